This design comes from an exercise in tuning for small area and a short achievable clock period on the open sky130 flow, not from production work.
Only simulation tests tie the RTL to the original design; equivalence was not proved.
Order is by start time. A run may have started before the one above it ended, and the first run may already hold edits.
The series may have gaps, and a smaller design here may also do less where the tests do not look.
Power is estimated from default activity; no workload was simulated.

==> flow/design.v <==
package lsu_pkg;
  localparam int ILEN           = 32;
  localparam int EXCEPTION_SIZE = 16;
  localparam logic [4:0] OPC_LOAD  = 5'b00000;
  localparam logic [4:0] OPC_STORE = 5'b01000;
  localparam logic [2:0] F3_B  = 3'b000;
  localparam logic [2:0] F3_H  = 3'b001;
  localparam logic [2:0] F3_W  = 3'b010;
  localparam logic [2:0] F3_BU = 3'b100;
  localparam logic [2:0] F3_HU = 3'b101;
  typedef struct packed {
    logic       is_load;
    logic [2:0] func3;
    logic [1:0] offset;
  } lsu_load_info_t;
endpackage
module lsu_req
(
  input  logic                                clk,
  input  logic                                rstn,
  input  logic                                ex_stall,
  input  logic                                id_bubble,
  input  logic                                pipe_flush,
  input  logic [lsu_pkg::ILEN          -1:0]  id_instr,
  input  logic [lsu_pkg::EXCEPTION_SIZE-1:0]  id_exception,
  input  logic [31:0]                         opa,
  input  logic [31:0]                         opb,
  output logic                                lsu_bubble,
  output logic [lsu_pkg::EXCEPTION_SIZE-1:0]  lsu_exception,
  output logic                                req_ld,
  output logic [3:0]                          req_we,
  output logic [7:0]                          req_lo,
  output logic [15:0]                         req_hi,
  output logic [1:0]                          req_off,
  output logic [2:0]                          req_f3,
  output logic [31:0]                         req_d
);
  logic [4:0]  opcode;
  logic [2:0]  func3;
  logic        is_load;
  logic        is_store;
  logic        accept;
  logic [8:0]  adr_ld;
  logic [8:0]  adr_st;
  logic [7:0]  lo_ld, lo_st;
  logic [15:0] hi_ld, hi_st;
  logic [1:0]  off;
  logic        accepted;
  logic        sw;
  logic [3:0]  be;
  logic [31:0] wd;
  assign opcode   = id_instr[6:2];
  assign func3    = id_instr[14:12];
  assign is_load  = (opcode == lsu_pkg::OPC_LOAD);
  assign is_store = (opcode == lsu_pkg::OPC_STORE);
  assign accept   = !ex_stall && !id_bubble && !pipe_flush &&
                    !(|id_exception) && (is_load || is_store);
  assign adr_ld   = opa[8:0] + opb[8:0];
  assign adr_st   = opa[8:0] + {id_instr[28:25], id_instr[11:7]};
  assign off      = is_store ? adr_st[1:0] : adr_ld[1:0];
  always_comb
  begin
    for (int i = 0; i < 8; i++)
    begin
      lo_ld[i] = (adr_ld[4:2] == 3'(i));
      lo_st[i] = (adr_st[4:2] == 3'(i));
    end
    for (int i = 0; i < 16; i++)
    begin
      hi_ld[i] = (adr_ld[8:5] == 4'(i));
      hi_st[i] = (adr_st[8:5] == 4'(i));
    end
  end
  assign sw       = func3[1];
  assign be[0] = sw || (off == 2'd0);
  assign be[1] = sw || (off == 2'd1) || (func3[0] && off == 2'd0);
  assign be[2] = sw || (off == 2'd2) || (func3[0] && off == 2'd1);
  assign be[3] = sw || (off == 2'd3) || (func3[0] && off == 2'd2);
  assign wd[ 7: 0] = opb[7:0];
  assign wd[15: 8] = (!sw && off == 2'd1) ? opb[7:0] : opb[15:8];
  assign wd[23:16] = sw ? opb[23:16] : (off == 2'd1) ? opb[15:8] : opb[7:0];
  assign wd[31:24] = sw ? opb[31:24] : (off == 2'd2) ? opb[15:8] : opb[7:0];
  always_ff @(posedge clk, negedge rstn)
    if (!rstn)
    begin
      req_ld   <= 1'b0;
      req_we   <= '0;
      accepted <= 1'b0;
    end
    else
    begin
      req_ld <= accept && is_load;
      req_we <= {4{accept && is_store}} & be;
      if (!ex_stall)
        accepted <= accept;
    end
  assign lsu_bubble = !accepted;
  always_ff @(posedge clk)
  begin
    req_lo   <= is_store ? lo_st : lo_ld;
    req_hi   <= is_store ? hi_st : hi_ld;
    req_off <= off;
    req_f3  <= func3;
    req_d   <= wd;
  end
  always_ff @(posedge clk, negedge rstn)
    if (!rstn)
      lsu_exception <= '0;
    else if (!ex_stall)
      lsu_exception <= id_exception;
endmodule
module lsu_load_align
(
  input  logic        clk,
  input  logic        rstn,
  input  logic        req_ld,
  input  logic [1:0]  req_off,
  input  logic [2:0]  req_f3,
  input  logic [31:0] q0,
  input  logic [31:0] q1,
  output logic [31:0] lsu_r,
  output logic        lsu_r_valid
);
  logic        ld_q;
  logic [2:0]  f3_q;
  logic [1:0]  off_q;
  logic [31:0] s;
  logic [31:0] result;
  always_ff @(posedge clk, negedge rstn)
    if (!rstn)
    begin
      ld_q        <= 1'b0;
      lsu_r_valid <= 1'b0;
    end
    else
    begin
      ld_q        <= req_ld;
      lsu_r_valid <= ld_q;
    end
  always_ff @(posedge clk)
  begin
    f3_q  <= req_f3;
    off_q <= req_off;
  end
  assign s = (q0 | q1) >> {off_q, 3'b000};
  always_comb
    case (f3_q)
      lsu_pkg::F3_B  : result = 32'($signed(s[7:0]));
      lsu_pkg::F3_BU : result = 32'(s[7:0]);
      lsu_pkg::F3_H  : result = 32'($signed(s[15:0]));
      lsu_pkg::F3_HU : result = 32'(s[15:0]);
      default        : result = s;
    endcase
  always_ff @(posedge clk)
    lsu_r <= result;
endmodule
module dmem_sram
(
  input  logic        clk,
  input  logic [3:0]  we,
  input  logic [7:0]  lo,
  input  logic [15:0] hi,
  input  logic [31:0] d,
  output logic [31:0] q0,
  output logic [31:0] q1
);
  dmem_half u_half0 (
    .clk (clk),
    .we  (we),
    .lo  (lo),
    .hi  (hi[7:0]),
    .d   (d),
    .q   (q0)
  );
  dmem_half u_half1 (
    .clk (clk),
    .we  (we),
    .lo  (lo),
    .hi  (hi[15:8]),
    .d   (d),
    .q   (q1)
  );
endmodule
module dmem_half
(
  input  logic        clk,
  input  logic [3:0]  we,
  input  logic [7:0]  lo,
  input  logic [7:0]  hi,
  input  logic [31:0] d,
  output logic [31:0] q
);
  logic [63:0][31:0] mem;
  logic [7:0][3:0]   hw;
  logic [63:0][3:0]  en;
  logic [31:0][7:0]  grp;
  logic [31:0]       rd;
  for (genvar j = 0; j < 8; j++)
  begin : g_hw
    assign hw[j] = {4{hi[j]}} & we;
  end
  for (genvar w = 0; w < 64; w++)
  begin : g_word
    assign en[w] = {4{lo[w % 8]}} & hw[w / 8];
    for (genvar k = 0; k < 4; k++)
    begin : g_lane
      always_ff @(posedge clk)
        if (en[w][k])
          mem[w][8*k +: 8] <= d[8*k +: 8];
    end
  end
  for (genvar b = 0; b < 32; b++)
  begin : g_bit
    for (genvar j = 0; j < 8; j++)
    begin : g_grp
      dmem_sel8 u_sel (
        .a ({mem[8*j+7][b], mem[8*j+6][b], mem[8*j+5][b], mem[8*j+4][b],
             mem[8*j+3][b], mem[8*j+2][b], mem[8*j+1][b], mem[8*j][b]}),
        .s (lo),
        .y (grp[b][j])
      );
    end
    dmem_sel8 u_grp (
      .a (grp[b]),
      .s (hi),
      .y (rd[b])
    );
  end
  always_ff @(posedge clk)
    q <= rd;
endmodule
module dmem_sel8
(
  input  logic [7:0] a,
  input  logic [7:0] s,
  output logic       y
);
  assign y = |(a & s);
endmodule
module lsu_top
#(
  parameter int XLEN      = 32,
  parameter int MEM_WORDS = 128
)
(
  input  logic                      clk,
  input  logic                      rstn,
  input  logic                      ex_stall,
  input  logic                      id_bubble,
  input  logic                      pipe_flush,
  input  logic [lsu_pkg::ILEN          -1:0] id_instr,
  input  logic [lsu_pkg::EXCEPTION_SIZE-1:0] id_exception,
  input  logic [XLEN          -1:0] opa,
  input  logic [XLEN          -1:0] opb,
  output logic                      lsu_bubble,
  output logic [lsu_pkg::EXCEPTION_SIZE-1:0] lsu_exception,
  output logic [XLEN          -1:0] lsu_r,
  output logic                      lsu_r_valid
);
  logic        req_ld;
  logic [3:0]  req_we;
  logic [7:0]  req_lo;
  logic [15:0] req_hi;
  logic [1:0]  req_off;
  logic [2:0]  req_f3;
  logic [31:0] req_d;
  logic [31:0] q0;
  logic [31:0] q1;
  lsu_req u_lsu_req (
    .clk           (clk),
    .rstn          (rstn),
    .ex_stall      (ex_stall),
    .id_bubble     (id_bubble),
    .pipe_flush    (pipe_flush),
    .id_instr      (id_instr),
    .id_exception  (id_exception),
    .opa           (opa),
    .opb           (opb),
    .lsu_bubble    (lsu_bubble),
    .lsu_exception (lsu_exception),
    .req_ld        (req_ld),
    .req_we        (req_we),
    .req_lo        (req_lo),
    .req_hi        (req_hi),
    .req_off       (req_off),
    .req_f3        (req_f3),
    .req_d         (req_d)
  );
  dmem_sram u_dmem_sram (
    .clk (clk),
    .we  (req_we),
    .lo  (req_lo),
    .hi  (req_hi),
    .d   (req_d),
    .q0  (q0),
    .q1  (q1)
  );
  lsu_load_align u_lsu_load_align (
    .clk         (clk),
    .rstn        (rstn),
    .req_ld      (req_ld),
    .req_off     (req_off),
    .req_f3      (req_f3),
    .q0          (q0),
    .q1          (q1),
    .lsu_r       (lsu_r),
    .lsu_r_valid (lsu_r_valid)
  );
endmodule
==> flow/run.sh <==
#!/bin/bash
# synth_recipe.tcl (not shown) runs the flow's synth.tcl, then flattens the netlist and writes it again
# the make line also repeats each setting of config.mk as NAME=value (left out here)
make -C /OpenROAD-flow-scripts/flow DESIGN_CONFIG=/design/flow/config.mk WORK_HOME=/design/flow/orfs CLKGATE_MAP_FILE= SYNTH_SCRIPT=/design/flow/synth_recipe.tcl finish
==> flow/config.mk <==
export PLATFORM = sky130hd
export DESIGN_NAME = lsu_top
export DESIGN_NICKNAME = lsu_top
export VERILOG_FILES = /design/flow/design.v
export SDC_FILE = /design/flow/constraint.sdc
export NUM_CORES = 4
export LEC_CHECK = 0
export CAP_MARGIN = 20
export CELL_PAD_IN_SITES_DETAIL_PLACEMENT = 1
export CORE_MARGIN = 2
export CORE_UTILIZATION = 42
export CTS_CLUSTER_DIAMETER = 100
export CTS_CLUSTER_SIZE = 30
export PLACE_DENSITY = 0.55
export SETUP_SLACK_MARGIN = 2.5
export SLEW_MARGIN = 20
export SYNTH_HIERARCHICAL = 1
==> flow/constraint.sdc <==
create_clock -name core_clock -period 5.0 [get_ports {clk}]
set_input_delay 1.0000 -clock core_clock [delete_from_list [all_inputs] [get_ports {clk}]]
set_output_delay 1.0000 -clock core_clock [all_outputs]
set_load 0.01 [all_outputs]
==> reports/results.txt, run 1 <==
Final Max Slew Viols: 0
CTS tree: done
Die W: 610 um
Reg2Reg Launch Point: u_lsu_req.req_lo[1]$_DFF_P_
ANT nets after route: 0
Reg-to-reg endpoint: u_dmem_sram.u_half1.q[9]$_DFF_P_
Rows: 222
Synthesis-stage register bit count: 4282
Largest net degree at the start of global routing: 140
Router iterations before antenna repair: 7
Htree depth: 4
Total Wirelength: 441000 um
Chip height: 610 um
Netlist cell types: 60
Crit Path Class: reg2reg
Critical path endpoint category: register
Critical Path AT: 3460 ps
Achievable frequency: 0.367 GHz
YS warnings: 9
Fillers: 33700
Register Area: 127000 um^2
CTS Sinks: 4282
Vias: 86000
Clk Latency, worst-skew pair: 930 ps
Avg WL per Cell: 32.6 um
Initial antenna violation count: 20
Clock transition at the registers of the reported paths: 120 ps
Startpoint types: register
Family with the most delay on the worst path: compound AO/OA/AOI/OAI gates
Syn nets: 8378
Max stage delay on crit path: 500 ps
Worst Path Required: 5730 ps
Core area: 366000 um^2
First-pass GRT wire length: 632000 um
I/O Pins: 167
Clock Skew: 62.7 ps
NetSw: 18.9 mW
Max-cap violations: 0
Predominant post-synthesis flop cell: edfxtp_1
Share of cells above drive strength 1: 12.2%
CP Cell Sequence: buf_12 -> buf_12 -> a22oi_1 -> nand4_1 -> a22oi_1 -> nand4_1
Hold Crit Class: in2async
Root Driver: clkbuf_16
Total GRT Usage: 23.0%
Int Power: 49.7 mW
EDFF count, synth: 4096
R2r setup slk: 2270 ps
Switch share: 27.6%
Crit share post-route: 54.5%
Final setup TNS: 0 ps
Synth async-reset ratio: 0.560%
Maximum fanout along the worst path: 135
CTS max path bufs: 4
Slew @ Worst Pin: 1150 ps
Pwr Density: 404 nW/um^2
Status: finished clean
P&R area growth vs syn: 10.0%
Final GP Congestion: 0.812
Detailed Place HPWL: 258000 um
Total grt overflow: 0
Post-cts hold buffer count: 0
Clock power frac: 25.2%
Worst VDD drop: 0.259 mV
Slowest-stage cell, CP: dfxtp_4
Worst relative slew slack: 23.4%
TritonCTS Buffers: 168
Seq/Total Area, Yosys: 82.2%
Setup Viol. Count Final: 0
Synth Cell Area: 154000 um^2
Multi-input logic area: 27800 um^2
Die area: 372000 um^2
DP Worst Slack: 1070 ps
Post-DR vias/cell: 6.36
Initial DRC count: 11000
FF-to-FF path depth: 6
Gate Count Post-Synth: 8243
Input/output buffers: 128
WP buf/inv: 2
Post-Syn Area per Cell: 18.7 um^2
Residual DRC: 0
Crit path time final: 2730 ps
RSZ-0062 raised after global routing: true
Initial Utilization: 42.2%
Cell leakage power: 50.9 nW
Gate power share: 14.7%
Vias in the first global route: 86100
Final worst slack: 2270 ps
Flop pwr share: 60.1%
Final net count: 8718
Fin. Hold Viols: 0
==> final cells by class <==
class / count / share of cell area, %
multi-input cells: 3786 / 16.4
repair buffers: 338 / 2.31
flip-flops and latches: 4282 / 74.9
inverters: 7 / 0.0155
clock buffers: 263 / 2.75
clock inverters: 15 / 0.127
diodes: 12 / 0.0177
well taps: 4816 / 3.55
==> per-module statistics from Yosys (local to each module, per instance), excerpt <==
module | cells inside | cell area (um^2)
dmem_half | 2410 | 64100
lsu_req | 348 | 3640
lsu_load_align | 195 | 1640
dmem_sel8 | 5 | 36.3
==> how the worst max path moves through the flow <==
stage,startpoint,endpoint,cells after the start
final,u_lsu_req.req_lo[1]$_DFF_P_,u_dmem_sram.u_half1.q[9]$_DFF_P_,6
after global routing,u_lsu_req.req_lo[1]$_DFF_P_,u_dmem_sram.u_half1.q[9]$_DFF_P_,6
after CTS,u_lsu_load_align.lsu_r[7]$_DFF_P_,lsu_r[7],1
after detailed placement,opb[0],u_lsu_req.req_hi[8]$_DFF_P_,10
after global placement,opb[0],u_lsu_req.req_hi[10]$_DFF_P_,10
after floorplan,u_lsu_req.req_lo[1]$_DFF_P_,u_dmem_sram.u_half0.mem[1824]$_DFFE_PP_,1
==> sequential cells by signal (all words and copies together), names as in the netlist, 8 cells and up <==
register,flops
u_lsu_req.req_hi,16
u_lsu_req.req_lo,8
u_dmem_sram.u_half0.mem,2048
u_lsu_req.req_d,32
u_dmem_sram.u_half1.q,32
u_lsu_load_align.lsu_r,32
u_lsu_req.lsu_exception,16
u_dmem_sram.u_half1.mem,2048
u_dmem_sram.u_half0.q,32
==> worst reg2reg max path, cell delays in order (launching register included) <==
cell and delay (ps):
dfxtp_4 500, buf_12 210, buf_12 180, a22oi_1 670
nand4_1 250, a22oi_1 420, nand4_1 310
==> cells by family (layout without fill, tap and decap cells) <==
family / Yosys count / after routing / synth area share (%)
buf+inv: 176 / 623 / 0.490
flops: 4282 / 4282 / 82.2
compound gates: 2438 / 2438 / 11.8
mux: 48 / 48 / 0.342
other cells: 0 / 12 / 0
simple gates: 1267 / 1268 / 4.99
xor+xnor: 14 / 14 / 0.0795
fa+ha+maj: 18 / 18 / 0.156
==> power by group through the flow <==
| stage | sequential [mW] | combinational, mW | clock, mW |
|---|---|---|---|
| after floorplan | 42.6 | 3.80 | 0 |
| after global placement | 42.2 | 9.13 | 0 |
| after detailed placement | 42.2 | 9.31 | 0 |
| after CTS | 41.3 | 9.91 | 17.6 |
| after global routing | 41.3 | 10.7 | 18.7 |
| final | 41.2 | 10.1 | 17.3 |
==> repair_timing <==
action | 4_1_cts | 5_1_grt
setup buffers | 43 | 12
resized for setup | 286 | 94
setup endpoints to repair | 1437 | 226
gates cloned | 7 | 2
pin swaps | 29 | 14
==> synth_stat cells (3+ instances only) <==
| cell | count | area, um^2 |
|---|---|---|
| a21o_1 | 7 | 52.6 |
| o31ai_1 | 7 | 52.6 |
| a21boi_0 | 4 | 30.0 |
| o21a_1 | 15 | 113 |
| nand2b_1 | 5 | 31.3 |
| a221oi_1 | 3 | 26.3 |
| mux2_2 | 24 | 270 |
| dfrtp_1 | 24 | 601 |
| and3_1 | 486 | 3040 |
| o21ai_0 | 54 | 270 |
| nor2_1 | 39 | 146 |
| or2_2 | 3 | 18.8 |
| nor2b_1 | 4 | 25.0 |
| dfxtp_1 | 162 | 3240 |
| clkbuf_1 | 107 | 402 |
| nor4_1 | 5 | 31.3 |
| nand3_1 | 18 | 90.1 |
| o22ai_1 | 16 | 100 |
| ha_1 | 16 | 200 |
| clkbuf_2 | 26 | 130 |
| o211ai_1 | 3 | 22.5 |
| xnor2_1 | 6 | 52.6 |
| and3_2 | 28 | 210 |
| edfxtp_1 | 4096 | 123000 |
| nand2_1 | 71 | 267 |
| a21oi_1 | 17 | 85.1 |
| and2_1 | 4 | 25.0 |
| nor3_1 | 15 | 75.1 |
| xor2_1 | 8 | 70.1 |
| buf_2 | 32 | 160 |
| a22oi_1 | 2304 | 17300 |
| nand4_1 | 577 | 3610 |
| inv_1 | 5 | 18.8 |
| mux2i_1 | 21 | 210 |
==> through the flow <==
stage | cell area (um^2) | hold WS (ps) | instances | power, mW | utilization [%]
after floorplan | 155000 | 310 | 8243 | 46.4 | -
after global placement | 163000 | 312 | 13200 | 51.3 | 44.6
after detailed placement | 163000 | 313 | 13200 | 51.5 | 44.6
after CTS | 169000 | 339 | 13500 | 68.8 | 46.2
after global routing | 170000 | 78.2 | 13500 | 70.7 | 46.4
final | 170000 | 75.8 | 13500 | 68.6 | 46.4
==> metal layers <==
metal / up-vias / wire, um / GRT usage, %
li1: 36200 / - / -
met1: 46200 / 191000 / 33.9
met2: 3192 / 213000 / 37.4
met3: 409 / 27800 / 2.42
met4: 8 / 9250 / 4.66
met5: - / 50 / 0
==> placed cells by master (no fill, tap or decap), drive strengths merged, types with 6 or more instances in the layout <==
master	n
diode	12
a22oi	2304
mux2	25
buf	244
xor2	8
clkbuf	265
dfrtp	24
edfxtp	4096
nand3	19
clkdlybuf4s15	10
o31ai	7
a21oi	17
nor3	17
o22ai	16
inv	16
dfxtp	162
o21a	15
a21o	7
and2	6
clkinv	6
nand4	577
nor2	41
ha	16
nand2	71
mux2i	23
bufbuf	6
and3	514
xnor2	6
o21ai	55
clkdlybuf4s50	69
nor4	6
==> inputs of run 2 (changes only) <==
--- a/flow/design.v
+++ b/flow/design.v
@@ -29,8 +29,8 @@
   output logic [lsu_pkg::EXCEPTION_SIZE-1:0]  lsu_exception,
   output logic                                req_ld,
   output logic [3:0]                          req_we,
-  output logic [7:0]                          req_lo,
-  output logic [15:0]                         req_hi,
+  output logic [7:0]                          lo,
+  output logic [15:0]                         hi,
   output logic [1:0]                          req_off,
   output logic [2:0]                          req_f3,
   output logic [31:0]                         req_d
@@ -95,10 +95,10 @@
         accepted <= accept;
     end
   assign lsu_bubble = !accepted;
+  assign lo = is_store ? lo_st : lo_ld;
+  assign hi = is_store ? hi_st : hi_ld;
   always_ff @(posedge clk)
   begin
-    req_lo   <= is_store ? lo_st : lo_ld;
-    req_hi   <= is_store ? hi_st : hi_ld;
     req_off <= off;
     req_f3  <= func3;
     req_d   <= wd;
@@ -191,17 +191,45 @@
   output logic [31:0] q
 );
   logic [63:0][31:0] mem;
-  logic [7:0][3:0]   hw;
+  logic [7:0][3:0]   hw_n;
   logic [63:0][3:0]  en;
   logic [31:0][7:0]  grp;
   logic [31:0]       rd;
+  logic [1:0][7:0]   lo_q;
+  logic [7:0]        lo_n_q;
+  logic [7:0]        hi_q;
+  dmem_reg8 u_hi_r (
+    .clk (clk),
+    .d   (hi),
+    .q   (hi_q)
+  );
+  dmem_reg8 u_lo_n_r (
+    .clk (clk),
+    .d   (~lo),
+    .q   (lo_n_q)
+  );
+  for (genvar c = 0; c < 2; c++)
+  begin : g_lo
+    dmem_reg8 u_lo_r (
+      .clk (clk),
+      .d   (lo),
+      .q   (lo_q[c])
+    );
+  end
   for (genvar j = 0; j < 8; j++)
   begin : g_hw
-    assign hw[j] = {4{hi[j]}} & we;
+    assign hw_n[j] = ~({4{hi_q[j]}} & we);
   end
   for (genvar w = 0; w < 64; w++)
   begin : g_word
-    assign en[w] = {4{lo[w % 8]}} & hw[w / 8];
+    for (genvar k = 0; k < 4; k++)
+    begin : g_en
+      dmem_nor2 u_en (
+        .a (lo_n_q[w % 8]),
+        .b (hw_n[w / 8][k]),
+        .y (en[w][k])
+      );
+    end
     for (genvar k = 0; k < 4; k++)
     begin : g_lane
       always_ff @(posedge clk)
@@ -216,13 +244,13 @@
       dmem_sel8 u_sel (
         .a ({mem[8*j+7][b], mem[8*j+6][b], mem[8*j+5][b], mem[8*j+4][b],
              mem[8*j+3][b], mem[8*j+2][b], mem[8*j+1][b], mem[8*j][b]}),
-        .s (lo),
+        .s (lo_q[b / 16]),
         .y (grp[b][j])
       );
     end
     dmem_sel8 u_grp (
       .a (grp[b]),
-      .s (hi),
+      .s (hi_q),
       .y (rd[b])
     );
   end
@@ -237,6 +265,23 @@
 );
   assign y = |(a & s);
 endmodule
+module dmem_nor2
+(
+  input  logic a,
+  input  logic b,
+  output logic y
+);
+  assign y = ~(a | b);
+endmodule
+module dmem_reg8
+(
+  input  logic       clk,
+  input  logic [7:0] d,
+  output logic [7:0] q
+);
+  always_ff @(posedge clk)
+    q <= d;
+endmodule
 module lsu_top
 #(
   parameter int XLEN      = 32,
@@ -259,8 +304,8 @@
 );
   logic        req_ld;
   logic [3:0]  req_we;
-  logic [7:0]  req_lo;
-  logic [15:0] req_hi;
+  logic [7:0]  lo;
+  logic [15:0] hi;
   logic [1:0]  req_off;
   logic [2:0]  req_f3;
   logic [31:0] req_d;
@@ -280,8 +325,8 @@
     .lsu_exception (lsu_exception),
     .req_ld        (req_ld),
     .req_we        (req_we),
-    .req_lo        (req_lo),
-    .req_hi        (req_hi),
+    .lo            (lo),
+    .hi            (hi),
     .req_off       (req_off),
     .req_f3        (req_f3),
     .req_d         (req_d)
@@ -289,8 +334,8 @@
   dmem_sram u_dmem_sram (
     .clk (clk),
     .we  (req_we),
-    .lo  (req_lo),
-    .hi  (req_hi),
+    .lo  (lo),
+    .hi  (hi),
     .d   (req_d),
     .q0  (q0),
     .q1  (q1)
--- a/flow/config.mk
+++ b/flow/config.mk
@@ -9,9 +9,9 @@
 export CELL_PAD_IN_SITES_DETAIL_PLACEMENT = 1
 export CORE_MARGIN = 2
 export CORE_UTILIZATION = 42
-export CTS_CLUSTER_DIAMETER = 100
-export CTS_CLUSTER_SIZE = 30
+export CTS_CLUSTER_DIAMETER = 90
+export CTS_CLUSTER_SIZE = 25
 export PLACE_DENSITY = 0.55
-export SETUP_SLACK_MARGIN = 2.5
+export SETUP_SLACK_MARGIN = 2.6
 export SLEW_MARGIN = 20
 export SYNTH_HIERARCHICAL = 1
==> run 2 against run 1 <==
Still clean. Flip-flop and latch count increased by 40. Via count increased by 0.27%. Critical path depth increased by 4. Highest routed layer unchanged.
==> reports/results.txt, run 2 <==
Status: finished clean
Fillers: 33600
Total grt overflow: 0
RSZ-0062 raised after global routing: true
CTS Sinks: 4322
Clock Skew: 43.1 ps
Most instantiated cells after synthesis: 4096 x edfxtp_1, 2304 x a22oi_1, 578 x nand4_1
Commonest non-fill, non-tap cells in the layout: 4096 x edfxtp_1, 2267 x a22oi_1, 578 x nand4_1, 268 x nor2_2, 249 x nor2_1
Total GRT Usage: 23.6%
First-pass GRT wire length: 639000 um
Max-cap violations: 0
Final Max Slew Viols: 0
Crit share post-route: 51.4%
Post-cts hold buffer count: 0
Worst VDD drop: 0.289 mV
P&R area growth vs syn: 11.3%
Netlist cell types: 62
Total Wirelength: 453000 um
Leading area contributor after synthesis: edfxtp_1
Seq/Total Area, Yosys: 83.2%
Synthesis-stage register bit count: 4322
Multi-input logic area: 27200 um^2
Achievable frequency: 0.389 GHz
Count leader, synth: edfxtp_1
Post-synth top area share: 80.1%
Detailed Place HPWL: 267000 um
Initial DRC count: 9972
Worst relative slew slack: 10.7%
Pwr Density: 416 nW/um^2
Fin. Hold Viols: 0
YS warnings: 10
Vias in the first global route: 86100
Largest regs: u_dmem_sram.u_half0.mem: 2048 flops, u_dmem_sram.u_half1.mem: 2048 flops
Final Instance Area: 171000 um^2
Final GP Congestion: 0.909
Maximum fanout along the worst path: 4
Gate Count Post-Synth: 8211
Rows: 221
Fin Hold WS: 167 ps
Total power: 71.0 mW
Synth Cell Area: 154000 um^2
Initial Utilization: 42.3%
Core area: 363000 um^2
Share of cells above drive strength 1: 12.1%
Placed Instances: 13300
Final setup TNS: 0 ps
Final std cells w/o fill: 13700
Slew @ Worst Pin: 1340 ps
Commonest non-fill, non-tap cell in the layout: edfxtp_1
Router iterations before antenna repair: 5
Crit Path Class: in2reg
I/O Pins: 167
Startpoint types: input port
Avg WL per Cell: 33.2 um
Post-Syn Area per Cell: 18.7 um^2
Chip height: 609 um
CTS max path bufs: 4
Die W: 609 um
Crit path time final: 2570 ps
Input/output buffers: 128
Critical path endpoint category: register
Critical Path AT: 3450 ps
Post-DR vias/cell: 6.31
Clock transition at the registers of the reported paths: 100 ps
Die area: 370000 um^2
EDFF count, synth: 4096
DP Worst Slack: 979 ps
Vias: 86200
Cell leakage power: 49.2 nW
Area contributors post-synth: edfxtp_1 80%, a22oi_1 11%, dfxtp_1 2.6%
Final net count: 8864
CTS tree: done
Register Area: 128000 um^2
Synth async-reset ratio: 0.555%
Residual DRC: 0
Syn nets: 8346
ANT nets after route: 0
Predominant post-synthesis flop cell: edfxtp_1
Worst Path Required: 5880 ps
Root Driver: clkbuf_16
Setup Viol. Count Final: 0
Clk Latency, worst-skew pair: 960 ps
Final worst slack: 2430 ps
Initial antenna violation count: 13
Hold Crit Class: in2async
Htree depth: 4
Util after Layout: 47.1%
Largest net degree at the start of global routing: 113
TritonCTS Buffers: 202
Post-placement cell area: 162000 um^2
run 2: power by group:
part,internal (mW),switching [mW]
clock,7.96,11.2
combinational,2.87,6.27
sequential,40.4,2.34
run 2: layout make-up:
class                   count  share of cell area, %
repair buffers            340                   2.09
clock inverters            25                  0.228
clock buffers             312                   3.27
diodes                      7                 0.0102
flip-flops and latches   4322                   74.9
multi-input cells        3843                   15.9
well taps                4794                   3.51
inverters                  20                 0.0483
run 2: worst max-delay path, stage by stage:
cell and delay [ps]:
buf_6 90, buf_8 140, ha_4 230, fa_2 380, a21o_1 220, a221oi_4 310, xor2_2 260, nor2_2 60
or4_4 600, a21oi_2 130
run 2: metal layers:
metal	vias up	wire length, um	GRT usage [%]
met5	-	23	0
met4	4	18500	8.81
met3	544	28600	2.56
met2	3377	219000	38.6
met1	46100	187000	32.8
li1	36200	-	-
run 2: timing repair:
action / in CTS / in global routing
gates cloned: 2 / 1
setup endpoints to repair: 3007 / 1284
setup buffers: 32 / 15
gates resized for setup: 580 / 203
pin swaps: 32 / 25
run 2: Yosys stat by module, one instance, submodules excluded, a selection:
module | flip-flops and latches | area (um^2) | times used | cells inside
lsu_req | 59 | 3140 | 1 | 312
lsu_load_align | 39 | 1640 | 1 | 195
dmem_half | 2080 | 62300 | 2 | 2124
dmem_reg8 | 8 | 160 | 8 | 8
dmem_nor2 | 0 | 3.75 | 512 | 1
dmem_sel8 | 0 | 36.3 | 576 | 5
run 2: kinds of logic (layout without fill, tap and decap cells):
kind of cell	Yosys count	in the layout	synth area share (%)
muxes	47	47	0.339
DFF	4322	4322	83.2
other	0	7	0
buffers and inverters	47	697	0.144
and+or+nand+nor	1318	1319	4.30
adders and majority gates	18	18	0.156
AOI/OAI and AO/OA	2447	2447	11.8
xor gates and xnor gates	12	12	0.0685
run 2: final timing paths:
kind / slack [ps] / start / end / cells after the start
setup / recovery: 2430 / id_instr[7] / u_dmem_sram.u_half0.u_hi_r.q[5]$_DFF_P_ / 10
hold / removal: 170 / rstn / u_lsu_req.lsu_exception[8]$_DFFE_PN0N_ / 1
setup reg to reg: 2440 / u_dmem_sram.u_half1.u_hi_r.q[1]$_DFF_P_ / u_dmem_sram.u_half1.mem[275]$_DFFE_PP_ / 3
hold reg to reg: 340 / u_lsu_req.req_f3[2]$_DFF_P_ / u_lsu_load_align.f3_q[2]$_DFF_P_ / 0
max in group asynchronous: 4130 / rstn / u_lsu_req.req_we[0]$_DFF_PN0_ / 1
min in group core_clock: 340 / u_lsu_req.req_f3[2]$_DFF_P_ / u_lsu_load_align.f3_q[2]$_DFF_P_ / 0
==> inputs of run 3 (changes only) <==
==> flow/flow/run.sh (new file) <==
#!/bin/bash
# The standard layout (standard.sh, unchanged synthesis and steps) with two
# changes to how the layout is made:
#  - CTS puts tree buffers at most 200 um apart (CTS_BUF_DISTANCE), which
#    gives this design's clock tree less insertion delay than the default;
#  - the port buffers start as buf_4 (BUFFER_PORTS_ARGS) instead of the slow
#    delay cell buffer_ports picks by default.
# make's full output goes to standard.log here; each ORFS step keeps its own
# log under orfs/logs/.
set -euo pipefail
export CTS_BUF_DISTANCE=200
export BUFFER_PORTS_ARGS="-buffer_cell sky130_fd_sc_hd__buf_4"
bash standard.sh > standard.log 2>&1
==> flow/standard.sh (new file) <==
#!/bin/bash
# synth_recipe.tcl (not shown) runs the flow's synth.tcl, then flattens the netlist and writes it again
# the make line also repeats each setting of config.mk as NAME=value (left out here)
make -C /OpenROAD-flow-scripts/flow DESIGN_CONFIG=/design/flow/config.mk WORK_HOME=/design/flow/orfs CLKGATE_MAP_FILE= SYNTH_SCRIPT=/design/flow/synth_recipe.tcl "${@:-finish}"
removed: flow/run.sh
==> run 3 against run 2 <==
Area after synthesis unchanged. Setup slack worse by 34 ps. Sequential share of layout area up 0.44 points. Final cell count down 0.15%. Clock skew up 17 ps. Largest cell class unchanged. Die area unchanged. Still clean on timing, DRC and antenna. Flip-flop and latch count unchanged.
==> reports/results.txt, run 3 <==
Status: finished clean
Maximum fanout along the worst path: 4
Initial Utilization: 42.3%
Critical Path AT: 3410 ps
Largest net degree at the start of global routing: 129
Clock power frac: 26.6%
Avg WL per Cell: 33.3 um
RSZ-0062 raised after global routing: true
P&R area growth vs syn: 10.7%
Slew @ Worst Pin: 1300 ps
Residual DRC: 0
Root Driver: clkbuf_16
Crit path time final: 2600 ps
Setup Viol. Count Final: 0
Input/output buffers: 128
Syn nets: 8346
Final net count: 8838
Cell mode on critical path: buf_6
Total Wirelength: 455000 um
Worst relative slew slack: 13.6%
Cell leakage power: 49.0 nW
Clock Skew: 60.6 ps
Switch share: 27.5%
Share of cells above drive strength 1: 10.9%
CTS Sinks: 4322
Total GRT Usage: 23.7%
Rows: 221
Worst Path Required: 5800 ps
Netlist cell types: 62
Worst VDD drop: 0.301 mV
Final worst slack: 2400 ps
CTS max path bufs: 4
CP Cell Sequence: buf_12 -> ha_4 -> fa_2 -> a21o_1 -> a21oi_2 -> xor2_2 -> mux2i_4 -> buf_12 -> buf_6 -> buf_6 -> nor3b_4 -> buf_6 -> inv_2
Commonest non-fill, non-tap cell in the layout: edfxtp_1
First-pass GRT wire length: 641000 um
Slowest-stage cell, CP: fa_2
TritonCTS Buffers: 199
Max-cap violations: 0
Core area: 363000 um^2
Gate power share: 12.8%
Synth Cell Area: 154000 um^2
Int Power: 51.2 mW
Vias: 85900
NetSw: 19.4 mW
Area contributors post-synth: edfxtp_1 80%, a22oi_1 11%, dfxtp_1 2.6%
Leading area contributor after synthesis: edfxtp_1
Pwr Density: 415 nW/um^2
Achievable frequency: 0.384 GHz
Hold Crit Class: in2async
Router iterations before antenna repair: 6
Synth async-reset ratio: 0.555%
Synthesis-stage register bit count: 4322
Flop pwr share: 60.6%
Initial DRC count: 10300
Max stage delay on crit path: 390 ps
Clk Latency, worst-skew pair: 900 ps
Vias in the first global route: 86700
Die W: 609 um
Final setup TNS: 0 ps
Count leader, synth: edfxtp_1
Post-Syn Area per Cell: 18.7 um^2
Total grt overflow: 0
Crit Path Class: in2reg
I/O Pins: 167
Crit share post-route: 52.0%
CTS tree: done
Largest regs: u_dmem_sram.u_half0.mem: 2048 flops, u_dmem_sram.u_half1.mem: 2048 flops
DP Worst Slack: 590 ps
Fillers: 33700
Commonest non-fill, non-tap cells in the layout: 4096 x edfxtp_1, 2260 x a22oi_1, 578 x nand4_1, 388 x nor2_1, 210 x clkbuf_16
Initial antenna violation count: 38
Critical path endpoint category: register
Final GP Congestion: 0.887
Most instantiated cells after synthesis: 4096 x edfxtp_1, 2304 x a22oi_1, 578 x nand4_1
Predominant post-synthesis flop cell: edfxtp_1
EDFF count, synth: 4096
Final Max Slew Viols: 0
Post-synth top area share: 80.1%
Htree depth: 4
Fin Hold WS: 55.1 ps
Startpoint types: input port
Register Area: 128000 um^2
Die area: 370000 um^2
Multi-input logic area: 26700 um^2
Fin. Hold Viols: 0
ANT nets after route: 0
YS warnings: 10
Chip height: 609 um
Post-cts hold buffer count: 0
Post-DR vias/cell: 6.30
Gate Count Post-Synth: 8211
Seq/Total Area, Yosys: 83.2%
Clock transition at the registers of the reported paths: 100 ps
Detailed Place HPWL: 266000 um
[run 3: logic make-up after synthesis]
kind of cell	after synthesis	synth area share, %
flip-flops	4322	83.2
AO/OA/AOI/OAI	2447	11.8
AND/OR/NAND/NOR	1318	4.30
buffers and inverters	47	0.144
multiplexers	47	0.339
adder cells (fa/ha/maj)	18	0.156
XOR/XNOR	12	0.0685
[run 3: per-layer routing]
metal / track usage, % / vias to the layer above / routed length [um]
li1: - / 36100 / -
met1: 32.3 / 45900 / 185000
met2: 39.1 / 3277 / 221000
met3: 2.59 / 592 / 28600
met4: 9.48 / 0 / 20100
met5: 0 / - / 0
[run 3: power by group through the flow]
stage	combinational (mW)	sequential [mW]	clock (mW)
floorplan	3.39	43.1	0
global placement	8.04	43.6	0
detailed placement	8.20	43.6	0
CTS	8.70	42.7	19.1
global route	9.50	42.8	20.2
finish	9.05	42.7	18.8
[run 3: Yosys stat by module (local to each module, per instance), excerpt]
| module | flip-flops and latches | times used | cells inside | cell area (um^2) |
|---|---|---|---|---|
| dmem_half | 2080 | 2 | 2124 | 62300 |
| lsu_req | 59 | 1 | 312 | 3140 |
| lsu_load_align | 39 | 1 | 195 | 1640 |
| dmem_reg8 | 8 | 8 | 8 | 160 |
| dmem_sel8 | 0 | 576 | 5 | 36.3 |
| dmem_nor2 | 0 | 512 | 1 | 3.75 |
[run 3: critical path, delay by kind of cell]
family / cells / cell delay [ps]
buffers and inverters: 6 / 710
adder cells (fa/ha/maj): 2 / 620
AO/OA/AOI/OAI: 2 / 420
XOR/XNOR: 1 / 260
AND/OR/NAND/NOR: 1 / 260
multiplexers: 1 / 110
[run 3: path summary, 6_finish.rpt]
kind	start	end	slack [ps]	depth (start not counted)
setup reg to reg	u_dmem_sram.u_half1.u_hi_r.q[6]$_DFF_P_	u_dmem_sram.u_half1.mem[1590]$_DFFE_PP_	2430	3
hold / removal	rstn	u_lsu_req.lsu_exception[8]$_DFFE_PN0N_	60	1
hold reg to reg	u_lsu_req.req_off[1]$_DFF_P_	u_lsu_load_align.off_q[1]$_DFF_P_	330	0
max in group asynchronous	rstn	u_lsu_req.lsu_exception[2]$_DFFE_PN0N_	4460	1
min in group core_clock	id_instr[14]	u_lsu_req.req_f3[2]$_DFF_P_	190	1
setup / recovery	opa[0]	u_dmem_sram.u_half0.u_lo_n_r.q[3]$_DFF_P_	2400	13
[run 3: cell type report]
cell class | instances | share of cell area (%)
diodes | 23 | 0.0339
clock buffers | 308 | 3.28
clock inverters | 16 | 0.124
inverters | 20 | 0.0442
multi-input cells | 3843 | 15.7
flip-flops and latches | 4322 | 75.3
well taps | 4794 | 3.53
repair buffers | 317 | 1.92
[run 3: what timing repair did]
item,in CTS,in global routing
gates cloned,1,3
pin swaps,10,21
endpoints found under the setup margin,1777,1119
setup buffers,26,22
resized for setup,206,172
[run 3: metrics by stage]
step	total power [mW]	area [um^2]	std cells	util (%)
2_1_floorplan	46.5	154000	8211	-
3_3_place_gp	51.6	162000	13200	44.6
3_5_place_dp	51.8	162000	13200	44.6
4_1_cts	70.6	169000	13600	46.5
5_1_grt	72.5	170000	13600	46.8
6_report	70.6	170000	13600	46.8
==> inputs of run 4 (changes only) <==
--- a/flow/design.v
+++ b/flow/design.v
@@ -40,8 +40,7 @@
   logic        is_load;
   logic        is_store;
   logic        accept;
-  logic [8:0]  adr_ld;
-  logic [8:0]  adr_st;
+  logic [1:0]  off_ld, off_st;
   logic [7:0]  lo_ld, lo_st;
   logic [15:0] hi_ld, hi_st;
   logic [1:0]  off;
@@ -55,22 +54,21 @@
   assign is_store = (opcode == lsu_pkg::OPC_STORE);
   assign accept   = !ex_stall && !id_bubble && !pipe_flush &&
                     !(|id_exception) && (is_load || is_store);
-  assign adr_ld   = opa[8:0] + opb[8:0];
-  assign adr_st   = opa[8:0] + {id_instr[28:25], id_instr[11:7]};
-  assign off      = is_store ? adr_st[1:0] : adr_ld[1:0];
-  always_comb
-  begin
-    for (int i = 0; i < 8; i++)
-    begin
-      lo_ld[i] = (adr_ld[4:2] == 3'(i));
-      lo_st[i] = (adr_st[4:2] == 3'(i));
-    end
-    for (int i = 0; i < 16; i++)
-    begin
-      hi_ld[i] = (adr_ld[8:5] == 4'(i));
-      hi_st[i] = (adr_st[8:5] == 4'(i));
-    end
-  end
+  lsu_adec u_adec_ld (
+    .a   (opa[8:0]),
+    .b   (opb[8:0]),
+    .off (off_ld),
+    .lo  (lo_ld),
+    .hi  (hi_ld)
+  );
+  lsu_adec u_adec_st (
+    .a   (opa[8:0]),
+    .b   ({id_instr[28:25], id_instr[11:7]}),
+    .off (off_st),
+    .lo  (lo_st),
+    .hi  (hi_st)
+  );
+  assign off      = is_store ? off_st : off_ld;
   assign sw       = func3[1];
   assign be[0] = sw || (off == 2'd0);
   assign be[1] = sw || (off == 2'd1) || (func3[0] && off == 2'd0);
@@ -109,6 +107,35 @@
     else if (!ex_stall)
       lsu_exception <= id_exception;
 endmodule
+module lsu_adec
+(
+  input  logic [8:0]  a,
+  input  logic [8:0]  b,
+  output logic [1:0]  off,
+  output logic [7:0]  lo,
+  output logic [15:0] hi
+);
+  logic [2:0]  s_off;
+  logic [5:0]  s_c5;
+  logic [2:0]  m;
+  logic [3:0]  n;
+  logic [7:0]  lo0;
+  logic [15:0] hi0;
+  assign s_off = {1'b0, a[1:0]} + {1'b0, b[1:0]};
+  assign s_c5  = {1'b0, a[4:0]} + {1'b0, b[4:0]};
+  assign m     = a[4:2] + b[4:2];
+  assign n     = a[8:5] + b[8:5];
+  assign off   = s_off[1:0];
+  always_comb
+  begin
+    for (int i = 0; i < 8; i++)
+      lo0[i] = (m == 3'(i));
+    for (int i = 0; i < 16; i++)
+      hi0[i] = (n == 4'(i));
+  end
+  assign lo = s_off[2] ? {lo0[6:0], lo0[7]}   : lo0;
+  assign hi = s_c5[5]  ? {hi0[14:0], hi0[15]} : hi0;
+endmodule
 module lsu_load_align
 (
   input  logic        clk,
@@ -198,11 +225,17 @@
   logic [1:0][7:0]   lo_q;
   logic [7:0]        lo_n_q;
   logic [7:0]        hi_q;
+  logic [7:0]        hi_w_q;
   dmem_reg8 u_hi_r (
     .clk (clk),
     .d   (hi),
     .q   (hi_q)
   );
+  dmem_reg8 u_hi_w_r (
+    .clk (clk),
+    .d   (hi),
+    .q   (hi_w_q)
+  );
   dmem_reg8 u_lo_n_r (
     .clk (clk),
     .d   (~lo),
@@ -218,7 +251,7 @@
   end
   for (genvar j = 0; j < 8; j++)
   begin : g_hw
-    assign hw_n[j] = ~({4{hi_q[j]}} & we);
+    assign hw_n[j] = ~({4{hi_w_q[j]}} & we);
   end
   for (genvar w = 0; w < 64; w++)
   begin : g_word
==> flow/run.sh (new file) <==
#!/bin/bash
# synth_recipe.tcl (not shown) runs the flow's synth.tcl, then flattens the netlist and writes it again
# the make line also repeats each setting of config.mk as NAME=value (left out here)
make -C /OpenROAD-flow-scripts/flow DESIGN_CONFIG=/design/flow/config.mk WORK_HOME=/design/flow/orfs CLKGATE_MAP_FILE= SYNTH_SCRIPT=/design/flow/synth_recipe.tcl finish
removed: flow/flow/run.sh
removed: flow/standard.sh
==> run 4 against run 3 <==
Sequential power fell by 0.9%. Clock-buffer cell count fell by 3. Synthesized cell count rose by 0.85%. Setup slack got worse by 19 ps. Hold slack improved by 25 ps. Routed wire length rose by 4.1%. Design area rose by 1.3%. Register-to-register slack got worse by 50 ps. Flip-flop and latch count rose by 16. Maximum frequency fell by 0.72%. Critical endpoint is now u_dmem_sram.u_half0.mem[1704]$_DFFE_PP_.
==> reports/results.txt, run 4 <==
Crit share post-route: 52.4%
Count leader, synth: edfxtp_1
Synth async-reset ratio: 0.553%
Die area: 373000 um^2
Slew @ Worst Pin: 1370 ps
Residual DRC: 0
Area contributors post-synth: edfxtp_1 80%, a22oi_1 11%, dfxtp_1 2.8%
Total GRT Usage: 24.4%
Die W: 610 um
Vias in the first global route: 87700
Detailed Place HPWL: 277000 um
Commonest non-fill, non-tap cells in the layout: 4096 x edfxtp_1, 2244 x a22oi_1, 578 x nand4_1, 278 x nor2_2, 271 x nor2_1
Fin Hold WS: 80.3 ps
ANT nets after route: 0
Startpoint types: register
Vias: 87900
Synthesis-stage register bit count: 4338
Htree depth: 4
Share of cells above drive strength 1: 12.6%
Critical path endpoint category: register
Final GP Congestion: 0.858
Largest regs: u_dmem_sram.u_half0.mem: 2048 flops, u_dmem_sram.u_half1.mem: 2048 flops
Max stage delay on crit path: 880 ps
Most instantiated cells after synthesis: 4096 x edfxtp_1, 2304 x a22oi_1, 578 x nand4_1
TritonCTS Buffers: 200
Chip height: 610 um
Status: finished clean
Critical Path AT: 3170 ps
Worst Path Required: 5550 ps
Rows: 222
Clock Skew: 53.8 ps
Achievable frequency: 0.382 GHz
Crit path time final: 2620 ps
Root Driver: clkbuf_16
Initial DRC count: 11300
Syn nets: 8420
Input/output buffers: 128
Seq/Total Area, Yosys: 82.9%
Final Max Slew Viols: 0
Avg WL per Cell: 34.3 um
Initial antenna violation count: 27
Cell leakage power: 50.6 nW
Pwr Density: 404 nW/um^2
I/O Pins: 167
Worst relative slew slack: 7.51%
Total Wirelength: 473000 um
Initial Utilization: 42.2%
Clk Latency, worst-skew pair: 950 ps
Predominant post-synthesis flop cell: edfxtp_1
CTS Sinks: 4338
Slowest-stage cell, CP: dfxtp_1
Final net count: 8952
Synth Cell Area: 154000 um^2
Clock transition at the registers of the reported paths: 90 ps
YS warnings: 11
Fin. Hold Viols: 0
Post-Syn Area per Cell: 18.7 um^2
Worst VDD drop: 0.313 mV
Max-cap violations: 0
Gate Count Post-Synth: 8281
Crit Path Class: reg2reg
Hold Crit Class: in2async
CTS tree: done
CP Cell Sequence: nand2_1 -> nor2_1
Netlist cell types: 61
Router iterations before antenna repair: 5
Post-cts hold buffer count: 0
Largest net degree at the start of global routing: 118
RSZ-0062 raised after global routing: true
Total grt overflow: 0
Leading area contributor after synthesis: edfxtp_1
Commonest non-fill, non-tap cell in the layout: edfxtp_1
Post-DR vias/cell: 6.38
CTS max path bufs: 4
Core area: 366000 um^2
Final setup TNS: 0 ps
First-pass GRT wire length: 657000 um
EDFF count, synth: 4096
P&R area growth vs syn: 11.4%
Maximum fanout along the worst path: 8
Setup Viol. Count Final: 0
Post-synth top area share: 79.6%
==> run 4: changes by cell type after synthesis, sizes merged, moves of 7 or more <==
cell and delta:
a21oi -22, nor2 +12, nand2 -19, mux2 +21, dfxtp +16, o21ai -12
mux2i -10, o22a +16, a21boi +16, nor3 +14, a31o +16, o22ai +7
==> run 4: final cells by class <==
class,count,area [um^2]
Sequential cell,4338,128000
Tap cell,4816,6030
Fill cell,33800,194000
Clock inverter,30,342
Inverter,26,97.6
Antenna cell,12,30.0
Timing Repair Buffer,364,4210
Multi-Input combinational cell,3883,27600
Clock buffer,305,5460
==> run 4: path summary, 6_finish.rpt <==
kind                            cells past startpoint  slack (ps)                                       to                                       from
worst max-delay path                                2        2380  u_dmem_sram.u_half0.mem[1704]$_DFFE_PP_  u_dmem_sram.u_half0.u_hi_w_r.q[6]$_DFF_P_
worst min-delay path                                1          80   u_lsu_req.lsu_exception[8]$_DFFE_PN0N_                                       rstn
worst max register to register                      2        2380  u_dmem_sram.u_half0.mem[1704]$_DFFE_PP_  u_dmem_sram.u_half0.u_hi_w_r.q[6]$_DFF_P_
worst min register to register                      0         340         u_lsu_load_align.f3_q[0]$_DFF_P_                u_lsu_req.req_f3[0]$_DFF_P_
max in group asynchronous                           1        4460            u_lsu_req.req_we[3]$_DFF_PN0_                                       rstn
min in group core_clock                             0         340         u_lsu_load_align.f3_q[0]$_DFF_P_                u_lsu_req.req_f3[0]$_DFF_P_
==> run 4: metal layers <==
layer	global-route usage [%]	vias up	share of wire [%]
met4	9.57	2	3.9
met2	39.7	3841	49
met5	0	-	0.0042
met3	2.77	600	7.1
met1	33.6	47000	40
li1	-	36500	-
==> run 4: critical path, delay by kind of cell, from the launching register on <==
family        cells  cell delay (ps)
simple gates      2             1320
flops             1              880
==> run 4: kinds of logic (layout without fill, tap and decap cells) <==
| group | after synthesis | in the layout | synth area share (%) |
|---|---|---|---|
| other | 0 | 12 | 0 |
| adder cells (fa/ha/maj) | 22 | 22 | 0.207 |
| XOR/XNOR | 16 | 16 | 0.100 |
| AND/OR/NAND/NOR | 1327 | 1328 | 4.31 |
| AO/OA/AOI/OAI | 2459 | 2459 | 11.9 |
| buffers and inverters | 61 | 725 | 0.177 |
| multiplexers | 58 | 58 | 0.415 |
| flip-flops | 4338 | 4338 | 82.9 |
==> run 4: through the flow <==
stage / utilization (%) / setup WS (ps) / std cells / total power, mW / instance area, um^2
floorplan: - / 2360 / 8281 / 45.8 / 155000
global placement: 44.7 / 952 / 13300 / 50.4 / 163000
detailed placement: 44.7 / 926 / 13300 / 50.6 / 163000
CTS: 46.7 / 2430 / 13700 / 69.6 / 171000
global route: 47.0 / 2360 / 13800 / 71.4 / 172000
finish: 47.0 / 2380 / 13800 / 69.6 / 172000
==> run 4: modules after synthesis, one instance, submodules excluded, excerpt <==
module,cells,flip-flops and latches
dmem_sel8,5,0
lsu_load_align,195,39
lsu_req,212,59
lsu_adec,77,0
dmem_half,2124,2080
dmem_reg8,8,8
dmem_nor2,1,0
==> run 4: repair_timing <==
| action | 4_1_cts | 5_1_grt |
|---|---|---|
| endpoints found under the hold margin | 0 | 0 |
| gates cloned | 6 | 3 |
| endpoints found under the setup margin | 3580 | 1145 |
| setup buffers | 29 | 49 |
| resized for setup | 532 | 188 |
| pin swaps | 21 | 24 |
==> run 4: report_power, final <==
group	switching (mW)	internal (mW)	leakage (nW)
sequential	1.71	40.6	39.4
combinational	5.86	2.52	8.42
clock	11.1	7.84	2.79
==> inputs of run 5 (changes only) <==
==> flow/flow/run.sh (new file) <==
#!/bin/bash
# The standard layout (standard.sh, unchanged synthesis and steps) with two
# changes to how the layout is made:
#  - CTS puts tree buffers at most 200 um apart (CTS_BUF_DISTANCE), which
#    gives this design's clock tree less insertion delay than the default;
#  - the port buffers start as buf_4 (BUFFER_PORTS_ARGS) instead of the slow
#    delay cell buffer_ports picks by default.
# make's full output goes to standard.log here; each ORFS step keeps its own
# log under orfs/logs/.
set -euo pipefail
export CTS_BUF_DISTANCE=200
export BUFFER_PORTS_ARGS="-buffer_cell sky130_fd_sc_hd__buf_4"
bash standard.sh > standard.log 2>&1
==> flow/standard.sh (new file) <==
#!/bin/bash
# synth_recipe.tcl (not shown) runs the flow's synth.tcl, then flattens the netlist and writes it again
# the make line also repeats each setting of config.mk as NAME=value (left out here)
make -C /OpenROAD-flow-scripts/flow DESIGN_CONFIG=/design/flow/config.mk WORK_HOME=/design/flow/orfs CLKGATE_MAP_FILE= SYNTH_SCRIPT=/design/flow/synth_recipe.tcl "${@:-finish}"
removed: flow/run.sh
==> run 5 against run 4 <==
Still clean. Routed wire length increased by 0.41%. Setup slack better by 18 ps. Die area stayed put. Register-to-register slack improved by 20 ps. Synthesized cell count unchanged. Combinational power is essentially flat. Sequential share of layout area is 0.11 points higher. Critical path type unchanged.
==> reports/results.txt, run 5 <==
Status: finished clean
Chip height: 610 um
Detailed Place HPWL: 274000 um
Share of cells above drive strength 1: 13.5%
Netlist cell types: 61
TritonCTS Buffers: 198
Critical Path AT: 3110 ps
Post-Syn Area per Cell: 18.7 um^2
Commonest non-fill, non-tap cell in the layout: edfxtp_1
Input/output buffers: 128
Post-synth top area share: 79.6%
NetSw: 18.7 mW
Vias: 88000
Vias in the first global route: 87500
Gate Count Post-Synth: 8281
Largest net degree at the start of global routing: 98
Maximum fanout along the worst path: 8
Switch share: 26.9%
Area contributors post-synth: edfxtp_1 80%, a22oi_1 11%, dfxtp_1 2.8%
Synth async-reset ratio: 0.553%
Initial antenna violation count: 31
Crit share post-route: 52.1%
Final worst slack: 2400 ps
First-pass GRT wire length: 656000 um
Initial DRC count: 11200
Startpoint types: register
I/O Pins: 167
Predominant post-synthesis flop cell: edfxtp_1
Fin. Hold Viols: 0
Htree depth: 4
Seq/Total Area, Yosys: 82.9%
Synthesis-stage register bit count: 4338
Final Max Slew Viols: 0
FF-to-FF path depth: 2
Achievable frequency: 0.384 GHz
ANT nets after route: 0
Root Driver: clkbuf_16
EDFF count, synth: 4096
YS warnings: 11
Met3 GRT Util: 3.03%
CTS Sinks: 4338
Setup Viol. Count Final: 0
P&R area growth vs syn: 11.2%
Clock transition at the registers of the reported paths: 100 ps
Total grt overflow: 0
Worst VDD drop: 0.348 mV
Rows: 222
Critical path endpoint category: register
Die area: 373000 um^2
Router iterations before antenna repair: 6
Int Power: 50.8 mW
Final GP Congestion: 0.848
Clk Latency, worst-skew pair: 900 ps
Largest regs: u_dmem_sram.u_half0.mem: 2048 flops, u_dmem_sram.u_half1.mem: 2048 flops
Residual DRC: 0
Core area: 366000 um^2
Crit path time final: 2600 ps
Met2 GRT Util: 39.1%
Leading area contributor after synthesis: edfxtp_1
DP Worst Slack: 1780 ps
Initial Utilization: 42.2%
Slew @ Worst Pin: 1430 ps
CTS max path bufs: 4
Hold Crit Class: in2reg
Pwr Density: 405 nW/um^2
Count leader, synth: edfxtp_1
Cell leakage power: 50.4 nW
Post-DR vias/cell: 6.41
RSZ-0062 raised after global routing: true
Final net count: 8915
Crit Path Class: reg2reg
Worst Path Required: 5510 ps
Worst relative slew slack: 3.85%
Gate power share: 12.0%
Synth Cell Area: 154000 um^2
Final setup TNS: 0 ps
Clock Skew: 72.7 ps
Busiest grt layer: met2
Hold Crit Depth: 1
Avg WL per Cell: 34.6 um
Die W: 610 um
Flop pwr share: 60.9%
Met1 Use GR: 33.6%
Syn nets: 8420
Commonest non-fill, non-tap cells in the layout: 4096 x edfxtp_1, 2249 x a22oi_1, 578 x nand4_1, 330 x nor2_2, 213 x clkbuf_16
CTS tree: done
Total Wirelength: 475000 um
Total GRT Usage: 24.3%
Clock power frac: 27.0%
Max-cap violations: 0
Most instantiated cells after synthesis: 4096 x edfxtp_1, 2304 x a22oi_1, 578 x nand4_1
## run 5: cell types whose count changed in the layout (fill, tap and decap cells not counted), moves of 6 or more
| cell | before | now |
|---|---|---|
| buf_12 | 37 | 57 |
| buf_2 | 14 | 0 |
| buf_4 | 151 | 199 |
| clkdlybuf4s15_2 | 6 | 0 |
| clkdlybuf4s50_1 | 56 | 0 |
| clkinv_8 | 6 | 0 |
| dfxtp_1 | 88 | 105 |
| dfxtp_2 | 49 | 33 |
| dlygate4sd2_1 | 8 | 0 |
| inv_6 | 9 | 3 |
| nor2_1 | 271 | 197 |
| nor2_2 | 278 | 330 |
| nor2_4 | 9 | 31 |
## run 5: timing repair
item	CTS	global route
hold buffers	1	0
setup buffers	30	31
pin swaps	26	14
endpoints found under the hold margin	24	0
gates resized for setup	304	231
cloned	4	4
setup endpoints to repair	3221	2130
## run 5: layout make-up
type	count	area, um^2
Sequential cell	4338	128000
Timing Repair Buffer	329	3910
Tap cell	4816	6030
Clock buffer	313	5600
Clock inverter	11	105
Antenna cell	7	17.5
Inverter	26	97.6
Multi-Input combinational cell	3883	27800
Fill cell	33600	194000
## run 5: critical path, stage by stage (launching register included)
cell and delay [ps]:
dfxtp_1 930, nand2_1 680, nor2_2 590
## run 5: worst paths after layout
path	start	to	slack [ps]
max	u_dmem_sram.u_half1.u_hi_w_r.q[5]$_DFF_P_	u_dmem_sram.u_half1.mem[1444]$_DFFE_PP_	2400
min	id_instr[14]	u_lsu_req.req_f3[2]$_DFF_P_	210
max reg2reg	u_dmem_sram.u_half1.u_hi_w_r.q[5]$_DFF_P_	u_dmem_sram.u_half1.mem[1444]$_DFFE_PP_	2400
min reg2reg	u_lsu_req.req_off[0]$_DFF_P_	u_lsu_load_align.off_q[0]$_DFF_P_	330
max in group asynchronous	rstn	u_lsu_req.req_we[2]$_DFF_PN0_	4140
min in group asynchronous	rstn	u_lsu_req.lsu_exception[8]$_DFFE_PN0N_	580
## run 5: cells by family (layout without fill, tap and decap cells)
family / count (synthesis) / count (layout) / synth area share (%)
DFF: 4338 / 4338 / 82.9
AOI/OAI and AO/OA: 2459 / 2459 / 11.9
and+or+nand+nor: 1327 / 1328 / 4.31
buffers and inverters: 61 / 679 / 0.177
muxes: 58 / 58 / 0.415
adders and majority gates: 22 / 22 / 0.207
xor gates and xnor gates: 16 / 16 / 0.100
other: 0 / 7 / 0
## run 5: stage by stage
step	utilization [%]	power, mW	hold WS, ps	instance area [um^2]	cells
3_5_place_dp	44.6	50.5	313	163000	13300
4_1_cts	46.6	69.3	159	170000	13700
6_report	47.0	69.5	211	172000	13700
2_1_floorplan	-	45.8	310	155000	8281
5_1_grt	47.0	71.2	178	172000	13700
3_3_place_gp	44.6	50.3	314	163000	13300
## run 5: Yosys stat by module (local to each module, per instance), a selection
| module | cells inside | flip-flops and latches | copies in the design |
|---|---|---|---|
| dmem_half | 2124 | 2080 | 2 |
| dmem_nor2 | 1 | 0 | 512 |
| dmem_reg8 | 8 | 8 | 10 |
| dmem_sel8 | 5 | 0 | 576 |
| lsu_adec | 77 | 0 | 2 |
| lsu_load_align | 195 | 39 | 1 |
| lsu_req | 212 | 59 | 1 |
## run 5: power by group through the flow
stage | Clock (mW) | Sequential (mW) | Combinational (mW)
final | 18.8 | 42.4 | 8.37
after global placement | 0 | 43.4 | 6.86
after global routing | 20.1 | 42.4 | 8.71
after CTS | 19.1 | 42.5 | 7.69
after detailed placement | 0 | 43.5 | 7.03
after floorplan | 0 | 43.0 | 2.76
## run 5: routing by layer
layer / wire length (um) / part of all wire, % / up-vias
met5: 67 / 0.014 / -
met4: 20500 / 4.3 / 10
met3: 36400 / 7.7 / 634
met2: 226000 / 48 / 3989
met1: 192000 / 40 / 46900
li1: - / - / 36400
==> inputs of run 6 (changes only) <==
--- a/flow/design.v
+++ b/flow/design.v
@@ -28,7 +28,7 @@
   output logic                                lsu_bubble,
   output logic [lsu_pkg::EXCEPTION_SIZE-1:0]  lsu_exception,
   output logic                                req_ld,
-  output logic [3:0]                          req_we,
+  output logic [3:0]                          we,
   output logic [7:0]                          lo,
   output logic [15:0]                         hi,
   output logic [1:0]                          req_off,
@@ -82,19 +82,18 @@
     if (!rstn)
     begin
       req_ld   <= 1'b0;
-      req_we   <= '0;
       accepted <= 1'b0;
     end
     else
     begin
       req_ld <= accept && is_load;
-      req_we <= {4{accept && is_store}} & be;
       if (!ex_stall)
         accepted <= accept;
     end
   assign lsu_bubble = !accepted;
   assign lo = is_store ? lo_st : lo_ld;
   assign hi = is_store ? hi_st : hi_ld;
+  assign we = {4{accept && is_store}} & be;
   always_ff @(posedge clk)
   begin
     req_off <= off;
@@ -184,6 +183,7 @@
 module dmem_sram
 (
   input  logic        clk,
+  input  logic        rstn,
   input  logic [3:0]  we,
   input  logic [7:0]  lo,
   input  logic [15:0] hi,
@@ -192,16 +192,18 @@
   output logic [31:0] q1
 );
   dmem_half u_half0 (
-    .clk (clk),
-    .we  (we),
+    .clk  (clk),
+    .rstn (rstn),
+    .we   (we),
     .lo  (lo),
     .hi  (hi[7:0]),
     .d   (d),
     .q   (q0)
   );
   dmem_half u_half1 (
-    .clk (clk),
-    .we  (we),
+    .clk  (clk),
+    .rstn (rstn),
+    .we   (we),
     .lo  (lo),
     .hi  (hi[15:8]),
     .d   (d),
@@ -211,6 +213,7 @@
 module dmem_half
 (
   input  logic        clk,
+  input  logic        rstn,
   input  logic [3:0]  we,
   input  logic [7:0]  lo,
   input  logic [7:0]  hi,
@@ -226,11 +229,17 @@
   logic [7:0]        lo_n_q;
   logic [7:0]        hi_q;
   logic [7:0]        hi_w_q;
+  logic [3:0]        we_q;
   dmem_reg8 u_hi_r (
     .clk (clk),
     .d   (hi),
     .q   (hi_q)
   );
+  always_ff @(posedge clk, negedge rstn)
+    if (!rstn)
+      we_q <= '0;
+    else
+      we_q <= we;
   dmem_reg8 u_hi_w_r (
     .clk (clk),
     .d   (hi),
@@ -251,7 +260,7 @@
   end
   for (genvar j = 0; j < 8; j++)
   begin : g_hw
-    assign hw_n[j] = ~({4{hi_w_q[j]}} & we);
+    assign hw_n[j] = ~({4{hi_w_q[j]}} & we_q);
   end
   for (genvar w = 0; w < 64; w++)
   begin : g_word
@@ -336,7 +345,7 @@
   output logic                      lsu_r_valid
 );
   logic        req_ld;
-  logic [3:0]  req_we;
+  logic [3:0]  we;
   logic [7:0]  lo;
   logic [15:0] hi;
   logic [1:0]  req_off;
@@ -357,7 +366,7 @@
     .lsu_bubble    (lsu_bubble),
     .lsu_exception (lsu_exception),
     .req_ld        (req_ld),
-    .req_we        (req_we),
+    .we            (we),
     .lo            (lo),
     .hi            (hi),
     .req_off       (req_off),
@@ -365,8 +374,9 @@
     .req_d         (req_d)
   );
   dmem_sram u_dmem_sram (
-    .clk (clk),
-    .we  (req_we),
+    .clk  (clk),
+    .rstn (rstn),
+    .we   (we),
     .lo  (lo),
     .hi  (hi),
     .d   (req_d),
==> run 6 against run 5 <==
Still clean on timing, DRC and antenna. Die area about the same. Flip-flop and latch count increased by 4. Power decreased by 1.6%. Non-clock buffer count decreased by 42. Hold slack improved by 7.3 ps. Clock power decreased by 2%. Register-to-register slack improved by 120 ps. Sequential power about the same. Global-route usage decreased by 0.96 points. Largest cell class unchanged.
==> reports/results.txt, run 6 <==
Worst relative slew slack: 10.3%
Synth async-reset ratio: 0.645%
Gate Count Post-Synth: 8285
Synth Cell Area: 154000 um^2
Vias in the first global route: 87100
Synthesis-stage register bit count: 4342
Status: finished clean
EDFF count, synth: 4096
Residual DRC: 0
Worst VDD drop: 0.282 mV
YS warnings: 11
Count leader, synth: edfxtp_1
Input/output buffers: 128
TritonCTS Buffers: 196
Max stage delay on crit path: 1040 ps
Slowest-stage cell, CP: a21oi_1
Final setup TNS: 0 ps
Critical Path Source: u_lsu_load_align.off_q[0]$_DFF_P_
Max-cap violations: 0
Critical path endpoint category: register
Min-delay src: id_instr[14]
R2r setup slk: 2520 ps
Startpoint types: register
Largest net degree at the start of global routing: 129
First-pass GRT wire length: 635000 um
Predominant post-synthesis flop cell: edfxtp_1
Initial antenna violation count: 26
Most instantiated cells after synthesis: 4096 x edfxtp_1, 2304 x a22oi_1, 579 x nand4_1
Die area: 373000 um^2
Syn nets: 8424
Commonest non-fill, non-tap cell in the layout: edfxtp_1
Chip height: 610 um
Crit share post-route: 49.7%
Router iterations before antenna repair: 6
Clk Latency, worst-skew pair: 900 ps
Initial DRC count: 9806
Switch share: 26.2%
Crit Path Class: reg2reg
Final Max Slew Viols: 0
Fin. Hold Viols: 0
Total GRT Usage: 23.3%
Worst Path Required: 5750 ps
Total power: 68.4 mW
Fillers: 33700
Total Wirelength: 448000 um
Post-synth top area share: 79.6%
ANT nets after route: 0
Flop pwr share: 62.0%
I/O Pins: 167
Avg WL per Cell: 32.7 um
Post-DR vias/cell: 6.27
Netlist cell types: 61
Slew @ Worst Pin: 1350 ps
Largest regs: u_dmem_sram.u_half0.mem: 2048 flops, u_dmem_sram.u_half1.mem: 2048 flops
CTS max path bufs: 4
Hold Crit Class: in2reg
Initial Utilization: 42.2%
Seq/Total Area, Yosys: 82.9%
Clock transition at the registers of the reported paths: 100 ps
Detailed Place HPWL: 274000 um
Maximum fanout along the worst path: 50
Clock power frac: 27.0%
Crit path time final: 2480 ps
CTS Sinks: 4342
Final net count: 8878
Area contributors post-synth: edfxtp_1 80%, a22oi_1 11%, dfxtp_1 2.8%
Reg2Reg Launch Point: u_lsu_load_align.off_q[0]$_DFF_P_
Vias: 85900
Die W: 610 um
Setup Viol. Count Final: 0
Final GP Congestion: 0.872
Share of cells above drive strength 1: 10.7%
Cell leakage power: 49.9 nW
P&R area growth vs syn: 10.0%
CTS tree: done
Rows: 222
CP Cell Sequence: nor3_1 -> a21oi_1 -> nand2_1 -> o21ai_0
Commonest non-fill, non-tap cells in the layout: 4096 x edfxtp_1, 2252 x a22oi_1, 579 x nand4_1, 384 x nor2_1, 208 x buf_4
Achievable frequency: 0.403 GHz
NetSw: 18.0 mW
Clock Skew: 49.0 ps
RSZ-0062 raised after global routing: true
Post-Syn Area per Cell: 18.6 um^2
Pwr Density: 403 nW/um^2
Gate power share: 11.0%
Root Driver: clkbuf_16
Critical Path AT: 3230 ps
Leading area contributor after synthesis: edfxtp_1
Int Power: 50.5 mW
Core area: 366000 um^2
Total grt overflow: 0
Htree depth: 4
==> run 6: cell types whose count changed after synthesis, sizes merged, moves of 2 or more <==
cell / change
clkbuf: -3
o21ai: +17
a31o: -16
o22a: -16
a2bb2oi: +16
nor4: +2
a31oi: +16
a21boi: -14
dfrtp: +4
==> run 6: layout make-up <==
class                           count  area (um^2)  area share, %
Clock inverter                     10          114         0.0670
Sequential cell                  4342       128000           75.5
Antenna cell                       11         27.5         0.0162
Multi-Input combinational cell   3886        27100           15.9
Tap cell                         4816         6030           3.55
Inverter                           26          100         0.0589
Clock buffer                      310         5470           3.22
Timing Repair Buffer              287         2730           1.61
==> run 6: worst paths after layout <==
check,cells past startpoint,to
max in group asynchronous,2,u_dmem_sram.u_half1.we_q[1]$_DFF_PN0_
setup / recovery,4,u_lsu_load_align.lsu_r[3]$_DFF_P_
min in group asynchronous,2,u_lsu_req.req_ld$_DFF_PN0_
hold reg to reg,0,u_lsu_load_align.off_q[0]$_DFF_P_
hold / removal,1,u_lsu_req.req_f3[2]$_DFF_P_
setup reg to reg,4,u_lsu_load_align.lsu_r[3]$_DFF_P_
==> run 6: per-stage QoR <==
stage | std cells | area [um^2] | utilization, % | hold WS, ps | worst slack [ps]
floorplan | 8285 | 155000 | - | 310 | 2310
global placement | 13300 | 163000 | 44.6 | 311 | 600
detailed placement | 13300 | 163000 | 44.6 | 317 | 1550
CTS | 13700 | 169000 | 46.3 | 160 | 2500
global route | 13700 | 170000 | 46.5 | 188 | 2500
finish | 13700 | 170000 | 46.5 | 218 | 2520
==> run 6: worst max-delay path, delay by kind of cell, from the launching register on <==
kind | cells | cell delay, ps
flip-flops | 1 | 750
AO/OA/AOI/OAI | 2 | 1260
AND/OR/NAND/NOR | 2 | 290
==> run 6: kinds of logic after synthesis <==
logic type / share of synthesized area [%]
muxes: 0.415
adders and majority gates: 0.207
DFF: 82.9
and+or+nand+nor: 4.34
buffers and inverters: 0.168
xor gates and xnor gates: 0.100
AOI/OAI and AO/OA: 11.9
==> run 6: what timing repair did <==
action | 4_1_cts | 5_1_grt
resized for setup | 195 | 113
endpoints found under the setup margin | 2837 | 695
pin swaps | 6 | 5
hold buffers | 1 | 0
gates cloned | 0 | 0
setup buffers | 12 | 8
endpoints found under the hold margin | 24 | 0
==> run 6: per-module statistics from Yosys (local to each module, per instance), a selection <==
module	times used	cells inside	flip-flops and latches	area [um^2]
lsu_adec	2	77	0	579
dmem_half	2	2128	2084	62400
lsu_req	1	208	55	2450
dmem_reg8	10	8	8	160
dmem_sel8	576	5	0	36.3
dmem_nor2	512	1	0	3.75
lsu_load_align	1	195	39	1640
==> run 6: per-layer routing <==
layer  wire length (um)  vias to the layer above  track usage, %
met4              19000                       14            8.67
met1             183000                    45800            31.7
li1                   -                    36300               -
met2             220000                     3159            39.0
met3              27000                      600            2.41
met5                 92                        -               0
==> run 6: power groups by stage <==
stage / combinational (mW) / clock, mW / sequential (mW)
final: 7.54 / 18.4 / 42.4
after global routing: 7.87 / 19.9 / 42.5
after CTS: 7.27 / 18.8 / 42.5
after detailed placement: 7.04 / 0 / 43.4
after global placement: 6.87 / 0 / 43.3
after floorplan: 2.76 / 0 / 43.0
==> inputs of run 7 (changes only) <==
--- a/flow/design.v
+++ b/flow/design.v
@@ -228,8 +228,6 @@
   logic [1:0][7:0]   lo_q;
   logic [7:0]        lo_n_q;
   logic [7:0]        hi_q;
-  logic [7:0]        hi_w_q;
-  logic [3:0]        we_q;
   dmem_reg8 u_hi_r (
     .clk (clk),
     .d   (hi),
@@ -237,14 +235,10 @@
   );
   always_ff @(posedge clk, negedge rstn)
     if (!rstn)
-      we_q <= '0;
+      hw_n <= '1;
     else
-      we_q <= we;
-  dmem_reg8 u_hi_w_r (
-    .clk (clk),
-    .d   (hi),
-    .q   (hi_w_q)
-  );
+      for (int j = 0; j < 8; j++)
+        hw_n[j] <= ~({4{hi[j]}} & we);
   dmem_reg8 u_lo_n_r (
     .clk (clk),
     .d   (~lo),
@@ -258,10 +252,6 @@
       .q   (lo_q[c])
     );
   end
-  for (genvar j = 0; j < 8; j++)
-  begin : g_hw
-    assign hw_n[j] = ~({4{hi_w_q[j]}} & we_q);
-  end
   for (genvar w = 0; w < 64; w++)
   begin : g_word
     for (genvar k = 0; k < 4; k++)
--- a/flow/config.mk
+++ b/flow/config.mk
@@ -8,10 +8,10 @@
 export CAP_MARGIN = 20
 export CELL_PAD_IN_SITES_DETAIL_PLACEMENT = 1
 export CORE_MARGIN = 2
-export CORE_UTILIZATION = 42
+export CORE_UTILIZATION = 47
 export CTS_CLUSTER_DIAMETER = 90
 export CTS_CLUSTER_SIZE = 25
-export PLACE_DENSITY = 0.55
+export PLACE_DENSITY = 0.6
 export SETUP_SLACK_MARGIN = 2.6
 export SLEW_MARGIN = 20
 export SYNTH_HIERARCHICAL = 1
==> run 7 against run 6 <==
Still clean. Power is 1.2% higher. Critical path depth is 1 higher. Die area is 9.9% lower. Non-clock buffer count is 16 higher. Clock power is 2% higher. Setup slack worse by 42 ps. Core utilization is 5.2 points higher. Clock skew is 11 ps higher. Design area is 0.34% higher. Routed wire length is 1.9% higher. First-iteration DRC count is 15% higher. Flip-flop and latch count is 40 higher. Critical endpoint is now u_dmem_sram.u_half1.q[15]$_DFF_P_.
==> reports/results.txt, run 7 <==
Post-DR vias/cell: 6.65
Clock transition at the registers of the reported paths: 100 ps
Slew @ Worst Pin: 1320 ps
Htree depth: 4
Detailed Place HPWL: 280000 um
Synth async-reset ratio: 1.92%
Pwr Density: 406 nW/um^2
Avg WL per Cell: 34.3 um
RSZ-0062 raised after global routing: true
Final setup TNS: 0 ps
Area contributors post-synth: edfxtp_1 79%, a22oi_1 11%, dfxtp_1 2.6%
Die W: 579 um
Total grt overflow: 0
Total Wirelength: 457000 um
Syn nets: 8464
Leading area contributor after synthesis: edfxtp_1
Input/output buffers: 128
Critical Path AT: 3170 ps
Hold Crit Class: in2reg
Initial Utilization: 47.2%
I/O Pins: 167
TritonCTS Buffers: 199
DP Worst Slack: 1540 ps
Total power: 69.2 mW
Final worst slack: 2480 ps
Predominant post-synthesis flop cell: edfxtp_1
First-pass GRT wire length: 648000 um
ANT nets after route: 0
Clk Latency, worst-skew pair: 910 ps
Worst relative slew slack: 11.5%
Vias in the first global route: 88200
CTS tree: done
Clock Skew: 60.5 ps
Post-synth top area share: 79.0%
Rows: 211
Post-Syn Area per Cell: 18.7 um^2
Commonest non-fill, non-tap cells in the layout: 4096 x edfxtp_1, 2267 x a22oi_1, 579 x nand4_1, 558 x nor2_1, 207 x clkbuf_16
Cell leakage power: 50.6 nW
Final Max Slew Viols: 0
CTS Sinks: 4382
Crit path time final: 2520 ps
Final std cells w/o fill: 13300
Crit share post-route: 50.5%
Worst VDD drop: 0.289 mV
Placed Instances: 12900
Critical path endpoint category: register
Fin Hold WS: 217 ps
Maximum fanout along the worst path: 32
Chip height: 579 um
Setup Viol. Count Final: 0
Vias: 88600
Status: finished clean
Largest net degree at the start of global routing: 95
YS warnings: 11
Router iterations before antenna repair: 6
P&R area growth vs syn: 9.57%
Final GP Congestion: 0.879
Initial antenna violation count: 21
Seq/Total Area, Yosys: 83.0%
EDFF count, synth: 4096
Share of cells above drive strength 1: 9.45%
Count leader, synth: edfxtp_1
Final net count: 8938
Worst Path Required: 5640 ps
Crit Path Class: reg2reg
Fillers: 29800
Fin. Hold Viols: 0
Gate Count Post-Synth: 8325
Synthesis-stage register bit count: 4382
Commonest non-fill, non-tap cell in the layout: edfxtp_1
Initial DRC count: 11200
Root Driver: clkbuf_16
Total GRT Usage: 26.6%
Most instantiated cells after synthesis: 4096 x edfxtp_1, 2304 x a22oi_1, 579 x nand4_1
Core area: 330000 um^2
Max-cap violations: 0
Synth Cell Area: 156000 um^2
CTS max path bufs: 4
Post-cts hold buffer count: 0
Die area: 336000 um^2
Startpoint types: register
Netlist cell types: 62
Residual DRC: 0
Achievable frequency: 0.396 GHz
Largest regs: u_dmem_sram.u_half0.mem: 2048 flops, u_dmem_sram.u_half1.mem: 2048 flops
==> run 7: layout make-up <==
type / count / area [um^2] / share of cell area, %
well taps: 4366 / 5460 / 3.20
clock inverters: 12 / 174 / 0.102
inverters: 26 / 100 / 0.0587
clock buffers: 318 / 5590 / 3.27
flip-flops and latches: 4382 / 130000 / 75.9
repair buffers: 303 / 2980 / 1.75
multi-input cells: 3887 / 26700 / 15.6
diodes: 20 / 50.0 / 0.0293
==> run 7: repair_timing <==
| action | 4_1_cts | 5_1_grt |
|---|---|---|
| cloned | 1 | 1 |
| gates resized for setup | 94 | 35 |
| setup endpoints to repair | 169 | 84 |
| pin swaps | 7 | 10 |
| setup buffers | 16 | 12 |
==> run 7: worst paths after layout <==
check,startpoint,endpoint,slack [ps],cells after the start
setup / recovery,u_dmem_sram.u_half1.g_lo[0].u_lo_r.q[2]$_DFF_P_,u_dmem_sram.u_half1.q[15]$_DFF_P_,2480,5
hold reg to reg,u_lsu_req.req_off[1]$_DFF_P_,u_lsu_load_align.off_q[1]$_DFF_P_,320,0
min in group asynchronous,rstn,u_lsu_req.lsu_exception[0]$_DFFE_PN0N_,280,1
hold / removal,id_instr[14],u_lsu_req.req_f3[2]$_DFF_P_,220,1
max in group asynchronous,rstn,u_lsu_load_align.lsu_r_valid$_DFF_PN0_,4120,1
setup reg to reg,u_dmem_sram.u_half1.g_lo[0].u_lo_r.q[2]$_DFF_P_,u_dmem_sram.u_half1.q[15]$_DFF_P_,2480,5
==> run 7: cells by family after synthesis <==
| kind of cell | count (synthesis) | share of synthesized area (%) |
|---|---|---|
| DFF | 4382 | 83.0 |
| AOI/OAI and AO/OA | 2461 | 11.8 |
| and+or+nand+nor | 1329 | 4.30 |
| muxes | 58 | 0.412 |
| buffers and inverters | 57 | 0.166 |
| adders and majority gates | 22 | 0.206 |
| xor gates and xnor gates | 16 | 0.0997 |
==> run 7: report_power, final <==
part           internal (mW)  switching (mW)
clock network           7.85            10.9
registers               40.9            1.75
logic                   2.30            5.48
total                   51.1            18.2
==> run 7: per-module statistics from Yosys, one instance, submodules excluded, a selection <==
module	flops+latches	cell area, um^2	times used	cells
dmem_half	2112	63200	2	2156
dmem_nor2	0	3.75	512	1
dmem_reg8	8	160	8	8
dmem_sel8	0	36.3	576	5
lsu_adec	0	579	2	77
lsu_load_align	39	1640	1	195
lsu_req	55	2450	1	208
==> run 7: metal layers <==
layer	wire length [um]	track usage, %	part of all wire [%]	vias to the layer above
li1	-	-	-	36500
met1	181000	37.1	40	47200
met2	220000	43.1	48	4276
met3	35600	3.10	7.8	647
met4	19400	10.2	4.3	6
met5	41	0	0.0090	-
==> run 7: through the flow <==
stage	utilization [%]	cell area, um^2
after floorplan	-	156000
after global placement	49.6	164000
after detailed placement	49.6	164000
after CTS	51.6	170000
after global routing	51.7	171000
final	51.7	171000
==> run 7: critical path: stages (launching register included) <==
cell and delay (ps):
dfxtp_4 540, buf_4 360, a22oi_1 360, nand4_1 220, a22oi_1 430, nand4_1 350
==> inputs of run 8 (changes only) <==
--- a/flow/design.v
+++ b/flow/design.v
@@ -228,6 +228,8 @@
   logic [1:0][7:0]   lo_q;
   logic [7:0]        lo_n_q;
   logic [7:0]        hi_q;
+  logic [7:0]        hi_w_q;
+  logic [3:0]        we_q;
   dmem_reg8 u_hi_r (
     .clk (clk),
     .d   (hi),
@@ -235,10 +237,14 @@
   );
   always_ff @(posedge clk, negedge rstn)
     if (!rstn)
-      hw_n <= '1;
+      we_q <= '0;
     else
-      for (int j = 0; j < 8; j++)
-        hw_n[j] <= ~({4{hi[j]}} & we);
+      we_q <= we;
+  dmem_reg8 u_hi_w_r (
+    .clk (clk),
+    .d   (hi),
+    .q   (hi_w_q)
+  );
   dmem_reg8 u_lo_n_r (
     .clk (clk),
     .d   (~lo),
@@ -252,6 +258,10 @@
       .q   (lo_q[c])
     );
   end
+  for (genvar j = 0; j < 8; j++)
+  begin : g_hw
+    assign hw_n[j] = ~({4{hi_w_q[j]}} & we_q);
+  end
   for (genvar w = 0; w < 64; w++)
   begin : g_word
     for (genvar k = 0; k < 4; k++)
==> run 8 against run 7 <==
Area after synthesis shrank 0.75%. Maximum frequency shrank 4.3%. First-iteration DRC count grew 0.39%. Die area shrank 0.74%. Synthesized cell count shrank 0.48%. Non-clock buffer count grew 6. Via count shrank 0.93%. Register-to-register slack lost 110 ps. Power shrank 1.2%. Flip-flop and latch count shrank 40. Highest routed layer unchanged.
==> reports/results.txt, run 8 <==
Largest regs: u_dmem_sram.u_half0.mem: 2048 flops, u_dmem_sram.u_half1.mem: 2048 flops
Predominant post-synthesis flop cell: edfxtp_1
Commonest non-fill, non-tap cells in the layout: 4096 x edfxtp_1, 2262 x a22oi_1, 579 x nand4_1, 321 x nor2_1, 229 x nor2_2
Most instantiated cells after synthesis: 4096 x edfxtp_1, 2304 x a22oi_1, 579 x nand4_1
Share of cells above drive strength 1: 11.3%
Chip height: 577 um
RSZ-0062 raised after global routing: true
Crit Path Class: reg2reg
Count leader, synth: edfxtp_1
Cell leakage power: 50.0 nW
Commonest non-fill, non-tap cell in the layout: edfxtp_1
Detailed Place HPWL: 272000 um
Die W: 577 um
Worst relative slew slack: 13.0%
Vias in the first global route: 88000
CTS tree: done
Pwr Density: 403 nW/um^2
Register Area: 128000 um^2
Max-cap violations: 0
Initial antenna violation count: 32
Startpoint types: register
Flop pwr share: 61.9%
Crit path time final: 2640 ps
Achievable frequency: 0.379 GHz
I/O Pins: 167
Maximum fanout along the worst path: 8
CTS max path bufs: 4
First-pass GRT wire length: 638000 um
Total Wirelength: 455000 um
Seq/Total Area, Yosys: 82.9%
YS warnings: 11
Int Power: 50.4 mW
Residual DRC: 0
Crit share post-route: 52.8%
Netlist cell types: 61
Post-Syn Area per Cell: 18.6 um^2
Avg WL per Cell: 34.4 um
Die area: 333000 um^2
Slew @ Worst Pin: 1310 ps
Fin. Hold Viols: 0
P&R area growth vs syn: 9.80%
Worst VDD drop: 0.290 mV
Final setup TNS: 0 ps
Critical path endpoint category: register
Largest net degree at the start of global routing: 97
Syn nets: 8424
Final Max Slew Viols: 0
Post-cts hold buffer count: 0
Htree depth: 4
CTS Sinks: 4342
Total power: 68.4 mW
EDFF count, synth: 4096
Status: finished clean
Switch share: 26.4%
Gate Count Post-Synth: 8285
Input/output buffers: 128
ANT nets after route: 0
Post-synth top area share: 79.6%
Total GRT Usage: 26.4%
Critical Path AT: 3090 ps
TritonCTS Buffers: 197
Clock Skew: 65.7 ps
Gate power share: 11.5%
Synthesis-stage register bit count: 4342
Clock power frac: 26.7%
Vias: 87700
Synth async-reset ratio: 0.645%
Root Driver: clkbuf_16
Rows: 210
Core area: 327000 um^2
Initial Utilization: 47.2%
Leading area contributor after synthesis: edfxtp_1
Hold Crit Class: in2async
Worst Path Required: 5460 ps
Router iterations before antenna repair: 6
Multi-input logic area: 27200 um^2
Setup Viol. Count Final: 0
Total grt overflow: 0
Final net count: 8902
Clk Latency, worst-skew pair: 880 ps
Initial DRC count: 11300
Fillers: 29300
Area contributors post-synth: edfxtp_1 80%, a22oi_1 11%, dfxtp_1 2.8%
NetSw: 18.0 mW
Clock transition at the registers of the reported paths: 100 ps
Synth Cell Area: 154000 um^2
Post-DR vias/cell: 6.63
Final GP Congestion: 0.904
-- run 8: kinds of logic (layout without fill, tap and decap cells) --
family / after synthesis / after routing / synth area share, %
flops: 4342 / 4342 / 82.9
compound gates: 2461 / 2461 / 11.9
simple gates: 1329 / 1330 / 4.34
mux: 58 / 58 / 0.415
buf+inv: 57 / 637 / 0.168
fa+ha+maj: 22 / 22 / 0.207
xor+xnor: 16 / 16 / 0.100
other cells: 0 / 12 / 0
-- run 8: timing repair --
item                        CTS  global route
pin swaps                     4            11
setup buffers                16            17
gates cloned                  1             0
resized for setup           172           193
setup endpoints to repair  2341          1520
-- run 8: stage by stage --
step / cell area (um^2) / setup slack [ps] / util (%) / hold slack, ps / instances
2_1_floorplan: 155000 / 2310 / - / 310 / 8285
4_1_cts: 169000 / 2410 / 51.6 / 6.04 / 13200
3_5_place_dp: 162000 / 1550 / 49.7 / 314 / 12900
3_3_place_gp: 162000 / 842 / 49.6 / 310 / 12900
5_1_grt: 170000 / 2400 / 51.9 / 36.4 / 13200
6_report: 170000 / 2360 / 51.9 / 37.3 / 13200
-- run 8: cell type report --
type	count	area share (%)
diodes	12	0.0177
clock buffers	297	3.18
clock inverters	5	0.0376
inverters	26	0.0590
multi-input cells	3887	16.1
flip-flops and latches	4342	75.7
well taps	4346	3.21
repair buffers	309	1.76
-- run 8: worst max-delay path, stage by stage, from the launching register on --
cell and delay [ps]:
dfrtp_1 860, nand2_1 580, nor2_1 760
-- run 8: routing by layer --
layer | track usage [%] | part of all wire (%) | up-vias
met1 | 35.6 | 39 | 46400
li1 | - | - | 36300
met5 | 0 | 0.0088 | -
met3 | 3.30 | 7.6 | 724
met4 | 11.2 | 4.6 | 6
met2 | 43.4 | 49 | 4245
-- run 8: modules after synthesis, one instance, submodules excluded, a selection --
module,cell area (um^2),flops+latches,times used
dmem_half,62400,2084,2
lsu_adec,579,0,2
dmem_nor2,3.75,0,512
lsu_req,2450,55,1
dmem_reg8,160,8,10
lsu_load_align,1640,39,1
dmem_sel8,36.3,0,576
-- run 8: path summary, 6_finish.rpt --
path	from	end	slack (ps)	cells after the start
hold / removal	rstn	u_dmem_sram.u_half0.we_q[0]$_DFF_PN0_	40	1
setup reg to reg	u_dmem_sram.u_half1.we_q[0]$_DFF_PN0_	u_dmem_sram.u_half1.mem[1154]$_DFFE_PP_	2360	2
max in group asynchronous	rstn	u_dmem_sram.u_half1.we_q[1]$_DFF_PN0_	4640	1
hold reg to reg	u_lsu_req.req_off[0]$_DFF_P_	u_lsu_load_align.off_q[0]$_DFF_P_	330	0
min in group core_clock	id_instr[14]	u_lsu_req.req_f3[2]$_DFF_P_	230	1
setup / recovery	u_dmem_sram.u_half1.we_q[0]$_DFF_PN0_	u_dmem_sram.u_half1.mem[1154]$_DFFE_PP_	2360	2
-- run 8: power by group through the flow --
| stage | Combinational (mW) | Clock, mW | Sequential [mW] |
|---|---|---|---|
| floorplan | 2.76 | 0 | 43.0 |
| global placement | 6.87 | 0 | 43.2 |
| detailed placement | 7.09 | 0 | 43.3 |
| CTS | 7.40 | 18.5 | 42.4 |
| global route | 8.14 | 19.5 | 42.4 |
| finish | 7.84 | 18.2 | 42.3 |

## re-timing with driven ports
Ports are ideal in the flow. The routed layouts listed here were re-timed in OpenROAD.
Step 1: set_driving_cell puts a clkbuf_16 on clk and a buf_2 on each other input, an assumption about the parent block.
Step 2 also shifts input and output timing later by t, the mid clock arrival at the registers, as if the neighbouring blocks saw the same clock.
a / b / c = ideal / step 1 / step 2; a / b = the first two.
run	shift t [ns]	setup slack, ns	hold slack, ns	worst slew at a driven data input, ns
run 1	1.014	2.273 / 2.273 / 1.471	0.076 / -0.013 / 0.339	0.26
run 2	1.042	2.432 / 2.378 / 1.461	0.167 / 0.087 / 0.338	0.12
run 3	0.981	2.398 / 2.425 / 1.475	0.055 / -0.025 / 0.334	0.27
run 4	1.043	2.379 / 2.379 / 1.438	0.080 / -0.019 / 0.335	0.31
run 5	0.976	2.397 / 2.397 / 1.780	0.211 / 0.152 / 0.333	0.26
run 6	0.994	2.517 / 2.439 / 1.680	0.218 / 0.144 / 0.332	0.32
run 7	0.980	2.475 / 2.436 / 1.657	0.217 / 0.150 / 0.316	0.28
run 8	0.961	2.361 / 2.361 / 1.690	0.037 / -0.042 / 0.332	0.27
After both steps every run listed still meets setup and hold. The setup slack of run 2, which loses most, moves by -0.054 ns with the drivers and by -0.971 ns with both steps.
